Context: an optimization exercise on an open-source flow, tuned for small area. The choices shown serve that exercise and are no tape-out recipe. RTL that was checked went through simulation tests only; none was proved equivalent to the original. Runs are listed by start time; runs that overlapped did not see each other's results, and the first one shown may already differ from the original design. Some runs may be left out. An edit can pass the tests and still lose a function that they never use. No functional check of the RTL was part of runs 3 and 4.

<file path="flow/run.sh">
#!/bin/bash
# synth_recipe.tcl (not shown) runs the flow's synth.tcl, then flattens the netlist and writes it again
# the make line also repeats each setting of config.mk as NAME=value (left out here)
make -C /OpenROAD-flow-scripts/flow DESIGN_CONFIG=/design/flow/config.mk WORK_HOME=/design/flow/orfs CLKGATE_MAP_FILE= SYNTH_SCRIPT=/design/flow/synth_recipe.tcl finish
</file>
<file path="flow/config.mk">
export PLATFORM = sky130hd
export DESIGN_NAME = tone_keypad_recorder_player
export DESIGN_NICKNAME = tone_keypad_recorder_player
export VERILOG_FILES = /design/flow/design.v
export SDC_FILE = /design/flow/constraint.sdc
export NUM_CORES = 4
export LEC_CHECK = 0
export CAP_MARGIN = 20
export CORE_MARGIN = 2
export CORE_UTILIZATION = 30
export PLACE_DENSITY = 0.45
export SLEW_MARGIN = 20
</file>
<file path="flow/constraint.sdc">
create_clock -name core_clock -period 12.0 [get_ports {clk}]
set_input_delay 2.4000 -clock core_clock [delete_from_list [all_inputs] [get_ports {clk}]]
set_output_delay 2.4000 -clock core_clock [all_outputs]
set_load 0.01 [all_outputs]
</file>
<file path="flow/design.v">
package tkrp_pkg;
    localparam int DEF_SLOTS    = 3;
    localparam int DEF_SONG_LEN = 128;
    localparam int DEF_NOTES    = 12;
    localparam int KEY_BITS   = 12;
    localparam int CMD_W      = 3;
    localparam int MODE_W     = 3;
    localparam int NOTE_OUT_W = 4;
    localparam int OCT_W      = 4;
    localparam int REM_W      = 8;
    localparam int LIMIT_W    = 8;
    localparam int ENTRY_W    = 8;
    localparam logic [CMD_W-1:0] CMD_NONE = 3'd0;
    localparam logic [CMD_W-1:0] CMD_A    = 3'd1;
    localparam logic [CMD_W-1:0] CMD_B    = 3'd2;
    localparam logic [CMD_W-1:0] CMD_C    = 3'd3;
    localparam logic [CMD_W-1:0] CMD_D    = 3'd4;
    localparam logic [ENTRY_W-1:0] SILENT_CODE = 8'hFF;
    localparam logic [LIMIT_W-1:0] LIMIT_RESET = 8'd120;
    localparam logic signed [OCT_W-1:0] OCT_MAX = 4'sd4;
    localparam logic signed [OCT_W-1:0] OCT_MIN = -4'sd4;
    localparam int SHOW_PERIOD = 10;
    localparam int RECIP_MUL   = 205;
    localparam int RECIP_SHIFT = 11;
endpackage
module tkrp_song_store #(
    parameter int WORDS = 128
) (
    input  logic                     clk,
    input  logic [$clog2(WORDS)-1:0] addr,
    input  logic [1:0]               slot,
    input  logic                     we,
    input  logic [3:0]               wnote,
    input  logic [1:0]               wtrit,
    output logic [3:0]               rd_note,
    output logic [1:0]               rd_trit
);
    localparam int W = 17;
    function automatic logic [5:0] unpack3(input logic [4:0] v);
        unpack3 = '0;
        for (int i = 0; i < 27; i++)
        begin
            if (v == 5'(i))
            begin
                unpack3 = {2'(i / 9), 2'((i / 3) % 3), 2'(i % 3)};
            end
        end
    endfunction
    function automatic logic [4:0] pack3(input logic [5:0] t);
        pack3 = 5'(t[1:0]) + 5'(t[3:2]) * 5'd3 + 5'(t[5:4]) * 5'd9;
    endfunction
    logic [WORDS-1:0] sel;
    logic [W-1:0]     q [WORDS];
    logic [W-1:0]     rd_word;
    logic [W-1:0]     wr_word;
    logic [5:0]       trits, trits_new;
    always_comb
    begin
        for (int a = 0; a < WORDS; a++)
        begin
            sel[a] = (addr == $clog2(WORDS)'(a));
        end
    end
    always_comb
    begin
        rd_word = '0;
        for (int a = 1; a < WORDS; a++)
        begin
            rd_word = rd_word | ({W{sel[a]}} & q[a]);
        end
    end
    assign trits = unpack3(rd_word[4:0]);
    always_comb
    begin
        case (slot)
            2'd1:    begin rd_note = rd_word[12:9];  rd_trit = trits[3:2]; end
            2'd2:    begin rd_note = rd_word[16:13]; rd_trit = trits[5:4]; end
            default: begin rd_note = rd_word[8:5];   rd_trit = trits[1:0]; end
        endcase
    end
    always_comb
    begin
        trits_new = trits;
        wr_word   = rd_word;
        case (slot)
            2'd1:    begin wr_word[12:9]  = wnote; trits_new[3:2] = wtrit; end
            2'd2:    begin wr_word[16:13] = wnote; trits_new[5:4] = wtrit; end
            default: begin wr_word[8:5]   = wnote; trits_new[1:0] = wtrit; end
        endcase
        wr_word[4:0] = pack3(trits_new);
    end
    assign q[0] = '0;
    for (genvar a = 1; a < WORDS; a++)
    begin : g_word
        logic [W-1:0] word;
        always_ff @(posedge clk)
        begin
            if (we && sel[a])
            begin
                word <= wr_word;
            end
        end
        assign q[a] = word;
    end
endmodule
module tone_keypad_recorder_player #(
    parameter int SLOTS    = tkrp_pkg::DEF_SLOTS,
    parameter int SONG_LEN = tkrp_pkg::DEF_SONG_LEN,
    parameter int NOTES    = tkrp_pkg::DEF_NOTES
) (
    input  logic                                    clk,
    input  logic                                    rst_n,
    input  logic                                    cfg_wr_en,
    input  logic [tkrp_pkg::LIMIT_W-1:0]            cfg_wr_data,
    input  logic                                    in_valid,
    output logic                                    in_ready,
    input  logic [tkrp_pkg::KEY_BITS-1:0]           key_mask,
    input  logic [tkrp_pkg::CMD_W-1:0]              cmd,
    output logic                                    out_valid,
    input  logic                                    out_ready,
    output logic [tkrp_pkg::MODE_W-1:0]             mode,
    output logic [tkrp_pkg::NOTE_OUT_W-1:0]         live_note,
    output logic signed [tkrp_pkg::OCT_W-1:0]       live_octave,
    output logic [tkrp_pkg::NOTE_OUT_W-1:0]         play_note,
    output logic signed [tkrp_pkg::OCT_W-1:0]       play_octave,
    output logic [tkrp_pkg::REM_W-1:0]              remaining,
    output logic                                    show_update
);
    localparam logic [2:0] MODE_FREE     = 3'd0;
    localparam logic [2:0] MODE_REC_SEL  = 3'd1;
    localparam logic [2:0] MODE_PLAY_SEL = 3'd2;
    localparam logic [2:0] MODE_RECORD   = 3'd3;
    localparam logic [2:0] MODE_REPLAY   = 3'd4;
    logic              out_valid_reg;
    logic [3:0]        live_note_reg;
    logic [2:0]        mode_reg;
    logic signed [3:0] oct_reg;
    logic [1:0]        slot_reg;
    logic [6:0]        pos_reg;
    logic [6:0]        lim_reg;         
    logic [7:0]        len_reg [3];
    logic signed [3:0] start_oct [3];   
    logic signed [3:0] acc_reg;         
    logic              accept;
    logic [3:0]        live;
    logic [7:0]        lim;
    logic [7:0]        len_cur;
    logic              is_rec, is_play, active;
    logic [8:0]        diff;
    logic              at_end;
    logic              show_ten;
    logic [7:0]        pos_inc;
    logic              up, down;
    logic [1:0]        step;
    logic signed [3:0] oct_step;
    logic [6:0]        st_addr;
    logic [3:0]        rd_note;
    logic [1:0]        rd_trit;
    logic              play_on;
    logic [1:0]        sel_slot;
    logic              sel_ok;
    assign in_ready = !out_valid_reg || out_ready;
    assign accept   = in_valid && in_ready;
    always_comb
    begin
        live = 4'd12;
        for (int i = 0; i < 12; i++)
        begin
            if (key_mask[i])
            begin
                live = 4'(i);
            end
        end
    end
    assign lim     = {lim_reg == 7'd0, lim_reg};
    assign len_cur = len_reg[slot_reg];
    assign is_rec  = (mode_reg == MODE_RECORD);
    assign is_play = (mode_reg == MODE_REPLAY);
    assign active  = is_rec || is_play;
    assign diff    = {1'b0, (is_rec ? lim : len_cur)} - {2'b0, pos_reg};
    assign at_end  = diff[8] || (diff[7:1] == 7'd0);
    assign pos_inc = {1'b0, pos_reg} + 8'd1;
    always_comb
    begin
        show_ten = 1'b0;
        for (int k = 10; k <= 120; k += 10)
        begin
            if (diff[7:0] == 8'(k))
            begin
                show_ten = 1'b1;
            end
        end
    end
    assign up       = (cmd == tkrp_pkg::CMD_C) && (oct_reg != 4'sd4);
    assign down     = (cmd == tkrp_pkg::CMD_D) && (oct_reg != -4'sd4);
    assign step     = {down, up};
    assign oct_step = up ? oct_reg + 4'sd1 : down ? oct_reg - 4'sd1 : oct_reg;
    assign sel_slot = 2'(cmd - tkrp_pkg::CMD_B);
    assign sel_ok   = (cmd == tkrp_pkg::CMD_B) || (cmd == tkrp_pkg::CMD_C) || (cmd == tkrp_pkg::CMD_D);
    assign st_addr = is_rec ? pos_inc[6:0] : pos_reg;
    tkrp_song_store #(
        .WORDS (128)
    ) u_store (
        .clk     (clk),
        .addr    (st_addr),
        .slot    (slot_reg),
        .we      (accept && is_rec),
        .wnote   (live),
        .wtrit   (step),
        .rd_note (rd_note),
        .rd_trit (rd_trit)
    );
    always_ff @(posedge clk or negedge rst_n)
    begin
        if (!rst_n)
        begin
            lim_reg <= 7'd120;
        end
        else if (cfg_wr_en)
        begin
            if (cfg_wr_data == 8'd0)
            begin
                lim_reg <= 7'd1;
            end
            else if (cfg_wr_data >= 8'd128)
            begin
                lim_reg <= 7'd0;
            end
            else
            begin
                lim_reg <= cfg_wr_data[6:0];
            end
        end
    end
    always_ff @(posedge clk or negedge rst_n)
    begin
        if (!rst_n)
        begin
            mode_reg <= MODE_FREE;
            oct_reg  <= '0;
        end
        else if (accept)
        begin
            case (mode_reg)
                MODE_FREE:
                begin
                    if (cmd == tkrp_pkg::CMD_A)
                    begin
                        mode_reg <= MODE_REC_SEL;
                    end
                    else if (cmd == tkrp_pkg::CMD_B)
                    begin
                        mode_reg <= MODE_PLAY_SEL;
                    end
                    else
                    begin
                        oct_reg <= oct_step;
                    end
                end
                MODE_REC_SEL, MODE_PLAY_SEL:
                begin
                    if (cmd == tkrp_pkg::CMD_A)
                    begin
                        mode_reg <= MODE_FREE;
                    end
                    else if (sel_ok)
                    begin
                        mode_reg <= (mode_reg == MODE_REC_SEL) ? MODE_RECORD : MODE_REPLAY;
                    end
                end
                MODE_RECORD, MODE_REPLAY:
                begin
                    oct_reg <= oct_step;
                    if (at_end || cmd == tkrp_pkg::CMD_A)
                    begin
                        mode_reg <= MODE_FREE;
                    end
                end
                default:
                begin
                    mode_reg <= MODE_FREE;
                end
            endcase
        end
    end
    always_ff @(posedge clk)
    begin
        if (accept)
        begin
            if (mode_reg == MODE_REC_SEL || mode_reg == MODE_PLAY_SEL)
            begin
                if (sel_ok)
                begin
                    slot_reg <= sel_slot;
                    pos_reg  <= '0;
                end
            end
            else
            begin
                pos_reg <= pos_inc[6:0];
            end
            if (is_play)
            begin
                if (pos_reg == 7'd0)
                begin
                    acc_reg <= start_oct[slot_reg];
                end
                else
                begin
                    acc_reg <= (rd_trit == 2'd1) ? acc_reg + 4'sd1
                             : (rd_trit == 2'd2) ? acc_reg - 4'sd1 : acc_reg;
                end
            end
        end
    end
    for (genvar s = 0; s < 3; s++)
    begin : g_slot
        always_ff @(posedge clk)
        begin
            if (accept && mode_reg == MODE_REC_SEL && sel_ok && sel_slot == 2'(s))
            begin
                start_oct[s] <= oct_reg;
            end
        end
        always_ff @(posedge clk or negedge rst_n)
        begin
            if (!rst_n)
            begin
                len_reg[s] <= '0;
            end
            else if (accept && is_rec && slot_reg == 2'(s)
                     && (at_end || cmd == tkrp_pkg::CMD_A))
            begin
                len_reg[s] <= pos_inc;
            end
        end
    end
    always_ff @(posedge clk or negedge rst_n)
    begin
        if (!rst_n)
        begin
            out_valid_reg <= 1'b0;
        end
        else
        begin
            out_valid_reg <= accept || (out_valid_reg && !out_ready);
        end
    end
    always_ff @(posedge clk)
    begin
        if (accept)
        begin
            live_note_reg <= live;
        end
    end
    assign play_on     = is_play && (pos_reg != 7'd0) && (rd_note != 4'd12);
    assign out_valid   = out_valid_reg;
    assign mode        = mode_reg;
    assign live_note   = live_note_reg;
    assign live_octave = oct_reg;
    assign play_note   = play_on ? rd_note : 4'd12;
    assign play_octave = play_on ? acc_reg : 4'sd0;
    assign remaining   = active ? diff[7:0] : 8'd0;
    assign show_update = active && (pos_reg != 7'd0) && show_ten;
endmodule
</file>
==> qor.txt, run 1 <==
Grt met2 use - 41.2%
Filler cell count - 26593
Reg2reg start - mode_reg[1]
DR DRC count - 0
# resized after CTS - 0
YS warnings - 5
ANT nets after route - 0
Num rows - 195
Delay-heaviest family, CP - simple AND/OR/NAND/NOR gates
CP Launch Type - flop
Wire per inst - 45.5 um
Grt met3 use - 9.84%
Top Ports - 58
Tcrit/Tclk final - 97.6%
Largest register FFs - 2159
Hold Fails Final Rpt - 0
F_max - 85.4 MHz
Vias in the first global route - 54294
Post-synthesis area per instance - 16.4 um2
Worst EP arrival - 9.31 ns
Worst setup startpoint - pos_reg[1]
Post-Syn Area - 0.0854 mm2
Drt first-iter violations - 11957
Grt peak-use layer - met2
Status - timing/DRC/antenna clean
CP max FO - 29
Root Buffer - clkbuf_16
Ratio of cells with drive above 1 in the final layout - 16.2%
# setup viols final - 0
Number of antenna violations at the first check in global routing - 32
# Post-CTS Setup Buffers - 0
Max-Cap Viols - 0
Post-DP HPWL - 266 mm
Final worst hold slack - 0.480 ns
Tot GR Track Use - 29.2%
Crit path kind - flop to output pin
Pin count of the biggest net entering global routing - 128
Drt first pass iters - 9
Yosys reg bits - 2227
Multi-input gate area - 0.0184 mm2
Total gr overflow - 0
Routing usage on met1 - 39.1%
Hold Path Class - flop to flop
Area Growth Syn to Fin - 18.5%
TritonCTS Buffers - 235
Setup Total Neg Slack - 0 ns
TritonCTS clock tree - done
Crit-path max cell delay - 0.98 ns
Bufs on Longest Clock Path - 3
Crit path required time - 9.60 ns
Worst-margin pin slew - 1.39 ns
Final Max Tran Viols - 0
Tmin final - 11.71 ns
Clock Skews - 0.104 ns
Endpoint class of the critical path - output pin
Post-layout nets - 5588
Hold_buf cts - 0
Clk latency of the worst-skew pair - 0.97 ns
Sequential Area - 0.0667 mm2
Chip height - 538 um
Unrepaired setup endpoints after global routing - no
Die ar. - 0.289 mm2
Post-Synthesis Net Count - 5269
Starting Density - 30.2%
Crit-path cells - ha_1 -> nand3_1 -> o21ai_1 -> nand2_2 -> nand2_4 -> nor2_1 -> a221oi_1 -> o211ai_1 -> a2111oi_0 -> nand4_1 -> nor4_1 -> nand4b_1 -> a2bb2oi_1 -> mux2i_1 -> a311o_1 -> nor2_1 -> clkdlybuf4s50_1
Async set-or-reset flop fraction in the synthesized netlist - 1.75%
Total number of vias - 59674
Die width - 538 um
Crit path max-delay cell type - a2111oi_0
Clk pin slew, worst setup/hold paths - 0.06 ns
End-of-flow core utilization - 35.8%
CP most frequent cell - nor2_1
Drt total wl - 432 mm
Clock sink count - 2227
Hold Startpoint - len_reg[0][7]
WP buf/inv - 1
Core area - 0.283 mm2
Post-synthesis sequential area ratio - 78.1%
First-pass GRT wire length - 556 mm
Vias per cell - 6.29
Gpl congestion - 1.00
Slew headroom - 7.37%
Commonest register cell after synthesis - edfxtp_1
Distinct cells, synth - 92
H-tree depth - 4
# port buffers - 57
Post-Syn Instances - 5210
Post-synth EDFFs - 2188
[metal layers]
layer / part of all wire [%] / up-vias
met3: 14 / 988
met1: 38 / 31482
li1: - / 22227
met5: 0.085 / -
met4: 6.7 / 22
met2: 41 / 4955
[synth_stat cells (13+ instances only)]
cell | instances | share of area (%)
o211ai_1 | 14 | 0.12
a31oi_1 | 71 | 0.52
a32oi_1 | 32 | 0.33
inv_1 | 30 | 0.13
mux2i_1 | 35 | 0.41
nand3_1 | 128 | 0.75
edfxtp_1 | 2188 | 77
buf_1 | 92 | 0.40
dfrtp_1 | 35 | 1.0
xnor2_1 | 24 | 0.25
mux2_2 | 17 | 0.22
o22ai_1 | 74 | 0.54
a22oi_1 | 528 | 4.6
a21oi_1 | 263 | 1.5
nor4_1 | 41 | 0.30
and3_1 | 13 | 0.095
nand2_1 | 241 | 1.1
a221o_1 | 14 | 0.16
ha_1 | 26 | 0.38
a222oi_1 | 77 | 0.90
nand4_1 | 48 | 0.35
a21o_1 | 15 | 0.13
buf_2 | 97 | 0.57
a221oi_1 | 133 | 1.4
a211oi_1 | 27 | 0.24
clkbuf_1 | 134 | 0.59
a2111oi_0 | 22 | 0.23
o21ai_0 | 103 | 0.60
nor3_1 | 82 | 0.48
nor2_1 | 276 | 1.2
a22o_1 | 85 | 0.87
[logic make-up (layout without fill, tap and decap cells)]
| group | count (synthesis) | in the layout | synth area share, % |
|---|---|---|---|
| mux | 52 | 52 | 0.634 |
| other cells | 0 | 9 | 0 |
| compound gates | 1581 | 1581 | 13.5 |
| xor+xnor | 36 | 36 | 0.413 |
| fa+ha+maj | 31 | 31 | 0.498 |
| buf+inv | 370 | 892 | 1.86 |
| simple gates | 913 | 913 | 5.04 |
| flops | 2227 | 2227 | 78.1 |
[stage by stage]
stage,std cells,setup slack [ns],area [um2]
floorplan,5210,1.41,85400
global placement,9025,1.38,93500
detailed placement,9032,1.62,93700
CTS,9472,0.688,101000
global route,9478,0.379,101000
finish,9484,0.290,101000
[final timing paths]
check / end / slack (ns) / cells past startpoint
worst max-delay path: play_octave[1] / 0.29 / 17
worst max register to register: u_store.g_word[92].word[2] / 1.41 / 21
worst min-delay path: len_reg[0][7] / 0.48 / 2
min in group asynchronous: len_reg[2][4] / 1.64 / 1
worst min register to register: len_reg[0][7] / 0.48 / 2
max in group asynchronous: out_valid_reg / 9.79 / 1
[placed cells by master, fill, tap and decap left out, types with 34 or more instances in the layout]
cell             instances
edfxtp_1              2188
a22oi_1                528
buf_4                  315
a21oi_1                248
clkbuf_16              237
nand2_1                234
nor2_1                 180
a221oi_1               131
nand3_1                128
o21ai_0                102
a22o_1                  85
a222oi_1                77
nor2_2                  76
o22ai_1                 71
clkinv_1                68
a31oi_1                 65
clkbuf_1                60
clkdlybuf4s50_1         56
nand4_1                 48
nor3_1                  43
clkinv_2                42
buf_12                  40
dfrtp_1                 35
nor3_2                  34
[worst register-to-register path, delay by kind of cell (launching register included)]
| family | cells | cell delay, ns |
|---|---|---|
| and+or+nand+nor | 6 | 2.96 |
| AOI/OAI and AO/OA | 7 | 3.05 |
| buffers and inverters | 3 | 1.02 |
| adders and majority gates | 5 | 2.51 |
| DFF | 1 | 0.66 |
[area by class of cell]
cell class              instances  share of cell area (%)
well taps                    3743                    4.63
clock inverters               141                    1.26
clock buffers                 299                    6.11
diodes                          9                  0.0222
inverters                      33                   0.122
flip-flops and latches       2227                    65.9
multi-input cells            2613                    18.2
repair buffers                419                    3.80
Power of run 1 is not shown: the default activity estimate is doubtful for this run.
==> run 2, diff against run 1 <==
--- a/flow/design.v
+++ b/flow/design.v
@@ -23,84 +23,130 @@
     localparam int RECIP_MUL   = 205;
     localparam int RECIP_SHIFT = 11;
 endpackage
-module tkrp_song_store #(
-    parameter int WORDS = 128
-) (
-    input  logic                     clk,
-    input  logic [$clog2(WORDS)-1:0] addr,
-    input  logic [1:0]               slot,
-    input  logic                     we,
-    input  logic [3:0]               wnote,
-    input  logic [1:0]               wtrit,
-    output logic [3:0]               rd_note,
-    output logic [1:0]               rd_trit
+module tkrp_song_store (
+    input  logic       clk,
+    input  logic       rst_n,
+    input  logic       wr_en,
+    input  logic [6:0] wr_k,
+    input  logic [1:0] wr_slot,
+    input  logic [5:0] wr_data,
+    input  logic [6:0] rd_k,
+    input  logic [1:0] rd_slot,
+    output logic       rd_hit,
+    output logic [5:0] rd_data
 );
-    localparam int W = 17;
-    function automatic logic [5:0] unpack3(input logic [4:0] v);
-        unpack3 = '0;
-        for (int i = 0; i < 27; i++)
-        begin
-            if (v == 5'(i))
-            begin
-                unpack3 = {2'(i / 9), 2'((i / 3) % 3), 2'(i % 3)};
-            end
-        end
-    endfunction
-    function automatic logic [4:0] pack3(input logic [5:0] t);
-        pack3 = 5'(t[1:0]) + 5'(t[3:2]) * 5'd3 + 5'(t[5:4]) * 5'd9;
-    endfunction
-    logic [WORDS-1:0] sel;
-    logic [W-1:0]     q [WORDS];
-    logic [W-1:0]     rd_word;
-    logic [W-1:0]     wr_word;
-    logic [5:0]       trits, trits_new;
-    always_comb
+    localparam int PLACES = 128;
+    localparam int TAPS   = PLACES / 4;
+    logic [6:0]  t;
+    logic [17:0] q [PLACES];
+    logic [2:0]  pv;
+    logic [4:0]  ptap  [1:3];
+    logic [1:0]  pslot [1:3];
+    logic [5:0]  pdata [1:3];
+    logic [6:0]  wpl;
+    logic [1:0]  wait_n;
+    logic [6:0]  land;
+    logic        w_now;
+    logic        w_go;
+    logic [4:0]  w_tap;
+    logic [1:0]  w_slot;
+    logic [5:0]  w_data;
+    logic [6:0]  rpl;
+    logic [TAPS-1:0] rsel;
+    logic [17:0] rword;
+    always_ff @(posedge clk)
     begin
-        for (int a = 0; a < WORDS; a++)
-        begin
-            sel[a] = (addr == $clog2(WORDS)'(a));
-        end
+        t <= t + 7'd1;
     end
-    always_comb
+    assign wpl    = t - wr_k + 7'd1;
+    assign wait_n = 2'(-wpl[1:0]);
+    assign land   = wpl + 7'(wait_n);
+    assign w_now  = wr_en && (wait_n == 2'd0);
+    assign w_go   = w_now || pv[0];
+    assign w_tap  = w_now ? land[6:2] : ptap[1];
+    assign w_slot = w_now ? wr_slot : pslot[1];
+    assign w_data = w_now ? wr_data : pdata[1];
+    always_ff @(posedge clk or negedge rst_n)
     begin
-        rd_word = '0;
-        for (int a = 1; a < WORDS; a++)
+        if (!rst_n)
         begin
-            rd_word = rd_word | ({W{sel[a]}} & q[a]);
+            pv <= '0;
+        end
+        else
+        begin
+            pv[2] <= wr_en && (wait_n == 2'd3);
+            pv[1] <= (wr_en && (wait_n == 2'd2)) || pv[2];
+            pv[0] <= (wr_en && (wait_n == 2'd1)) || pv[1];
         end
     end
-    assign trits = unpack3(rd_word[4:0]);
-    always_comb
+    always_ff @(posedge clk)
     begin
-        case (slot)
-            2'd1:    begin rd_note = rd_word[12:9];  rd_trit = trits[3:2]; end
-            2'd2:    begin rd_note = rd_word[16:13]; rd_trit = trits[5:4]; end
-            default: begin rd_note = rd_word[8:5];   rd_trit = trits[1:0]; end
-        endcase
+        ptap[3]  <= land[6:2];
+        pslot[3] <= wr_slot;
+        pdata[3] <= wr_data;
+        for (int j = 1; j < 3; j++)
+        begin
+            if (wr_en && wait_n == 2'(j))
+            begin
+                ptap[j]  <= land[6:2];
+                pslot[j] <= wr_slot;
+                pdata[j] <= wr_data;
+            end
+            else
+            begin
+                ptap[j]  <= ptap[j+1];
+                pslot[j] <= pslot[j+1];
+                pdata[j] <= pdata[j+1];
+            end
+        end
     end
+    for (genvar i = 0; i < PLACES; i++)
+    begin : g_place
+        logic [17:0] word;
+        if (i % 4 == 0)
+        begin : g_tap
+            always_ff @(posedge clk)
+            begin
+                for (int s = 0; s < 3; s++)
+                begin
+                    if (w_go && w_tap == 5'(i / 4) && w_slot == 2'(s))
+                    begin
+                        word[6*s +: 6] <= w_data;
+                    end
+                    else
+                    begin
+                        word[6*s +: 6] <= q[(i + PLACES - 1) % PLACES][6*s +: 6];
+                    end
+                end
+            end
+        end
+        else
+        begin : g_pass
+            always_ff @(posedge clk)
+            begin
+                word <= q[i - 1];
+            end
+        end
+        assign q[i] = word;
+    end
+    assign rpl    = t - rd_k;
+    assign rd_hit = (rpl[1:0] == 2'd0);
     always_comb
     begin
-        trits_new = trits;
-        wr_word   = rd_word;
-        case (slot)
-            2'd1:    begin wr_word[12:9]  = wnote; trits_new[3:2] = wtrit; end
-            2'd2:    begin wr_word[16:13] = wnote; trits_new[5:4] = wtrit; end
-            default: begin wr_word[8:5]   = wnote; trits_new[1:0] = wtrit; end
-        endcase
-        wr_word[4:0] = pack3(trits_new);
-    end
-    assign q[0] = '0;
-    for (genvar a = 1; a < WORDS; a++)
-    begin : g_word
-        logic [W-1:0] word;
-        always_ff @(posedge clk)
+        for (int m = 0; m < TAPS; m++)
         begin
-            if (we && sel[a])
-            begin
-                word <= wr_word;
-            end
+            rsel[m] = (rpl[6:2] == 5'(m));
+        end
+        rword = '0;
+        for (int m = 0; m < TAPS; m++)
+        begin
+            rword = rword | ({18{rsel[m]}} & q[4 * m]);
         end
-        assign q[a] = word;
+        case (rd_slot)
+            2'd1:    rd_data = rword[11:6];
+            2'd2:    rd_data = rword[17:12];
+            default: rd_data = rword[5:0];
+        endcase
     end
 endmodule
 module tone_keypad_recorder_player #(
@@ -153,9 +199,19 @@
     logic              up, down;
     logic [1:0]        step;
     logic signed [3:0] oct_step;
-    logic [6:0]        st_addr;
-    logic [3:0]        rd_note;
-    logic [1:0]        rd_trit;
+    logic [5:0]        entry;
+    logic [5:0]        head [3][2];
+    logic [5:0]        pbuf [4];
+    logic [6:0]        fetch_reg;       
+    logic [5:0]        cur_reg;         
+    logic              sel_play;
+    logic [6:0]        fetch_k;
+    logic [1:0]        fetch_slot;
+    logic [2:0]        fill;
+    logic              fetch_en;
+    logic              rd_hit;
+    logic [5:0]        rd_data;
+    logic [5:0]        next_entry;
     logic              play_on;
     logic [1:0]        sel_slot;
     logic              sel_ok;
@@ -197,19 +253,63 @@
     assign oct_step = up ? oct_reg + 4'sd1 : down ? oct_reg - 4'sd1 : oct_reg;
     assign sel_slot = 2'(cmd - tkrp_pkg::CMD_B);
     assign sel_ok   = (cmd == tkrp_pkg::CMD_B) || (cmd == tkrp_pkg::CMD_C) || (cmd == tkrp_pkg::CMD_D);
-    assign st_addr = is_rec ? pos_inc[6:0] : pos_reg;
-    tkrp_song_store #(
-        .WORDS (128)
-    ) u_store (
+    assign entry = {step, live};
+    for (genvar hs = 0; hs < 3; hs++)
+    begin : g_head
+        for (genvar hk = 0; hk < 2; hk++)
+        begin : g_k
+            always_ff @(posedge clk)
+            begin
+                if (accept && is_rec && slot_reg == 2'(hs) && pos_reg == 7'(hk))
+                begin
+                    head[hs][hk] <= entry;
+                end
+            end
+        end
+    end
+    assign sel_play   = accept && (mode_reg == MODE_PLAY_SEL) && sel_ok;
+    assign fetch_k    = sel_play ? 7'd2 : fetch_reg;
+    assign fetch_slot = sel_play ? sel_slot : slot_reg;
+    assign fill       = 3'(fetch_reg) - ((pos_reg[6:1] == 6'd0) ? 3'd2 : 3'(pos_reg));
+    assign fetch_en   = rd_hit && (sel_play || (is_play && !fill[2]));
+    tkrp_song_store u_store (
         .clk     (clk),
-        .addr    (st_addr),
-        .slot    (slot_reg),
-        .we      (accept && is_rec),
-        .wnote   (live),
-        .wtrit   (step),
-        .rd_note (rd_note),
-        .rd_trit (rd_trit)
+        .rst_n   (rst_n),
+        .wr_en   (accept && is_rec && pos_reg[6:1] != 6'd0),
+        .wr_k    (pos_reg),
+        .wr_slot (slot_reg),
+        .wr_data (entry),
+        .rd_k    (fetch_k),
+        .rd_slot (fetch_slot),
+        .rd_hit  (rd_hit),
+        .rd_data (rd_data)
     );
+    always_ff @(posedge clk)
+    begin
+        if (sel_play || (is_play && accept) || fetch_en)
+        begin
+            fetch_reg <= fetch_k + 7'(fetch_en);
+        end
+        if (fetch_en)
+        begin
+            pbuf[fetch_k[1:0]] <= rd_data;
+        end
+    end
+    always_comb
+    begin
+        if (pos_reg[6:1] == 6'd0)
+        begin
+            next_entry = head[slot_reg][pos_reg[0]];
+        end
+        else if (fetch_reg == pos_reg)
+        begin
+            next_entry = rd_data;
+        end
+        else
+        begin
+            next_entry = pbuf[pos_reg[1:0]];
+        end
+    end
     always_ff @(posedge clk or negedge rst_n)
     begin
         if (!rst_n)
@@ -301,14 +401,15 @@
             end
             if (is_play)
             begin
+                cur_reg <= next_entry;
                 if (pos_reg == 7'd0)
                 begin
                     acc_reg <= start_oct[slot_reg];
                 end
                 else
                 begin
-                    acc_reg <= (rd_trit == 2'd1) ? acc_reg + 4'sd1
-                             : (rd_trit == 2'd2) ? acc_reg - 4'sd1 : acc_reg;
+                    acc_reg <= cur_reg[4] ? acc_reg + 4'sd1
+                             : cur_reg[5] ? acc_reg - 4'sd1 : acc_reg;
                 end
             end
         end
@@ -353,12 +454,12 @@
             live_note_reg <= live;
         end
     end
-    assign play_on     = is_play && (pos_reg != 7'd0) && (rd_note != 4'd12);
+    assign play_on     = is_play && (pos_reg != 7'd0) && (cur_reg[3:0] != 4'd12);
     assign out_valid   = out_valid_reg;
     assign mode        = mode_reg;
     assign live_note   = live_note_reg;
     assign live_octave = oct_reg;
-    assign play_note   = play_on ? rd_note : 4'd12;
+    assign play_note   = play_on ? cur_reg[3:0] : 4'd12;
     assign play_octave = play_on ? acc_reg : 4'sd0;
     assign remaining   = active ? diff[7:0] : 8'd0;
     assign show_update = active && (pos_reg != 7'd0) && show_ten;
==> run 2 against run 1 <==
Compared with the run above: worst setup slack better by 2.5 ns; largest cell class unchanged; critical endpoint is now cur_reg[1]; critical path type is now input pin to flop; still clean on timing, DRC and antenna; fmax grew 28%; first-iteration DRC count down 68%.
==> qor.txt, run 2 <==
Post-Syn Instances - 4882
Pre-CTS WS - 2.28 ns
Root Buffer - clkbuf_16
CP Launch Type - input pin
CP endpoint - cur_reg[1]
Number of antenna violations at the first check in global routing - 32
Setup Total Neg Slack - 0 ns
Most frequent cells in the layout - dfxtp_1, mux2_2, clkbuf_16
Status - timing/DRC/antenna clean
Wire per inst - 29.3 um
CP max FO - 15
Bufs on Longest Clock Path - 4
Vias per cell - 4.75
Reg2reg path depth - 15
Post-layout nets - 5185
Crit path kind - input pin to flop
Reg2reg setup slack - 4.46 ns
Final worst slack - 2.84 ns
Met2 wire length - 104 mm
Num rows - 175
Endpoint class of the critical path - flop
Commonest non-fill, non-tap cell in the layout - dfxtp_1
Async set-or-reset flop fraction in the synthesized netlist - 1.68%
Die width - 483 um
# port buffers - 57
Core area - 0.227 mm2
Top layer used by detailed routing - met5
Final worst hold slack - 0.277 ns
Filler cell count - 21723
Drt first-iter violations - 3777
Tcrit/Tclk final - 76.3%
Worst-margin pin slew - 1.25 ns
Worst setup startpoint - cmd[0]
Post-synth EDFFs - 102
# setup viols final - 0
Largest register FFs - 2304
Drt total wl - 244 mm
Most frequent cell after synthesis - dfxtp_1
Max-Cap Viols - 0
Post-DP HPWL - 177 mm
M1 WL - 109 mm
Synth top area share - 68.5%
H-tree depth - 5
Largest cells by area after synthesis - dfxtp_1, mux2_2, edfxtp_1, dfrtp_1, nand2_1
Tot GR Track Use - 20.7%
Biggest area consumer among synthesized cells - dfxtp_1
Ratio of cells with drive above 1 in the final layout - 23.1%
TritonCTS Buffers - 274
Clock Skews - 0.0763 ns
Post-synth top cells - dfxtp_1, mux2_2, nand2_1, nor2_1, clkbuf_1
Yosys reg bits - 2496
Unrepaired setup endpoints after global routing - no
Hold Fails Final Rpt - 0
Slew headroom - 14.2%
Clk latency of the worst-skew pair - 0.93 ns
Metal3 WL - 16.8 mm
Top reg by flops - u_store.g_place.word
F_max - 109 MHz
DR DRC count - 0
Worst EP arrival - 9.84 ns
Final Max Tran Viols - 0
YS warnings - 9
Total number of vias - 39562
Total gr overflow - 0
TritonCTS clock tree - done
Clk pin slew, worst setup/hold paths - 0.06 ns
Post-Synthesis Net Count - 4954
Distinct cells, synth - 93
ANT nets after route - 0
# Post-CTS Setup Buffers - 0
Post-Syn Area - 0.0687 mm2
Hold Path Class - flop to flop
Reg2reg start - mode_reg[1]
Area Growth Syn to Fin - 19.5%
Chip height - 483 um
Post-synthesis area per instance - 14.1 um2
Gpl congestion - 0.984
Die ar. - 0.233 mm2
Clock sink count - 2496
Vias in the first global route - 38575
Tmin final - 9.16 ns
Pin count of the biggest net entering global routing - 97
Top Ports - 58
Post-synthesis sequential area ratio - 74.5%
Commonest register cell after synthesis - dfxtp_1
First-pass GRT wire length - 330 mm
Drt first pass iters - 8
Hold_buf cts - 0
Crit path required time - 12.68 ns
Crit Reg-Reg Endpoint - cur_reg[1]
Starting Density - 30.2%
# resized after CTS - 0
## run 2: cell count changes after synthesis, moves of 78 or more
cell      change
dfxtp_1    +2352
edfxtp_1   -2086
mux2_2      +612
a22oi_1     -457
a21oi_1     -171
a221oi_1    -108
nor2_1      -108
buf_1        -78
## run 2: cell families (layout without fill, tap and decap cells)
logic type,count (synthesis),in the layout,share of synthesized area [%]
flip-flops,2496,2496,74.5
AND/OR/NAND/NOR,789,789,5.51
multiplexers,674,674,11.1
AO/OA/AOI/OAI,570,570,5.86
buffers and inverters,255,672,1.46
XOR/XNOR,54,54,0.708
adder cells (fa/ha/maj),44,44,0.845
other,0,14,0
## run 2: routing by layer
metal | track usage [%] | vias to the layer above
li1 | - | 17563
met1 | 27.7 | 19829
met2 | 30.8 | 1644
met3 | 4.90 | 518
met4 | 10.9 | 8
met5 | 0 | -
## run 2: final cells by class
type	instances	area (um2)	area share (%)
diodes	14	35.0	0.0427
clock buffers	393	8030	9.77
clock inverters	69	689	0.839
inverters	53	199	0.242
multi-input cells	2131	16900	20.5
flip-flops and latches	2496	51200	62.3
well taps	3009	3760	4.58
repair buffers	157	1360	1.65
## run 2: per-stage QoR
stage	instance area [um2]	utilization, %	instances
floorplan	68700	-	4882
global placement	73300	32.2	7845
detailed placement	73400	32.3	7845
CTS	82100	36.1	8307
global route	82100	36.1	8309
finish	82100	36.1	8322
## run 2: critical path, cell delays in order
cell	delay, ns
clkdlybuf4s50_1	0.60
or3b_1	0.60
a2111oi_4	0.73
nor2_1	0.25
xnor2_1	0.19
ha_1	0.25
nor4b_1	0.40
a21boi_0	0.68
or3_1	0.53
nand2_1	0.62
buf_4	0.45
a32oi_1	0.20
nand4_1	0.10
a2111oi_0	1.04
a22oi_1	0.48
a21o_1	0.28
## run 2: worst min-delay path by stage
stage | from | to | slack [ns] | cells past startpoint
finish | u_store.g_place[117].word[6] | u_store.g_place[118].word[6] | 0.28 | 0
global route | u_store.g_place[117].word[6] | u_store.g_place[118].word[6] | 0.27 | 0
CTS | u_store.g_place[117].word[6] | u_store.g_place[118].word[6] | 0.27 | 0
detailed placement | u_store.g_place[30].word[11] | u_store.g_place[31].word[11] | 0.31 | 0
global placement | u_store.g_place[50].word[10] | u_store.g_place[51].word[10] | 0.31 | 0
floorplan | u_store.g_place[101].word[0] | u_store.g_place[102].word[0] | 0.31 | 0
Power of run 2 is not shown: the default activity estimate is doubtful for this run.
==> run 3, diff against run 2 <==
--- a/flow/design.v
+++ b/flow/design.v
@@ -35,17 +35,16 @@
     output logic       rd_hit,
     output logic [5:0] rd_data
 );
-    localparam int PLACES = 128;
+    localparam int PLACES = 124;
     localparam int TAPS   = PLACES / 4;
     logic [6:0]  t;
     logic [17:0] q [PLACES];
     logic [2:0]  pv;
     logic [4:0]  ptap  [1:3];
-    logic [1:0]  pslot [1:3];
     logic [5:0]  pdata [1:3];
     logic [6:0]  wpl;
     logic [1:0]  wait_n;
-    logic [6:0]  land;
+    logic [4:0]  wtap;
     logic        w_now;
     logic        w_go;
     logic [4:0]  w_tap;
@@ -53,18 +52,20 @@
     logic [5:0]  w_data;
     logic [6:0]  rpl;
     logic [TAPS-1:0] rsel;
+    logic [7:0]  wdiff, rdiff;
     logic [17:0] rword;
     always_ff @(posedge clk)
     begin
-        t <= t + 7'd1;
+        t <= (t == 7'(PLACES - 1)) ? 7'd0 : t + 7'd1;
     end
-    assign wpl    = t - wr_k + 7'd1;
-    assign wait_n = 2'(-wpl[1:0]);
-    assign land   = wpl + 7'(wait_n);
+    assign wdiff  = {1'b0, t} - {1'b0, wr_k} + 8'd3;
+    assign wpl    = wdiff[7] ? 7'(wdiff + 8'(PLACES)) : wdiff[6:0];
+    assign wait_n = ~wpl[1:0];
+    assign wtap   = (wpl[6:2] == 5'(TAPS - 1)) ? 5'd0 : wpl[6:2] + 5'd1;
     assign w_now  = wr_en && (wait_n == 2'd0);
     assign w_go   = w_now || pv[0];
-    assign w_tap  = w_now ? land[6:2] : ptap[1];
-    assign w_slot = w_now ? wr_slot : pslot[1];
+    assign w_tap  = w_now ? wtap : ptap[1];
+    assign w_slot = wr_slot;
     assign w_data = w_now ? wr_data : pdata[1];
     always_ff @(posedge clk or negedge rst_n)
     begin
@@ -81,21 +82,18 @@
     end
     always_ff @(posedge clk)
     begin
-        ptap[3]  <= land[6:2];
-        pslot[3] <= wr_slot;
+        ptap[3]  <= wtap;
         pdata[3] <= wr_data;
         for (int j = 1; j < 3; j++)
         begin
             if (wr_en && wait_n == 2'(j))
             begin
-                ptap[j]  <= land[6:2];
-                pslot[j] <= wr_slot;
+                ptap[j]  <= wtap;
                 pdata[j] <= wr_data;
             end
             else
             begin
                 ptap[j]  <= ptap[j+1];
-                pslot[j] <= pslot[j+1];
                 pdata[j] <= pdata[j+1];
             end
         end
@@ -129,7 +127,8 @@
         end
         assign q[i] = word;
     end
-    assign rpl    = t - rd_k;
+    assign rdiff  = {1'b0, t} - {1'b0, rd_k} + 8'd3;
+    assign rpl    = rdiff[7] ? 7'(rdiff + 8'(PLACES)) : rdiff[6:0];
     assign rd_hit = (rpl[1:0] == 2'd0);
     always_comb
     begin
@@ -200,13 +199,12 @@
     logic [1:0]        step;
     logic signed [3:0] oct_step;
     logic [5:0]        entry;
-    logic [5:0]        head [3][2];
+    logic [5:0]        head [3][3];
     logic [5:0]        pbuf [4];
     logic [6:0]        fetch_reg;       
     logic [5:0]        cur_reg;         
     logic              sel_play;
-    logic [6:0]        fetch_k;
-    logic [1:0]        fetch_slot;
+    logic              in_head;
     logic [2:0]        fill;
     logic              fetch_en;
     logic              rd_hit;
@@ -256,7 +254,7 @@
     assign entry = {step, live};
     for (genvar hs = 0; hs < 3; hs++)
     begin : g_head
-        for (genvar hk = 0; hk < 2; hk++)
+        for (genvar hk = 0; hk < 3; hk++)
         begin : g_k
             always_ff @(posedge clk)
             begin
@@ -267,39 +265,42 @@
             end
         end
     end
-    assign sel_play   = accept && (mode_reg == MODE_PLAY_SEL) && sel_ok;
-    assign fetch_k    = sel_play ? 7'd2 : fetch_reg;
-    assign fetch_slot = sel_play ? sel_slot : slot_reg;
-    assign fill       = 3'(fetch_reg) - ((pos_reg[6:1] == 6'd0) ? 3'd2 : 3'(pos_reg));
-    assign fetch_en   = rd_hit && (sel_play || (is_play && !fill[2]));
+    assign sel_play = accept && (mode_reg == MODE_PLAY_SEL) && sel_ok;
+    assign in_head  = (pos_reg[6:2] == 5'd0) && (pos_reg[1:0] != 2'd3);
+    assign fill     = 3'(fetch_reg) - (in_head ? 3'd3 : 3'(pos_reg));
+    assign fetch_en = rd_hit && is_play && !fill[2];
     tkrp_song_store u_store (
         .clk     (clk),
         .rst_n   (rst_n),
-        .wr_en   (accept && is_rec && pos_reg[6:1] != 6'd0),
+        .wr_en   (accept && is_rec && !in_head && !at_end && cmd != tkrp_pkg::CMD_A),
         .wr_k    (pos_reg),
         .wr_slot (slot_reg),
         .wr_data (entry),
-        .rd_k    (fetch_k),
-        .rd_slot (fetch_slot),
+        .rd_k    (fetch_reg),
+        .rd_slot (slot_reg),
         .rd_hit  (rd_hit),
         .rd_data (rd_data)
     );
     always_ff @(posedge clk)
     begin
-        if (sel_play || (is_play && accept) || fetch_en)
+        if (sel_play)
         begin
-            fetch_reg <= fetch_k + 7'(fetch_en);
+            fetch_reg <= 7'd3;
+        end
+        else if (fetch_en)
+        begin
+            fetch_reg <= fetch_reg + 7'd1;
         end
         if (fetch_en)
         begin
-            pbuf[fetch_k[1:0]] <= rd_data;
+            pbuf[fetch_reg[1:0]] <= rd_data;
         end
     end
     always_comb
     begin
-        if (pos_reg[6:1] == 6'd0)
+        if (in_head)
         begin
-            next_entry = head[slot_reg][pos_reg[0]];
+            next_entry = head[slot_reg][pos_reg[1:0]];
         end
         else if (fetch_reg == pos_reg)
         begin
--- a/flow/config.mk
+++ b/flow/config.mk
@@ -7,6 +7,9 @@
 export LEC_CHECK = 0
 export CAP_MARGIN = 20
 export CORE_MARGIN = 2
-export CORE_UTILIZATION = 30
-export PLACE_DENSITY = 0.45
+export CORE_UTILIZATION = 60
+export CTS_BUF_LIST = sky130_fd_sc_hd__clkbuf_8
+export CTS_CLUSTER_DIAMETER = 50
+export CTS_CLUSTER_SIZE = 12
+export PLACE_DENSITY = 0.7
 export SLEW_MARGIN = 20
==> run 3 against run 2 <==
Compared with the run above: still clean on timing, DRC and antenna; utilization is 30 points higher; register-to-register slack better by 0.08 ns; wire length is 11% lower; global-route usage is 17 points higher; die area is 51% lower; synthesized cell count is 0.96% lower; first-iteration DRC count is 53% higher; worst hold slack hardly changed; flip-flop and latch count is 60 lower; worst setup slack better by 1.1 ns; clock skew is 0.0088 ns lower; non-clock buffer count is 8 higher; critical endpoint is now show_update; highest routed layer unchanged.
==> qor.txt, run 3 <==
Status - timing/DRC/antenna clean
F_max - 124 MHz
Post-Synthesis Net Count - 4926
Clk pin slew, worst setup/hold paths - 0.08 ns
Reg2reg start - fetch_reg[1]
CP Launch Type - flop
Yosys reg bits - 2436
Filler cell count - 8142
Most frequent cells in the layout - dfxtp_1, o2bb2ai_1, nand2_1
DR DRC count - 0
Slew headroom - 13.6%
Hold Fails Final Rpt - 0
Drt total wl - 216 mm
# Post-CTS Setup Buffers - 0
Total gr overflow - 0
Tcrit/Tclk final - 67.4%
Ratio of cells with drive above 1 in the final layout - 10.9%
Tot GR Track Use - 37.9%
# port buffers - 57
Most frequent cell after synthesis - dfxtp_1
Top Ports - 58
Die width - 337 um
Largest cells by area after synthesis - dfxtp_1, edfxtp_1, o2bb2ai_1, a22o_1, mux2_2
Drt first-iter violations - 5774
Worst EP arrival - 5.68 ns
Total number of vias - 41921
Root Buffer - clkbuf_8
CP max FO - 39
Final Max Tran Viols - 0
Clk latency of the worst-skew pair - 0.97 ns
TritonCTS clock tree - done
Crit Reg-Reg Endpoint - cur_reg[4]
Tmin final - 8.08 ns
Commonest register cell after synthesis - dfxtp_1
Post-synthesis sequential area ratio - 75.4%
Area Growth Syn to Fin - 9.73%
WHS Endpoint - u_store.g_place[58].word[4]
Distinct cells, synth - 90
Largest register FFs - 2232
Die ar. - 0.113 mm2
Crit path required time - 9.60 ns
Core area - 0.110 mm2
Post-synth top cells - dfxtp_1, o2bb2ai_1, nand2_1, nor2_1, a22o_1
Clock sink count - 2436
Crit path kind - flop to output pin
Setup Total Neg Slack - 0 ns
Async set-or-reset flop fraction in the synthesized netlist - 1.72%
Vias in the first global route - 39909
ANT nets after route - 0
Vias per cell - 6.35
Endpoint class of the critical path - output pin
Num rows - 122
Top reg by flops - u_store.g_place.word
# setup viols final - 0
Reg2reg setup slack - 4.54 ns
Post-synth EDFFs - 113
Max-Cap Viols - 0
Wire per inst - 32.7 um
Post-DP HPWL - 149 mm
TritonCTS Buffers - 228
Unrepaired setup endpoints after global routing - no
Post-Syn Area - 0.0664 mm2
Final worst hold slack - 0.277 ns
Drt first pass iters - 10
Commonest non-fill, non-tap cell in the layout - dfxtp_1
Hold_buf cts - 0
Hold Startpoint - u_store.g_place[57].word[4]
Gpl congestion - 1.03
Post-layout nets - 5143
Post-synthesis area per instance - 13.7 um2
# resized after CTS - 0
Post-Syn Instances - 4835
Hold Path Class - flop to flop
H-tree depth - 4
Clock Skews - 0.0674 ns
Starting Density - 60.3%
Hold Path Stages - 0
Pin count of the biggest net entering global routing - 44
Reg2reg path depth - 18
Bufs on Longest Clock Path - 3
Worst-margin pin slew - 1.30 ns
First-pass GRT wire length - 298 mm
YS warnings - 8
Synth top area share - 68.7%
Chip height - 337 um
Number of antenna violations at the first check in global routing - 16
Biggest area consumer among synthesized cells - dfxtp_1
-- run 3: cell types whose count changed in the layout (fill, tap and decap cells not counted), sizes merged, moves of 20 or more --
cell,delta
dfxtp,-71
mux2,-532
o2bb2ai,+360
clkinv,-30
and2,+25
o21ai,-35
a21oi,+20
a22oi,+33
a22o,+144
inv,+32
nand2,+24
clkbuf,-159
mux2i,-21
-- run 3: layer usage --
metal | vias to the layer above | global-route usage (%) | wire length (um)
li1 | 17779 | - | -
met1 | 20498 | 49.0 | 83000
met2 | 2831 | 56.1 | 91800
met3 | 796 | 11.5 | 25400
met4 | 17 | 22.9 | 15700
met5 | - | 0 | 181
-- run 3: final cells by class --
type / count / area, um2 / area share [%]
flip-flops and latches: 2436 / 50100 / 68.8
clock buffers: 234 / 3220 / 4.42
inverters: 66 / 248 / 0.340
diodes: 11 / 27.5 / 0.0378
well taps: 1488 / 1860 / 2.55
repair buffers: 165 / 1380 / 1.90
multi-input cells: 2155 / 15600 / 21.4
clock inverters: 46 / 453 / 0.621
-- run 3: cell families (layout without fill, tap and decap cells) --
family          count (synthesis)  after routing  synth area share (%)
simple gates                  792            792                  5.54
compound gates               1124           1124                  13.4
mux                           122            122                  2.19
other cells                     0             11                     0
xor+xnor                       54             54                 0.712
buf+inv                       244            511                  1.46
flops                        2436           2436                  75.4
fa+ha+maj                      63             63                  1.27
-- run 3: through the flow --
stage               worst slack, ns  area, um2  instances  utilization, %
floorplan                      5.55      66400       4835               -
global placement               4.95      69100       6306            62.7
detailed placement             4.86      69100       6308            62.7
CTS                            3.93      72800       6588            66.1
global route                   3.54      72900       6593            66.1
finish                         3.92      72900       6601            66.1
-- run 3: critical path: stages, from the launching register on --
cell and delay (ns):
edfxtp_1 0.48, inv_1 0.12, ha_2 0.16, buf_4 0.55, a221oi_1 0.20, nor3_1 0.19, a21o_1 0.13, ha_1 0.22
nor2b_1 0.13, o21ai_0 0.20, a21boi_0 0.11, o21ai_0 0.27, a21boi_0 0.17, or2_2 0.37, xnor2_1 0.16, or4_1 0.50
nand3_1 0.09, o311a_1 0.16, clkdlybuf4s50_1 0.53
-- run 3: how the worst max path moves through the flow --
stage / startpoint / endpoint / cells after the start
3_3_place_gp: slot_reg[0] / show_update / 18
5_1_grt: slot_reg[0] / show_update / 18
6_report: slot_reg[0] / show_update / 18
2_1_floorplan: slot_reg[1] / show_update / 19
4_1_cts: slot_reg[0] / show_update / 18
3_5_place_dp: out_ready / u_store.g_place[60].word[15] / 14
Power of run 3 is not shown: the default activity estimate is doubtful for this run.
==> run 4, diff against run 3 <==
==> flow/flow/run.sh (new file) <==
#!/bin/bash
# Standard layout, but clock tree synthesis without dummy loads and with mid-size buffers.
set -e
export CTS_ARGS="-sink_clustering_enable -repair_clock_nets -dont_use_dummy_load -sink_clustering_size 12 -sink_clustering_max_diameter 50 -buf_list sky130_fd_sc_hd__clkbuf_8"
bash standard.sh > standard.log 2>&1
==> flow/standard.sh (new file) <==
#!/bin/bash
# synth_recipe.tcl (not shown) runs the flow's synth.tcl, then flattens the netlist and writes it again
# the make line also repeats each setting of config.mk as NAME=value (left out here)
make -C /OpenROAD-flow-scripts/flow DESIGN_CONFIG=/design/flow/config.mk WORK_HOME=/design/flow/orfs CLKGATE_MAP_FILE= SYNTH_SCRIPT=/design/flow/synth_recipe.tcl "${@:-finish}"
--- a/flow/config.mk
+++ b/flow/config.mk
@@ -8,8 +8,5 @@
 export CAP_MARGIN = 20
 export CORE_MARGIN = 2
 export CORE_UTILIZATION = 60
-export CTS_BUF_LIST = sky130_fd_sc_hd__clkbuf_8
-export CTS_CLUSTER_DIAMETER = 50
-export CTS_CLUSTER_SIZE = 12
 export PLACE_DENSITY = 0.7
 export SLEW_MARGIN = 20
removed: flow/run.sh
==> run 4 against run 3 <==
Compared with the run above: cell count is 0.79% lower; clock-buffer cell count is 6 lower; via count increased by 0.42%; register-to-register slack better by 0.06 ns; flip-flop and latch count stayed put; worst setup slack gained 0.015 ns; sequential share of layout area rose by 0.51 points; critical path type unchanged; first-iteration DRC count is 1.4% higher; still clean on timing, DRC and antenna; die area is the same; critical path depth stayed put.
==> qor.txt, run 4 <==
Worst EP arrival - 5.67 ns
Top Ports - 58
Final Max Tran Viols - 0
Largest register FFs - 2232
Filler cell count - 8177
Drt first pass iters - 8
Number of antenna violations at the first check in global routing - 17
Drt first-iter violations - 5855
Post-Syn Instances - 4835
Unrepaired setup endpoints after global routing - no
YS warnings - 8
Post-synthesis area per instance - 13.7 um2
Post-Synthesis Net Count - 4926
# port buffers - 57
F_max - 124 MHz
CP max FO - 39
Post-layout nets - 5142
Max-Cap Viols - 0
# setup viols final - 0
Slew headroom - 13.6%
Endpoint class of the critical path - output pin
Commonest non-fill, non-tap cell in the layout - dfxtp_1
Chip height - 337 um
ANT nets after route - 0
Gpl congestion - 1.03
# Post-CTS Setup Buffers - 0
Async set-or-reset flop fraction in the synthesized netlist - 1.72%
Clk latency of the worst-skew pair - 0.98 ns
Adder-cell area share of the yosys netlist - 1.27%
Hold Path Class - flop to flop
Post-synth EDFFs - 113
Grt peak-use layer - met2
Crit path required time - 9.60 ns
Commonest register cell after synthesis - dfxtp_1
Biggest area consumer among synthesized cells - dfxtp_1
Yosys reg bits - 2436
Starting Density - 60.3%
First-pass GRT wire length - 297 mm
Tmin final - 8.07 ns
Tot GR Track Use - 37.8%
Clock sink count - 2436
TritonCTS Buffers - 228
Grt met3 use - 11.5%
Drt total wl - 216 mm
Clock Skews - 0.138 ns
Bufs on Longest Clock Path - 3
Crit path kind - flop to output pin
Total gr overflow - 0
Top reg by flops - u_store.g_place.word
Num rows - 122
Largest family of logic cells by synthesized area - compound AO/OA/AOI/OAI gates
CP Launch Type - flop
Ratio of cells with drive above 1 in the final layout - 10.3%
Hold_buf cts - 0
Most frequent cell after synthesis - dfxtp_1
Simple-Gate Fraction of Synth Area - 5.54%
Core area - 0.110 mm2
# resized after CTS - 0
Die ar. - 0.113 mm2
Wire per inst - 32.9 um
Post-Syn Area - 0.0664 mm2
Root Buffer - clkbuf_8
Post-synthesis sequential area ratio - 75.4%
Grt met2 use - 55.9%
Routing usage on met1 - 48.8%
DR DRC count - 0
Clk pin slew, worst setup/hold paths - 0.07 ns
Largest cells by area after synthesis - dfxtp_1, edfxtp_1, o2bb2ai_1, a22o_1, mux2_2
Synth top area share - 68.7%
Setup Total Neg Slack - 0 ns
Vias in the first global route - 39737
Total number of vias - 42097
Post-synthesis mux area share - 2.19%
Distinct cells, synth - 90
Vias per cell - 6.43
TritonCTS clock tree - done
Area Growth Syn to Fin - 8.91%
Complex-gate fraction of the synthesized area - 13.4%
XOR/XNOR Fraction of Synth Area - 0.712%
Most frequent cells in the layout - dfxtp_1, o2bb2ai_1, nand2_1
Worst-margin pin slew - 1.29 ns
Status - timing/DRC/antenna clean
Die width - 337 um
Post-synth top cells - dfxtp_1, o2bb2ai_1, nand2_1, nor2_1, a22o_1
Tcrit/Tclk final - 67.2%
Pin count of the biggest net entering global routing - 44
Post-DP HPWL - 149 mm
H-tree depth - 4
Hold Fails Final Rpt - 0
==> run 4: stage by stage <==
step	setup WS, ns	hold WS (ns)	std cells	area, um2	util, %
floorplan	5.55	0.310	4835	66400	-
global placement	4.95	0.310	6306	69100	62.7
detailed placement	4.86	0.312	6308	69100	62.7
CTS	4.00	0.245	6536	72300	65.6
global route	3.62	0.266	6540	72300	65.6
finish	3.93	0.225	6549	72300	65.6
==> run 4: worst paths after layout <==
| path | cells past startpoint | endpoint | slack, ns | start |
|---|---|---|---|---|
| setup / recovery | 18 | show_update | 3.93 | slot_reg[0] |
| hold / removal | 0 | u_store.g_place[55].word[14] | 0.23 | u_store.g_place[54].word[14] |
| setup reg to reg | 19 | cur_reg[1] | 4.60 | fetch_reg[1] |
| hold reg to reg | 0 | u_store.g_place[55].word[14] | 0.23 | u_store.g_place[54].word[14] |
| max in group asynchronous | 1 | out_valid_reg | 9.68 | rst_n |
| min in group asynchronous | 1 | lim_reg[0] | 1.69 | rst_n |
==> run 4: critical path: stages, from the launching register on <==
cell and delay, ns:
edfxtp_1 0.48, inv_1 0.13, ha_2 0.16, buf_4 0.57, a221oi_1 0.20, nor3_1 0.19, a21o_1 0.13, ha_1 0.22
nor2b_1 0.13, o21ai_0 0.20, a21boi_0 0.11, o21ai_0 0.28, a21boi_0 0.17, or2_2 0.37, xnor2_1 0.16, or4_1 0.50
nand3_1 0.10, o311a_1 0.17, clkdlybuf4s50_1 0.53
==> run 4: layout make-up <==
class	count	area, um2	share of cell area (%)
flip-flops and latches	2436	50100	69.3
inverters	66	248	0.342
well taps	1488	1860	2.57
clock buffers	228	3140	4.34
repair buffers	164	1370	1.90
multi-input cells	2155	15600	21.5
diodes	12	30.0	0.0415
==> run 4: cell families after synthesis <==
group | Yosys count
AOI/OAI and AO/OA | 1124
xor gates and xnor gates | 54
adders and majority gates | 63
buffers and inverters | 244
DFF | 2436
muxes | 122
and+or+nand+nor | 792
==> run 4: routing by layer <==
layer,wire (um),part of all wire [%]
met5,47,0.022
met4,16200,7.5
met3,25800,12
met2,91200,42
met1,82500,38
Power of run 4 is not shown: the default activity estimate is doubtful for this run.
==> run 5, diff against run 4 <==
--- a/flow/design.v
+++ b/flow/design.v
@@ -54,9 +54,16 @@
     logic [TAPS-1:0] rsel;
     logic [7:0]  wdiff, rdiff;
     logic [17:0] rword;
-    always_ff @(posedge clk)
+    always_ff @(posedge clk or negedge rst_n)
     begin
-        t <= (t == 7'(PLACES - 1)) ? 7'd0 : t + 7'd1;
+        if (!rst_n)
+        begin
+            t <= '0;
+        end
+        else
+        begin
+            t <= (t == 7'(PLACES - 1)) ? 7'd0 : t + 7'd1;
+        end
     end
     assign wdiff  = {1'b0, t} - {1'b0, wr_k} + 8'd3;
     assign wpl    = wdiff[7] ? 7'(wdiff + 8'(PLACES)) : wdiff[6:0];
==> flow/run.sh (new file) <==
#!/bin/bash
# synth_recipe.tcl (not shown) runs the flow's synth.tcl, then flattens the netlist and writes it again
# the make line also repeats each setting of config.mk as NAME=value (left out here)
make -C /OpenROAD-flow-scripts/flow DESIGN_CONFIG=/design/flow/config.mk WORK_HOME=/design/flow/orfs CLKGATE_MAP_FILE= SYNTH_SCRIPT=/design/flow/synth_recipe.tcl finish
--- a/flow/config.mk
+++ b/flow/config.mk
@@ -8,5 +8,8 @@
 export CAP_MARGIN = 20
 export CORE_MARGIN = 2
 export CORE_UTILIZATION = 60
+export CTS_BUF_LIST = sky130_fd_sc_hd__clkbuf_8
+export CTS_CLUSTER_DIAMETER = 50
+export CTS_CLUSTER_SIZE = 12
 export PLACE_DENSITY = 0.7
 export SLEW_MARGIN = 20
removed: flow/flow/run.sh
removed: flow/standard.sh
==> run 5 against run 4 <==
Compared with the run above: still clean; die area is 1.9% higher; flip-flop and latch count stayed put; design area is 1.7% higher; clock-buffer cell count is 2 higher; sequential share of layout area is 1.1 points lower; worst hold slack better by 0.076 ns; non-clock buffer count is 40 lower; register-to-register slack better by 0.23 ns; synthesized cell count is 0.23% lower; first-iteration DRC count is 29% lower.
==> qor.txt, run 5 <==
Pin count of the biggest net entering global routing - 94
Vias per cell - 5.79
Hold Path Stages - 0
Die ar. - 0.116 mm2
Most frequent cell after synthesis - dfxtp_1
Adder-cell area share of the yosys netlist - 1.24%
Num rows - 123
Hold_buf cts - 0
# resized after CTS - 0
Largest cells by area after synthesis - dfxtp_1, mux2_2, edfxtp_1, dfrtp_1, nand2_1
Cell Area, Placed - 0.0700 mm2
Clk latency of the worst-skew pair - 0.95 ns
Root Buffer - clkbuf_8
Slew headroom - 19.7%
Reg2reg setup slack - 4.83 ns
YS warnings - 8
Post-DP HPWL - 117 mm
CP Launch Type - flop
Crit-path max cell delay - 0.56 ns
Drt first-iter violations - 4149
Drt total wl - 176 mm
Synth top area share - 67.3%
Core area - 0.112 mm2
XOR/XNOR Fraction of Synth Area - 0.815%
Largest family of logic cells by synthesized area - multiplexers
# Post-CTS Setup Buffers - 0
Post-synthesis mux area share - 10.6%
Post-synth top cells - dfxtp_1, mux2_2, nand2_1, nor2_1, clkbuf_1
First-pass GRT wire length - 252 mm
Die width - 340 um
WHS Endpoint - u_store.g_place[79].word[0]
Clk pin slew, worst setup/hold paths - 0.08 ns
CP max FO - 24
DR DRC count - 0
Top reg by flops - u_store.g_place.word
Tot GR Track Use - 30.1%
Total gr overflow - 0
Crit path max-delay cell type - clkdlybuf4s50_1
Max-Cap Viols - 0
Distinct cells, synth - 101
Post-Syn Area - 0.0677 mm2
WP buf/inv - 3
Clock sink count - 2436
Simple-Gate Fraction of Synth Area - 5.34%
Post-layout nets - 5067
# setup viols final - 0
Largest register FFs - 2232
Wire per inst - 26.9 um
Crit Reg-Reg Endpoint - pbuf[0][1]
Starting Density - 60.3%
Async set-or-reset flop fraction in the synthesized netlist - 2.01%
Clock Skews - 0.0519 ns
F_max - 121 MHz
Complex-gate fraction of the synthesized area - 6.37%
Reg2reg path depth - 19
Total number of vias - 37821
Reg2reg start - fetch_reg[1]
Ratio of cells with drive above 1 in the final layout - 19.1%
Post-Synthesis Net Count - 4915
Endpoint class of the critical path - output pin
Gpl congestion - 0.957
Hold Startpoint - u_store.g_place[78].word[0]
Most frequent cells in the layout - dfxtp_1, mux2_2, clkbuf_8
Unrepaired setup endpoints after global routing - no
Final Max Tran Viols - 0
ANT nets after route - 0
Worst EP arrival - 5.87 ns
Tmin final - 8.27 ns
TritonCTS clock tree - done
Fin area - 0.0736 mm2
Hold Fails Final Rpt - 0
Post-Syn Instances - 4824
Post-synth EDFFs - 113
Post-synthesis area per instance - 14.0 um2
Vias in the first global route - 37084
Crit-path cells - inv_1 -> ha_1 -> buf_4 -> a22oi_1 -> a211oi_1 -> a21oi_1 -> ha_1 -> fa_1 -> nor2b_1 -> o21ai_1 -> a21boi_1 -> o21a_1 -> o21ai_0 -> nand2_1 -> xnor2_1 -> a211oi_1 -> a21oi_1 -> nor3_1 -> a311oi_1 -> nor3_1 -> clkdlybuf4s50_1
Commonest register cell after synthesis - dfxtp_1
Drt first pass iters - 6
Commonest non-fill, non-tap cell in the layout - dfxtp_1
Crit path kind - flop to output pin
Chip height - 340 um
# port buffers - 57
Crit path required time - 9.60 ns
Bufs on Longest Clock Path - 3
H-tree depth - 4
Area Growth Syn to Fin - 8.71%
Tcrit/Tclk final - 68.9%
Number of antenna violations at the first check in global routing - 10
TritonCTS Buffers - 227
Status - timing/DRC/antenna clean
Setup Total Neg Slack - 0 ns
Biggest area consumer among synthesized cells - dfxtp_1
Top Ports - 58
Worst-margin pin slew - 1.20 ns
Delay-heaviest family, CP - compound AO/OA/AOI/OAI gates
Hold Path Class - flop to flop
Post-synthesis sequential area ratio - 74.1%
Yosys reg bits - 2436
## run 5: cell types whose count changed after synthesis, moves of 22 or more
cell | previous run | this run
o2bb2ai_1 | 373 | 5
mux2_2 | 97 | 552
mux2_1 | 0 | 42
a22o_1 | 163 | 33
nor2_1 | 180 | 206
nand2_1 | 276 | 224
nand3_1 | 112 | 90
## run 5: worst max path at each step
stage                      startpoint                           end  slack, ns  cells after the start
after floorplan           slot_reg[0]                   show_update       5.38                     22
after global placement      out_ready  u_store.g_place[40].word[14]       4.55                     12
after detailed placement  slot_reg[0]                   show_update       4.84                     21
after CTS                 slot_reg[0]                   show_update       3.77                     21
after global routing      slot_reg[0]                   show_update       3.50                     21
final                     slot_reg[0]                   show_update       3.73                     21
## run 5: metrics by stage
step                      hold slack, ns  setup WS (ns)  utilization (%)  cells
after floorplan                    0.310           5.38                -   4824
after global placement             0.310           4.55             62.4   6245
after detailed placement           0.312           4.84             62.4   6246
after CTS                          0.288           3.77             65.5   6520
after global routing               0.310           3.50             65.6   6523
final                              0.301           3.73             65.6   6529
## run 5: logic make-up after synthesis
| kind of cell | after synthesis |
|---|---|
| flip-flops | 2436 |
| adder cells (fa/ha/maj) | 63 |
| XOR/XNOR | 58 |
| AO/OA/AOI/OAI | 607 |
| AND/OR/NAND/NOR | 765 |
| multiplexers | 631 |
| buffers and inverters | 264 |
## run 5: metal layers
metal,GRT usage (%),wire (um),vias to the layer above
met2,45.4,76800,1747
met1,41.2,75400,18687
li1,-,-,16932
met5,0,34,-
met4,13.4,8040,6
met3,7.39,15300,449
## run 5: area by class of cell
cell class,count,area [um2]
Clock buffer,230,3170
Fill cell,8186,38600
Clock inverter,44,380
Sequential cell,2436,50100
Inverter,63,236
Timing Repair Buffer,124,1070
Tap cell,1500,1880
Multi-Input combinational cell,2124,16700
Antenna cell,8,20.0
## run 5: worst reg2reg max path, delay by kind of cell, from the launching register on
| kind | cells | cell delay, ns |
|---|---|---|
| AO/OA/AOI/OAI | 4 | 1.51 |
| AND/OR/NAND/NOR | 6 | 2.31 |
| buffers and inverters | 4 | 0.95 |
| flip-flops | 1 | 0.45 |
| adder cells (fa/ha/maj) | 4 | 1.24 |
| XOR/XNOR | 1 | 0.59 |
Power of run 5 is not shown: the default activity estimate is doubtful for this run.
==> run 6, diff against run 5 <==
==> flow/flow/run.sh (new file) <==
#!/bin/bash
# Standard layout, but clock tree synthesis without dummy loads and with mid-size buffers.
set -e
export CTS_ARGS="-sink_clustering_enable -repair_clock_nets -dont_use_dummy_load -sink_clustering_size 16 -sink_clustering_max_diameter 60 -buf_list sky130_fd_sc_hd__clkbuf_8"
bash standard.sh > standard.log 2>&1
==> flow/standard.sh (new file) <==
#!/bin/bash
# synth_recipe.tcl (not shown) runs the flow's synth.tcl, then flattens the netlist and writes it again
# the make line also repeats each setting of config.mk as NAME=value (left out here)
make -C /OpenROAD-flow-scripts/flow DESIGN_CONFIG=/design/flow/config.mk WORK_HOME=/design/flow/orfs CLKGATE_MAP_FILE= SYNTH_SCRIPT=/design/flow/synth_recipe.tcl "${@:-finish}"
--- a/flow/config.mk
+++ b/flow/config.mk
@@ -8,8 +8,5 @@
 export CAP_MARGIN = 20
 export CORE_MARGIN = 2
 export CORE_UTILIZATION = 60
-export CTS_BUF_LIST = sky130_fd_sc_hd__clkbuf_8
-export CTS_CLUSTER_DIAMETER = 50
-export CTS_CLUSTER_SIZE = 12
 export PLACE_DENSITY = 0.7
 export SLEW_MARGIN = 20
removed: flow/run.sh
==> run 6 against run 5 <==
Compared with the run above: still clean on timing, DRC and antenna; flip-flop and latch count unchanged; first-iteration DRC count decreased by 3.9%; area after synthesis unchanged; fmax increased by 1.0%; clock skew increased by 0.028 ns; cell count decreased by 1.6%; critical path depth unchanged; worst setup slack improved by 0.083 ns; die area unchanged; worst hold slack got worse by 0.029 ns; non-clock buffer count decreased by 1; clock-buffer cell count decreased by 57.
==> qor.txt, run 6 <==
Distinct cells, synth - 101
Num rows - 123
TritonCTS Buffers - 173
Root Buffer - clkbuf_8
# setup viols final - 0
Clock sink count - 2436
Drt first-iter violations - 3989
Most frequent cell after synthesis - dfxtp_1
Yosys reg bits - 2436
Unrepaired setup endpoints after global routing - no
Most frequent cells in the layout - dfxtp_1, mux2_2, nand2_1
Crit path kind - flop to output pin
Commonest non-fill, non-tap cell in the layout - dfxtp_1
Drt first pass iters - 7
F_max - 122 MHz
Synth top area share - 67.3%
Total gr overflow - 0
Status - timing/DRC/antenna clean
Tcrit/Tclk final - 68.3%
Final Max Tran Viols - 0
Worst setup startpoint - slot_reg[0]
# port buffers - 57
Vias in the first global route - 36337
Gpl congestion - 0.957
Slew headroom - 10.8%
TritonCTS clock tree - done
XOR/XNOR Fraction of Synth Area - 0.815%
Ratio of cells with drive above 1 in the final layout - 17.8%
Top reg by flops - u_store.g_place.word
Total number of vias - 37194
Crit path required time - 9.60 ns
Setup Total Neg Slack - 0 ns
Biggest area consumer among synthesized cells - dfxtp_1
Area Growth Syn to Fin - 6.95%
Post-synthesis sequential area ratio - 74.1%
Crit-path max cell delay - 0.57 ns
Wire per inst - 27.1 um
Post-layout nets - 5012
# Post-CTS Setup Buffers - 0
Top Ports - 58
Endpoint class of the critical path - output pin
Worst-margin pin slew - 1.33 ns
Post-synthesis mux area share - 10.6%
Filler cell count - 8346
Adder-cell area share of the yosys netlist - 1.24%
Clk latency of the worst-skew pair - 0.91 ns
First-pass GRT wire length - 249 mm
Bufs on Longest Clock Path - 3
Placed Cells - 6246
Reg2reg start - fetch_reg[1]
Drt total wl - 174 mm
Max-Cap Viols - 0
Post-Syn Instances - 4824
Multi-input gate area - 0.0167 mm2
Hold Startpoint - u_store.g_place[102].word[15]
Hold Path Class - flop to flop
Post-DP HPWL - 117 mm
DR DRC count - 0
Complex-gate fraction of the synthesized area - 6.37%
CP max FO - 24
Clk pin slew, worst setup/hold paths - 0.10 ns
Post-synthesis area per instance - 14.0 um2
Clock Skews - 0.0800 ns
Worst EP arrival - 5.79 ns
CP Launch Type - flop
ANT nets after route - 0
Tmin final - 8.19 ns
Final non-filler cell total - 6423
# resized after CTS - 0
Die ar. - 0.116 mm2
Crit-path cells - inv_1 -> ha_1 -> buf_4 -> a22oi_1 -> a211oi_1 -> a21oi_1 -> ha_1 -> fa_1 -> nor2b_1 -> o21ai_1 -> a21boi_1 -> o21a_1 -> o21ai_0 -> nand2_1 -> xnor2_1 -> a211oi_1 -> a21oi_1 -> nor3_1 -> a311oi_1 -> nor3_1 -> clkdlybuf4s50_1
Vias per cell - 5.79
Post-Syn Area - 0.0677 mm2
Post-synth top cells - dfxtp_1, mux2_2, nand2_1, nor2_1, clkbuf_1
Number of antenna violations at the first check in global routing - 8
Async set-or-reset flop fraction in the synthesized netlist - 2.01%
Largest cells by area after synthesis - dfxtp_1, mux2_2, edfxtp_1, dfrtp_1, nand2_1
Largest family of logic cells by synthesized area - multiplexers
Hold_buf cts - 0
YS warnings - 8
Tot GR Track Use - 29.8%
Commonest register cell after synthesis - dfxtp_1
Post-Synthesis Net Count - 4915
Largest register FFs - 2232
End-of-flow core utilization - 64.5%
Chip height - 340 um
Delay-heaviest family, CP - compound AO/OA/AOI/OAI gates
Simple-Gate Fraction of Synth Area - 5.34%
Die width - 340 um
Sequential Area - 0.0501 mm2
Core area - 0.112 mm2
Starting Density - 60.3%
Crit path max-delay cell type - clkdlybuf4s50_1
Fin area - 0.0724 mm2
Cell Area, Placed - 0.0700 mm2
Hold Fails Final Rpt - 0
Pin count of the biggest net entering global routing - 94
H-tree depth - 4
Post-synth EDFFs - 113
WP buf/inv - 3
## run 6: cell counts after synthesis
Identical to the previous run, type by type.
## run 6: per-stage QoR
stage,hold slack [ns],setup slack [ns]
floorplan,0.310,5.38
global placement,0.310,4.55
detailed placement,0.312,4.84
CTS,0.268,3.82
global route,0.279,3.55
finish,0.272,3.81
## run 6: cell type report
type,instances,share of cell area (%)
Antenna cell,4,0.0138
Timing Repair Buffer,123,1.47
Clock buffer,173,3.29
Sequential cell,2436,69.3
Inverter,63,0.327
Tap cell,1500,2.59
Multi-Input combinational cell,2124,23.0
## run 6: cell families after synthesis
| family | Yosys count |
|---|---|
| compound gates | 607 |
| simple gates | 765 |
| flops | 2436 |
| fa+ha+maj | 63 |
| mux | 631 |
| buf+inv | 264 |
| xor+xnor | 58 |
## run 6: final timing paths
path | end | slack [ns] | cells past startpoint
setup / recovery | show_update | 3.81 | 21
hold / removal | u_store.g_place[103].word[15] | 0.27 | 0
setup reg to reg | pbuf[0][5] | 4.84 | 19
hold reg to reg | u_store.g_place[103].word[15] | 0.27 | 0
max in group asynchronous | u_store.t[5] | 9.98 | 1
min in group asynchronous | u_store.pv[1] | 1.53 | 1
## run 6: metal layers
metal / vias up / wire length (um) / track usage, %
met5: - / 25 / 0
met4: 4 / 8810 / 14.1
met3: 454 / 14800 / 6.71
met2: 1671 / 75400 / 44.8
met1: 18299 / 75300 / 41.3
li1: 16766 / - / -
Power of run 6 is not shown: the default activity estimate is doubtful for this run.
==> run 7, diff against run 6 <==
==> flow/flow/run.sh (replaced) <==
#!/bin/bash
# The standard layout (standard.sh, standard synthesis unchanged) with two changes:
# clock tree synthesis uses clkbuf_8 buffers for clusters of up to 16 registers and inserts
# no dummy loads, and the port buffers are buf_1 cells. The full output goes to standard.log.
set -e
export CTS_ARGS="-sink_clustering_enable -repair_clock_nets -dont_use_dummy_load -sink_clustering_size 16 -sink_clustering_max_diameter 60 -buf_list sky130_fd_sc_hd__clkbuf_8"
export BUFFER_PORTS_ARGS="-buffer_cell sky130_fd_sc_hd__buf_1"
bash standard.sh > standard.log 2>&1
==> run 7 against run 6 <==
Compared with the run above: flip-flop and latch count unchanged; still clean on timing, DRC and antenna; design area fell by 0.60%; fmax grew 5.1%; largest cell class unchanged; utilization decreased by 0.39 points.
==> qor.txt, run 7 <==
Status - timing/DRC/antenna clean
Crit-path cells - inv_1 -> ha_1 -> buf_4 -> a22oi_1 -> a211oi_1 -> a21oi_1 -> ha_1 -> fa_1 -> nor2b_1 -> o21ai_1 -> a21boi_1 -> o21a_1 -> o21ai_0 -> nand2_1 -> xnor2_1 -> a211oi_1 -> a21oi_1 -> nor3_1 -> a311oi_1 -> nor3_1 -> buf_1
H-tree depth - 4
Unrepaired setup endpoints after global routing - no
# resized after CTS - 0
Async set-or-reset flop fraction in the synthesized netlist - 2.01%
Crit path max-delay cell type - edfxtp_1
Gpl congestion - 0.946
Post-Syn Instances - 4824
Crit path required time - 9.60 ns
Pre-CTS WS - 4.96 ns
F_max - 128 MHz
ANT nets after route - 0
DR DRC count - 0
Tcrit/Tclk final - 65.0%
Bufs on Longest Clock Path - 3
Crit-path max cell delay - 0.45 ns
Post-synth EDFFs - 113
WP buf/inv - 3
Starting Density - 60.3%
Root Buffer - clkbuf_8
Most frequent cells in the layout - dfxtp_1, mux2_2, nand2_1
TritonCTS clock tree - done
Max-Cap Viols - 0
# port buffers - 57
Crit path kind - flop to output pin
Chip height - 340 um
Commonest register cell after synthesis - dfxtp_1
Most frequent cell after synthesis - dfxtp_1
Post-Synthesis Net Count - 4915
Top reg by flops - u_store.g_place.word
Vias per cell - 5.83
Number of antenna violations at the first check in global routing - 18
Clk latency of the worst-skew pair - 0.91 ns
Drt first-iter violations - 4554
Vias in the first global route - 36327
CP Launch Type - flop
Drt total wl - 175 mm
Tmin final - 7.79 ns
Pin count of the biggest net entering global routing - 94
TritonCTS Buffers - 172
Die ar. - 0.116 mm2
Clk pin slew, worst setup/hold paths - 0.11 ns
Biggest area consumer among synthesized cells - dfxtp_1
Drt first pass iters - 7
Hold_buf cts - 0
Total gr overflow - 0
Post-synthesis area per instance - 14.0 um2
Clock Skews - 0.105 ns
Final Max Tran Viols - 0
Clock sink count - 2436
Tot GR Track Use - 30.0%
Distinct cells, synth - 101
Final worst slack - 4.21 ns
YS warnings - 8
Die width - 340 um
Endpoint class of the critical path - output pin
Hold Fails Final Rpt - 0
Setup Total Neg Slack - 0 ns
Commonest non-fill, non-tap cell in the layout - dfxtp_1
Post-DP HPWL - 119 mm
Yosys reg bits - 2436
Largest cells by area after synthesis - dfxtp_1, mux2_2, edfxtp_1, dfrtp_1, nand2_1
Synth top area share - 67.3%
# setup viols final - 0
Top Ports - 58
Core area - 0.112 mm2
Post-layout nets - 5005
Slew headroom - 11.6%
Largest register FFs - 2232
First-pass GRT wire length - 250 mm
Post-synth top cells - dfxtp_1, mux2_2, nand2_1, nor2_1, clkbuf_1
Worst-margin pin slew - 1.32 ns
Wire per inst - 27.3 um
Delay-heaviest family, CP - compound AO/OA/AOI/OAI gates
Total number of vias - 37440
CP max FO - 26
Post-synthesis sequential area ratio - 74.1%
Post-Syn Area - 0.0677 mm2
# Post-CTS Setup Buffers - 0
Final worst hold slack - 0.278 ns
Placed Cells - 6240
Area Growth Syn to Fin - 6.31%
Ratio of cells with drive above 1 in the final layout - 17.5%
Worst EP arrival - 5.39 ns
Final non-filler cell total - 6417
Hold Path Class - flop to flop
Num rows - 123
==> run 7: cell types whose count changed in the layout (fill, tap and decap cells not counted), sizes merged <==
cell           before  now
buf                67  116
clkdlybuf4s50      56    0
diode               4    5
==> run 7: cell families (layout without fill, tap and decap cells) <==
| group | count (synthesis) | count (layout) | synth area share, % |
|---|---|---|---|
| fa+ha+maj | 63 | 63 | 1.24 |
| buf+inv | 264 | 352 | 1.56 |
| flops | 2436 | 2436 | 74.1 |
| mux | 631 | 631 | 10.6 |
| other cells | 0 | 5 | 0 |
| simple gates | 765 | 765 | 5.34 |
| xor+xnor | 58 | 58 | 0.815 |
| compound gates | 607 | 607 | 6.37 |
==> run 7: through the flow <==
stage	util, %	instance area, um2
global placement	62.0	69600
floorplan	-	67700
global route	64.1	71900
finish	64.1	72000
CTS	64.1	71900
detailed placement	62.0	69600
==> run 7: path summary, 6_finish.rpt <==
kind / slack (ns) / from / cells past startpoint / endpoint
max in group asynchronous: 9.84 / rst_n / 2 / u_store.t[2]
setup reg to reg: 4.61 / fetch_reg[1] / 17 / pbuf[3][3]
hold reg to reg: 0.28 / u_store.g_place[42].word[4] / 0 / u_store.g_place[43].word[4]
hold / removal: 0.28 / u_store.g_place[42].word[4] / 0 / u_store.g_place[43].word[4]
min in group asynchronous: 1.63 / rst_n / 2 / len_reg[1][3]
setup / recovery: 4.21 / slot_reg[1] / 21 / show_update
==> run 7: area by class of cell <==
type	instances	area [um2]
Antenna cell	5	12.5
Clock buffer	172	2370
Fill cell	8501	40200
Inverter	63	236
Multi-Input combinational cell	2124	16600
Sequential cell	2436	50100
Tap cell	1500	1880
Timing Repair Buffer	117	666
==> run 7: worst register-to-register path: stages, from the launching register on <==
cell and delay, ns:
dfxtp_1 0.46, inv_1 0.13, ha_1 0.30, ha_1 0.17, inv_1 0.07, fa_1 0.87, nand2_1 0.24, a211oi_1 0.31
o22ai_2 0.21, xnor2_4 0.60, buf_4 0.61, nand2_1 0.89, nor2_1 1.07, a22oi_1 0.15, o211ai_1 0.21, nor3_1 0.09
o22ai_1 0.58, and2_1 0.29
==> run 7: routing by layer <==
layer / global-route usage, % / wire length [um] / part of all wire (%) / vias up
met2: 44.5 / 75000 / 43 / 1788
met5: 0 / 35 / 0.020 / -
met3: 6.72 / 15900 / 9.0 / 472
met1: 42.3 / 75700 / 43 / 18421
met4: 13.7 / 8770 / 5.0 / 4
li1: - / - / - / 16755
Power of run 7 is not shown: the default activity estimate is doubtful for this run.
==> run 8, diff against run 7 <==
--- a/flow/design.v
+++ b/flow/design.v
@@ -30,6 +30,7 @@
     input  logic [6:0] wr_k,
     input  logic [1:0] wr_slot,
     input  logic [5:0] wr_data,
+    input  logic [2:0] wr_keep,
     input  logic [6:0] rd_k,
     input  logic [1:0] rd_slot,
     output logic       rd_hit,
@@ -37,23 +38,42 @@
 );
     localparam int PLACES = 124;
     localparam int TAPS   = PLACES / 4;
+    function automatic logic [5:0] unpack3(input logic [4:0] v);
+        unpack3 = '0;
+        for (int i = 0; i < 27; i++)
+        begin
+            if (v == 5'(i))
+            begin
+                unpack3 = {2'(i / 9), 2'((i / 3) % 3), 2'(i % 3)};
+            end
+        end
+    endfunction
+    function automatic logic [4:0] pack3(input logic [5:0] tr);
+        pack3 = 5'(tr[1:0]) + 5'(tr[3:2]) * 5'd3 + 5'(tr[5:4]) * 5'd9;
+    endfunction
     logic [6:0]  t;
-    logic [17:0] q [PLACES];
+    logic [16:0] q [PLACES];
     logic [2:0]  pv;
     logic [4:0]  ptap  [1:3];
     logic [5:0]  pdata [1:3];
+    logic [2:0]  pkeep [1:3];
     logic [6:0]  wpl;
     logic [1:0]  wait_n;
     logic [4:0]  wtap;
     logic        w_now;
     logic        w_go;
     logic [4:0]  w_tap;
-    logic [1:0]  w_slot;
     logic [5:0]  w_data;
+    logic [2:0]  w_keep;
+    logic [TAPS-1:0] wsel;
+    logic [4:0]  old_tr;
+    logic [5:0]  old_t, new_t;
+    logic [4:0]  new_tr;
     logic [6:0]  rpl;
     logic [TAPS-1:0] rsel;
     logic [7:0]  wdiff, rdiff;
-    logic [17:0] rword;
+    logic [16:0] rword;
+    logic [5:0]  rd_t;
     always_ff @(posedge clk or negedge rst_n)
     begin
         if (!rst_n)
@@ -72,8 +92,8 @@
     assign w_now  = wr_en && (wait_n == 2'd0);
     assign w_go   = w_now || pv[0];
     assign w_tap  = w_now ? wtap : ptap[1];
-    assign w_slot = wr_slot;
     assign w_data = w_now ? wr_data : pdata[1];
+    assign w_keep = w_now ? wr_keep : pkeep[1];
     always_ff @(posedge clk or negedge rst_n)
     begin
         if (!rst_n)
@@ -91,38 +111,74 @@
     begin
         ptap[3]  <= wtap;
         pdata[3] <= wr_data;
+        pkeep[3] <= wr_keep;
         for (int j = 1; j < 3; j++)
         begin
             if (wr_en && wait_n == 2'(j))
             begin
                 ptap[j]  <= wtap;
                 pdata[j] <= wr_data;
+                pkeep[j] <= wr_keep;
             end
             else
             begin
                 ptap[j]  <= ptap[j+1];
                 pdata[j] <= pdata[j+1];
+                pkeep[j] <= pkeep[j+1];
             end
         end
     end
+    always_comb
+    begin
+        for (int m = 0; m < TAPS; m++)
+        begin
+            wsel[m] = w_go && (w_tap == 5'(m));
+        end
+        old_tr = '0;
+        for (int m = 0; m < TAPS; m++)
+        begin
+            old_tr = old_tr | ({5{wsel[m]}} & q[(4 * m + PLACES - 1) % PLACES][16:12]);
+        end
+        old_t = unpack3(old_tr);
+        for (int s = 0; s < 3; s++)
+        begin
+            if (wr_slot == 2'(s))
+            begin
+                new_t[2*s +: 2] = w_data[5:4];
+            end
+            else
+            begin
+                new_t[2*s +: 2] = w_keep[s] ? old_t[2*s +: 2] : 2'd0;
+            end
+        end
+        new_tr = pack3(new_t);
+    end
     for (genvar i = 0; i < PLACES; i++)
     begin : g_place
-        logic [17:0] word;
+        logic [16:0] word;
         if (i % 4 == 0)
         begin : g_tap
             always_ff @(posedge clk)
             begin
                 for (int s = 0; s < 3; s++)
                 begin
-                    if (w_go && w_tap == 5'(i / 4) && w_slot == 2'(s))
+                    if (wsel[i / 4] && wr_slot == 2'(s))
                     begin
-                        word[6*s +: 6] <= w_data;
+                        word[4*s +: 4] <= w_data[3:0];
                     end
                     else
                     begin
-                        word[6*s +: 6] <= q[(i + PLACES - 1) % PLACES][6*s +: 6];
+                        word[4*s +: 4] <= q[(i + PLACES - 1) % PLACES][4*s +: 4];
                     end
                 end
+                if (wsel[i / 4])
+                begin
+                    word[16:12] <= new_tr;
+                end
+                else
+                begin
+                    word[16:12] <= q[(i + PLACES - 1) % PLACES][16:12];
+                end
             end
         end
         else
@@ -146,12 +202,13 @@
         rword = '0;
         for (int m = 0; m < TAPS; m++)
         begin
-            rword = rword | ({18{rsel[m]}} & q[4 * m]);
+            rword = rword | ({17{rsel[m]}} & q[4 * m]);
         end
+        rd_t = unpack3(rword[16:12]);
         case (rd_slot)
-            2'd1:    rd_data = rword[11:6];
-            2'd2:    rd_data = rword[17:12];
-            default: rd_data = rword[5:0];
+            2'd1:    rd_data = {rd_t[3:2], rword[7:4]};
+            2'd2:    rd_data = {rd_t[5:4], rword[11:8]};
+            default: rd_data = {rd_t[1:0], rword[3:0]};
         endcase
     end
 endmodule
@@ -218,6 +275,7 @@
     logic [5:0]        rd_data;
     logic [5:0]        next_entry;
     logic              play_on;
+    logic [2:0]        keep;
     logic [1:0]        sel_slot;
     logic              sel_ok;
     assign in_ready = !out_valid_reg || out_ready;
@@ -276,6 +334,10 @@
     assign in_head  = (pos_reg[6:2] == 5'd0) && (pos_reg[1:0] != 2'd3);
     assign fill     = 3'(fetch_reg) - (in_head ? 3'd3 : 3'(pos_reg));
     assign fetch_en = rd_hit && is_play && !fill[2];
+    for (genvar ks = 0; ks < 3; ks++)
+    begin : g_keep
+        assign keep[ks] = ({1'b0, pos_reg} + 8'd2) <= len_reg[ks];
+    end
     tkrp_song_store u_store (
         .clk     (clk),
         .rst_n   (rst_n),
@@ -283,6 +345,7 @@
         .wr_k    (pos_reg),
         .wr_slot (slot_reg),
         .wr_data (entry),
+        .wr_keep (keep),
         .rd_k    (fetch_reg),
         .rd_slot (slot_reg),
         .rd_hit  (rd_hit),
==> run 8 against run 7 <==
Compared with the run above: utilization is 0.62 points higher; worst setup slack lost 3.6 ns; flip-flop and latch count fell by 115; synthesized cell count rose by 14%; design area is 1.9% lower; clock skew increased by 0.026 ns; clock-buffer cell count is 3 lower; sequential share of layout area fell by 1.9 points; die area decreased by 2.5%; cell count increased by 10%; wire length grew 6.7%.
==> qor.txt, run 8 <==
Total number of vias - 41628
Top reg by flops - u_store.g_place.word
Hold Path Class - flop to flop
Post-synthesis sequential area ratio - 72.6%
CP Launch Type - flop
Biggest area consumer among synthesized cells - dfxtp_1
WP buf/inv - 3
TritonCTS clock tree - done
Synth top area share - 65.5%
Top Ports - 58
CP most frequent cell - ha_1
Commonest register cell after synthesis - dfxtp_1
Clk pin slew, worst setup/hold paths - 0.10 ns
Final Max Tran Viols - 0
Tmin final - 11.37 ns
Post-synthesis area per instance - 12.0 um2
Status - timing/DRC/antenna clean
Delay-heaviest family, CP - simple AND/OR/NAND/NOR gates
Bufs on Longest Clock Path - 3
Gpl congestion - 0.990
Post-synth top cells - dfxtp_1, nand2_1, o21ai_0, nor2_1, a22oi_1
Post-DP HPWL - 135 mm
Wire per inst - 26.5 um
Crit path max-delay cell type - o31ai_2
First-pass GRT wire length - 269 mm
Filler cell count - 8403
Pin count of the biggest net entering global routing - 65
Hold Fails Final Rpt - 0
Endpoint class of the critical path - flop
Largest cells by area after synthesis - dfxtp_1, edfxtp_1, nand2_1, o21ai_0, a22oi_1
Clock sink count - 2321
Ratio of cells with drive above 1 in the final layout - 7.23%
Die width - 336 um
Setup Total Neg Slack - 0 ns
ANT nets after route - 0
Yosys reg bits - 2321
YS warnings - 9
Drt first-iter violations - 4453
# Post-CTS Setup Buffers - 0
Post-Synthesis Net Count - 5641
Post-synth EDFFs - 113
Drt total wl - 187 mm
# setup viols final - 0
# resized after CTS - 0
Number of antenna violations at the first check in global routing - 11
Tot GR Track Use - 33.1%
End-of-flow core utilization - 64.8%
Area Growth Syn to Fin - 7.04%
Worst EP arrival - 12.01 ns
Distinct cells, synth - 100
# port buffers - 57
TritonCTS Buffers - 169
H-tree depth - 4
Vias per cell - 5.89
Total gr overflow - 0
Die ar. - 0.113 mm2
Tcrit/Tclk final - 94.8%
Num rows - 121
Largest register FFs - 2108
Crit-path max cell delay - 1.08 ns
Starting Density - 60.5%
Crit path required time - 12.63 ns
CP max FO - 24
Drt first pass iters - 8
Post-Syn Area - 0.0659 mm2
Unrepaired setup endpoints after global routing - no
Commonest non-fill, non-tap cell in the layout - dfxtp_1
Chip height - 336 um
Core area - 0.109 mm2
Worst-margin pin slew - 1.14 ns
Crit path kind - flop to flop
Most frequent cells in the layout - dfxtp_1, nand2_1, o21ai_0
Vias in the first global route - 38995
DR DRC count - 0
F_max - 87.9 MHz
Clock Skews - 0.131 ns
Async set-or-reset flop fraction in the synthesized netlist - 2.11%
Most frequent cell after synthesis - dfxtp_1
Slew headroom - 23.4%
Max-Cap Viols - 0
Root Buffer - clkbuf_8
Post-layout nets - 5784
Hold_buf cts - 0
Post-Syn Instances - 5513
Clk latency of the worst-skew pair - 0.88 ns
-- run 8: cell count changes in the layout (fill, tap and decap cells not counted), sizes merged, moves of 19 or more --
cell / delta
dfxtp: -115
a221oi: +28
a22oi: +70
ha: +35
nand2: +619
o21ai: +469
nor3: +43
mux2: -550
o22ai: -19
buf: +50
inv: +33
a22o: +21
nand4: +24
-- run 8: cell type report --
| type | instances | area [um2] | area share (%) |
|---|---|---|---|
| sequential | 2321 | 47800 | 67.8 |
| multi-input combinational | 2900 | 17200 | 24.4 |
| clock buffer | 169 | 2330 | 3.30 |
| tap | 1414 | 1770 | 2.51 |
| timing repair buffer | 168 | 1070 | 1.51 |
| inverter | 96 | 360 | 0.511 |
| antenna | 3 | 7.51 | 0.0106 |
-- run 8: path summary, 6_finish.rpt --
| kind | from | endpoint | slack [ns] | depth (start not counted) |
|---|---|---|---|---|
| max | slot_reg[0] | u_store.g_place[96].word[16] | 0.63 | 35 |
| max reg2reg | slot_reg[0] | u_store.g_place[96].word[16] | 0.63 | 35 |
| min in group asynchronous | rst_n | len_reg[0][3] | 1.69 | 2 |
| min reg2reg | u_store.g_place[106].word[0] | u_store.g_place[107].word[0] | 0.25 | 0 |
| max in group asynchronous | rst_n | len_reg[1][1] | 9.78 | 2 |
| min | u_store.g_place[106].word[0] | u_store.g_place[107].word[0] | 0.25 | 0 |
-- run 8: logic make-up (layout without fill, tap and decap cells) --
group / count (synthesis) / count (layout) / share of synthesized area (%)
buffers and inverters: 292 / 433 / 1.69
muxes: 90 / 90 / 1.65
xor gates and xnor gates: 60 / 60 / 0.797
adders and majority gates: 101 / 101 / 2.02
and+or+nand+nor: 1447 / 1447 / 9.52
DFF: 2321 / 2321 / 72.6
AOI/OAI and AO/OA: 1202 / 1202 / 11.8
other: 0 / 3 / 0
-- run 8: worst reg2reg max path: cells and delay by family, from the launching register on --
family,cells,cell delay (ns)
AO/OA/AOI/OAI,13,2.98
XOR/XNOR,1,0.34
adder cells (fa/ha/maj),7,2.25
buffers and inverters,3,1.02
flip-flops,1,0.46
multiplexers,1,0.41
AND/OR/NAND/NOR,10,3.70
-- run 8: stage by stage --
step | hold slack [ns] | instance area [um2] | setup slack, ns | instances
2_1_floorplan | 0.310 | 65900 | 3.29 | 5513
3_3_place_gp | 0.309 | 68200 | 0.748 | 6898
3_5_place_dp | 0.312 | 68200 | 0.667 | 6898
4_1_cts | 0.248 | 70500 | 0.639 | 7067
5_1_grt | 0.271 | 70600 | 0.0218 | 7069
6_report | 0.253 | 70600 | 0.626 | 7071
-- run 8: metal layers --
metal / global-route usage, % / share of wire [%]
met1: 50.3 / 47
met2: 47.3 / 41
met3: 6.25 / 8.7
met4: 11.0 / 3.3
met5: 0 / 0.0070
Power of run 8 is not shown: the default activity estimate is doubtful for this run.
==> run 9, diff against run 8 <==
--- a/flow/design.v
+++ b/flow/design.v
@@ -49,7 +49,14 @@
         end
     endfunction
     function automatic logic [4:0] pack3(input logic [5:0] tr);
-        pack3 = 5'(tr[1:0]) + 5'(tr[3:2]) * 5'd3 + 5'(tr[5:4]) * 5'd9;
+        pack3 = '0;
+        for (int i = 0; i < 27; i++)
+        begin
+            if (tr == {2'(i / 9), 2'((i / 3) % 3), 2'(i % 3)})
+            begin
+                pack3 = 5'(i);
+            end
+        end
     endfunction
     logic [6:0]  t;
     logic [16:0] q [PLACES];
@@ -65,6 +72,7 @@
     logic [4:0]  w_tap;
     logic [5:0]  w_data;
     logic [2:0]  w_keep;
+    logic [TAPS-1:0] wdec;
     logic [TAPS-1:0] wsel;
     logic [4:0]  old_tr;
     logic [5:0]  old_t, new_t;
@@ -132,12 +140,13 @@
     begin
         for (int m = 0; m < TAPS; m++)
         begin
-            wsel[m] = w_go && (w_tap == 5'(m));
+            wdec[m] = (w_tap == 5'(m));
+            wsel[m] = w_go && wdec[m];
         end
         old_tr = '0;
         for (int m = 0; m < TAPS; m++)
         begin
-            old_tr = old_tr | ({5{wsel[m]}} & q[(4 * m + PLACES - 1) % PLACES][16:12]);
+            old_tr = old_tr | ({5{wdec[m]}} & q[(4 * m + PLACES - 1) % PLACES][16:12]);
         end
         old_t = unpack3(old_tr);
         for (int s = 0; s < 3; s++)
==> run 9 against run 8 <==
Compared with the run above: synthesized cell count down 4.3%; still clean; cell count down 3.1%; global-route usage up 0.85 points; non-clock buffer count up 10.
==> qor.txt, run 9 <==
First-pass GRT wire length - 272 mm
CP max FO - 31
# resized after CTS - 0
Post-synth top cells - dfxtp_1, nand2_1, o21ai_0, nor2_1
Commonest non-fill, non-tap cell in the layout - dfxtp_1
Chip height - 335 um
Endpoint class of the critical path - flop
H-tree depth - 4
Most frequent cells in the layout - dfxtp_1, nand2_1, o21ai_0
Clk latency of the worst-skew pair - 0.91 ns
Bufs on Longest Clock Path - 3
Die ar. - 0.112 mm2
Top Ports - 58
Die width - 335 um
Vias in the first global route - 38656
Largest register FFs - 2108
Crit path required time - 12.69 ns
Async set-or-reset flop fraction in the synthesized netlist - 2.11%
Tcrit/Tclk final - 83.8%
Post-DP HPWL - 134 mm
Tmin final - 10.05 ns
Distinct cells, synth - 112
Clock Skews - 0.148 ns
Final Max Tran Viols - 0
Hold Path Class - flop to flop
Num rows - 121
Tot GR Track Use - 33.9%
Final non-filler cell total - 6854
Unrepaired setup endpoints after global routing - no
# setup viols final - 0
Starting Density - 60.4%
F_max - 99.5 MHz
Root Buffer - clkbuf_8
Drt first pass iters - 8
Post-Syn Area - 0.0657 mm2
Synth top area share - 65.8%
Clk pin slew, worst setup/hold paths - 0.10 ns
Crit path max-delay cell type - a2111oi_0
Placed Cells - 6681
Gpl congestion - 0.973
Slew headroom - 11.5%
Ratio of cells with drive above 1 in the final layout - 10.0%
Hold_buf cts - 0
Largest cells by area after synthesis - dfxtp_1, edfxtp_1, nand2_1, o21ai_0, dfrtp_1
TritonCTS Buffers - 171
Number of antenna violations at the first check in global routing - 12
Max-Cap Viols - 0
YS warnings - 9
# port buffers - 57
# Post-CTS Setup Buffers - 0
Clock sink count - 2321
Post-synthesis sequential area ratio - 72.9%
Final worst hold slack - 0.258 ns
Post-synth EDFFs - 113
Drt first-iter violations - 4604
Crit path kind - flop to flop
CP most frequent cell - nor2_1
Drt total wl - 192 mm
Biggest area consumer among synthesized cells - dfxtp_1
WP buf/inv - 2
Post-synthesis area per instance - 12.4 um2
Status - timing/DRC/antenna clean
Hold Fails Final Rpt - 0
DR DRC count - 0
Crit-path max cell delay - 0.89 ns
Pin count of the biggest net entering global routing - 60
Yosys reg bits - 2321
Commonest register cell after synthesis - dfxtp_1
Setup Total Neg Slack - 0 ns
Post-Synthesis Net Count - 5390
Area Growth Syn to Fin - 7.47%
Wire per inst - 28.0 um
Post-Syn Instances - 5274
Top reg by flops - u_store.g_place.word
Worst-margin pin slew - 1.33 ns
Worst EP arrival - 10.74 ns
ANT nets after route - 0
Core area - 0.109 mm2
Vias per cell - 5.97
Post-layout nets - 5556
End-of-flow core utilization - 64.9%
Total gr overflow - 0
TritonCTS clock tree - done
Total number of vias - 40936
Delay-heaviest family, CP - simple AND/OR/NAND/NOR gates
CP Launch Type - flop
Most frequent cell after synthesis - dfxtp_1
-- run 9: changes by cell type after synthesis, sizes merged, moves of 28 or more --
cell    change
nor3       -28
mux2       +66
nand2     -219
a22oi      -43
nor4       +42
clkbuf     -32
a22o       +30
o21ai      -60
-- run 9: worst paths after layout --
path | start | to | slack, ns | cells past startpoint
max | slot_reg[1] | u_store.g_place[0].word[13] | 1.95 | 27
max reg2reg | slot_reg[1] | u_store.g_place[0].word[13] | 1.95 | 27
max in group asynchronous | rst_n | u_store.pv[0] | 9.87 | 2
min in group asynchronous | rst_n | len_reg[2][5] | 1.64 | 2
min reg2reg | u_store.g_place[2].word[16] | u_store.g_place[3].word[16] | 0.26 | 0
min | u_store.g_place[2].word[16] | u_store.g_place[3].word[16] | 0.26 | 0
-- run 9: logic make-up after synthesis --
family                     Yosys count  synth area share (%)
AOI/OAI and AO/OA                 1167                  11.7
xor gates and xnor gates            67                 0.972
adders and majority gates           89                  1.77
buffers and inverters              285                  1.79
DFF                               2321                  72.9
muxes                              140                  2.67
and+or+nand+nor                   1205                  8.22
-- run 9: area by class of cell --
cell class                      count  area, um2
Sequential cell                  2321      47800
Antenna cell                        2       5.00
Timing Repair Buffer              178       1120
Inverter                          100        375
Fill cell                        8219      38100
Tap cell                         1414       1770
Multi-Input combinational cell   2668      17100
Clock buffer                      171       2350
-- run 9: metal layers --
layer  global-route usage, %  wire length (um)  share of wire [%]
met1                    46.2             80800                 42
met3                    5.90             14900                7.8
met2                    53.1             85800                 45
met5                       0                27              0.014
met4                    15.8             10100                5.2
-- run 9: per-stage QoR --
step           setup WS, ns  instance area (um2)
2_1_floorplan          4.76                65700
3_3_place_gp           2.22                68200
3_5_place_dp           2.09                68200
4_1_cts                2.02                70600
5_1_grt                1.39                70600
6_report               1.95                70600
Power of run 9 is not shown: the default activity estimate is doubtful for this run.
==> run 10, diff against run 9 <==
--- a/flow/design.v
+++ b/flow/design.v
@@ -27,6 +27,7 @@
     input  logic       clk,
     input  logic       rst_n,
     input  logic       wr_en,
+    input  logic       wr_phase,
     input  logic [6:0] wr_k,
     input  logic [1:0] wr_slot,
     input  logic [5:0] wr_data,
@@ -38,28 +39,81 @@
 );
     localparam int PLACES = 124;
     localparam int TAPS   = PLACES / 4;
-    function automatic logic [5:0] unpack3(input logic [4:0] v);
-        unpack3 = '0;
-        for (int i = 0; i < 27; i++)
+    function automatic logic [6:0] enc7(input logic [3:0] n, input logic [1:0] ta,
+                                        input logic [1:0] tb);
+        logic [3:0] c;
+        c = 4'(ta) * 4'd3 + 4'(tb);
+        if (c[3])
         begin
-            if (v == 5'(i))
-            begin
-                unpack3 = {2'(i / 9), 2'((i / 3) % 3), 2'(i % 3)};
-            end
+            enc7 = {n[2:0], 4'd13 + 4'(n[3])};
+        end
+        else
+        begin
+            enc7 = {c[2:0], n};
         end
     endfunction
-    function automatic logic [4:0] pack3(input logic [5:0] tr);
-        pack3 = '0;
-        for (int i = 0; i < 27; i++)
+    function automatic logic [7:0] dec7(input logic [6:0] v);
+        logic [3:0] c;
+        logic [3:0] n;
+        if (v[3:0] >= 4'd13)
         begin
-            if (tr == {2'(i / 9), 2'((i / 3) % 3), 2'(i % 3)})
-            begin
-                pack3 = 5'(i);
-            end
+            c = 4'd8;
+            n = {v[3:0] == 4'd14, v[6:4]};
+        end
+        else
+        begin
+            c = 4'(v[6:4]);
+            n = v[3:0];
+        end
+        dec7 = {2'(c / 4'd3), 2'(c % 4'd3), n};
+    endfunction
+    function automatic logic [8:0] enc9(input logic [3:0] na, input logic [3:0] nb,
+                                        input logic [1:0] tr);
+        logic [3:0] m;
+        m = na - 4'd6;
+        if (!tr[1])
+        begin
+            enc9 = {tr[0], na, nb};
+        end
+        else if (na <= 4'd5)
+        begin
+            enc9 = {na[0], 4'd13 + 4'(na[2:1]), nb};
+        end
+        else if (na <= 4'd11)
+        begin
+            enc9 = {m[0], nb, 4'd13 + 4'(m[2:1])};
+        end
+        else
+        begin
+            enc9 = {nb[0], 4'd13 + 4'((nb % 4'd6) / 4'd2), 4'd13 + 4'(nb / 4'd6)};
+        end
+    endfunction
+    function automatic logic [9:0] dec9(input logic [8:0] v);
+        logic       b;
+        logic [3:0] g1, g2;
+        logic [3:0] x1, x2;
+        {b, g1, g2} = v;
+        x1 = g1 - 4'd13;
+        x2 = g2 - 4'd13;
+        if (g1 < 4'd13 && g2 < 4'd13)
+        begin
+            dec9 = {1'b0, b, g1, g2};
+        end
+        else if (g2 < 4'd13)
+        begin
+            dec9 = {2'd2, 4'(x1[1:0]) * 4'd2 + 4'(b), g2};
+        end
+        else if (g1 < 4'd13)
+        begin
+            dec9 = {2'd2, 4'd6 + 4'(x2[1:0]) * 4'd2 + 4'(b), g1};
+        end
+        else
+        begin
+            dec9 = {2'd2, 4'd12, 4'(b) + 4'(x1[1:0]) * 4'd2 + 4'(x2[1:0]) * 4'd6};
         end
     endfunction
     logic [6:0]  t;
-    logic [16:0] q [PLACES];
+    logic [15:0] q [PLACES];
     logic [2:0]  pv;
     logic [4:0]  ptap  [1:3];
     logic [5:0]  pdata [1:3];
@@ -72,16 +126,19 @@
     logic [4:0]  w_tap;
     logic [5:0]  w_data;
     logic [2:0]  w_keep;
-    logic [TAPS-1:0] wdec;
     logic [TAPS-1:0] wsel;
-    logic [4:0]  old_tr;
-    logic [5:0]  old_t, new_t;
-    logic [4:0]  new_tr;
     logic [6:0]  rpl;
+    logic [4:0]  rtap;
     logic [TAPS-1:0] rsel;
     logic [7:0]  wdiff, rdiff;
-    logic [16:0] rword;
-    logic [5:0]  rd_t;
+    logic [15:0] rword;
+    logic [7:0]  d7;
+    logic [9:0]  d9;
+    logic [3:0]  rn [3];
+    logic [1:0]  rt [3];
+    logic [3:0]  nn [3];
+    logic [1:0]  nt [3];
+    logic [15:0] new_word;
     always_ff @(posedge clk or negedge rst_n)
     begin
         if (!rst_n)
@@ -95,13 +152,14 @@
     end
     assign wdiff  = {1'b0, t} - {1'b0, wr_k} + 8'd3;
     assign wpl    = wdiff[7] ? 7'(wdiff + 8'(PLACES)) : wdiff[6:0];
-    assign wait_n = ~wpl[1:0];
-    assign wtap   = (wpl[6:2] == 5'(TAPS - 1)) ? 5'd0 : wpl[6:2] + 5'd1;
+    assign wait_n = 2'(-wpl[1:0]);
+    assign wtap   = (wpl[1:0] == 2'd0) ? wpl[6:2]
+                  : (wpl[6:2] == 5'(TAPS - 1)) ? 5'd0 : wpl[6:2] + 5'd1;
     assign w_now  = wr_en && (wait_n == 2'd0);
     assign w_go   = w_now || pv[0];
-    assign w_tap  = w_now ? wtap : ptap[1];
-    assign w_data = w_now ? wr_data : pdata[1];
-    assign w_keep = w_now ? wr_keep : pkeep[1];
+    assign w_tap  = pv[0] ? ptap[1] : wtap;
+    assign w_data = pv[0] ? pdata[1] : wr_data;
+    assign w_keep = pv[0] ? pkeep[1] : wr_keep;
     always_ff @(posedge clk or negedge rst_n)
     begin
         if (!rst_n)
@@ -136,90 +194,74 @@
             end
         end
     end
+    assign rdiff  = {1'b0, t} - {1'b0, rd_k} + 8'd3;
+    assign rpl    = rdiff[7] ? 7'(rdiff + 8'(PLACES)) : rdiff[6:0];
+    assign rd_hit = (rpl[1:0] == 2'd0);
+    assign rtap   = (wr_phase || pv[0]) ? w_tap : rpl[6:2];
     always_comb
     begin
         for (int m = 0; m < TAPS; m++)
         begin
-            wdec[m] = (w_tap == 5'(m));
-            wsel[m] = w_go && wdec[m];
+            rsel[m] = (rtap == 5'(m));
+            wsel[m] = w_go && (w_tap == 5'(m));
         end
-        old_tr = '0;
+        rword = '0;
         for (int m = 0; m < TAPS; m++)
         begin
-            old_tr = old_tr | ({5{wdec[m]}} & q[(4 * m + PLACES - 1) % PLACES][16:12]);
+            rword = rword | ({16{rsel[m]}} & q[4 * m]);
         end
-        old_t = unpack3(old_tr);
+        d7 = dec7(rword[6:0]);
+        d9 = dec9(rword[15:7]);
+        rn[0] = d7[3:0];
+        rt[0] = d7[7:6];
+        rt[1] = d7[5:4];
+        rn[1] = d9[7:4];
+        rn[2] = d9[3:0];
+        rt[2] = d9[9:8];
+        case (rd_slot)
+            2'd1:    rd_data = {rt[1], rn[1]};
+            2'd2:    rd_data = {rt[2], rn[2]};
+            default: rd_data = {rt[0], rn[0]};
+        endcase
         for (int s = 0; s < 3; s++)
         begin
             if (wr_slot == 2'(s))
             begin
-                new_t[2*s +: 2] = w_data[5:4];
+                nn[s] = w_data[3:0];
+                nt[s] = w_data[5:4];
+            end
+            else if (w_keep[s])
+            begin
+                nn[s] = rn[s];
+                nt[s] = rt[s];
             end
             else
             begin
-                new_t[2*s +: 2] = w_keep[s] ? old_t[2*s +: 2] : 2'd0;
+                nn[s] = '0;
+                nt[s] = '0;
             end
         end
-        new_tr = pack3(new_t);
+        new_word = {enc9(nn[1], nn[2], nt[2]), enc7(nn[0], nt[0], nt[1])};
     end
     for (genvar i = 0; i < PLACES; i++)
     begin : g_place
-        logic [16:0] word;
-        if (i % 4 == 0)
-        begin : g_tap
+        logic [15:0] word;
+        if (i % 4 == 1)
+        begin : g_write
             always_ff @(posedge clk)
             begin
-                for (int s = 0; s < 3; s++)
-                begin
-                    if (wsel[i / 4] && wr_slot == 2'(s))
-                    begin
-                        word[4*s +: 4] <= w_data[3:0];
-                    end
-                    else
-                    begin
-                        word[4*s +: 4] <= q[(i + PLACES - 1) % PLACES][4*s +: 4];
-                    end
-                end
-                if (wsel[i / 4])
-                begin
-                    word[16:12] <= new_tr;
-                end
-                else
-                begin
-                    word[16:12] <= q[(i + PLACES - 1) % PLACES][16:12];
-                end
+                word <= wsel[i / 4] ? new_word : q[i - 1];
             end
         end
         else
         begin : g_pass
             always_ff @(posedge clk)
             begin
-                word <= q[i - 1];
+                word <= q[(i + PLACES - 1) % PLACES];
             end
         end
         assign q[i] = word;
     end
-    assign rdiff  = {1'b0, t} - {1'b0, rd_k} + 8'd3;
-    assign rpl    = rdiff[7] ? 7'(rdiff + 8'(PLACES)) : rdiff[6:0];
-    assign rd_hit = (rpl[1:0] == 2'd0);
-    always_comb
-    begin
-        for (int m = 0; m < TAPS; m++)
-        begin
-            rsel[m] = (rpl[6:2] == 5'(m));
-        end
-        rword = '0;
-        for (int m = 0; m < TAPS; m++)
-        begin
-            rword = rword | ({17{rsel[m]}} & q[4 * m]);
-        end
-        rd_t = unpack3(rword[16:12]);
-        case (rd_slot)
-            2'd1:    rd_data = {rd_t[3:2], rword[7:4]};
-            2'd2:    rd_data = {rd_t[5:4], rword[11:8]};
-            default: rd_data = {rd_t[1:0], rword[3:0]};
-        endcase
-    end
 endmodule
 module tone_keypad_recorder_player #(
     parameter int SLOTS    = tkrp_pkg::DEF_SLOTS,
@@ -351,6 +393,7 @@
         .clk     (clk),
         .rst_n   (rst_n),
         .wr_en   (accept && is_rec && !in_head && !at_end && cmd != tkrp_pkg::CMD_A),
+        .wr_phase(is_rec),
         .wr_k    (pos_reg),
         .wr_slot (slot_reg),
         .wr_data (entry),
==> run 10 against run 9 <==
Compared with the run above: worst hold slack improved by 0.013 ns; wire length is 7.1% lower; fmax fell by 9.3%; cell count fell by 3.3%; critical path depth up 18; clock-buffer cell count fell by 8; largest cell class unchanged.
==> qor.txt, run 10 <==
Setup Total Neg Slack - 0 ns
First-pass GRT wire length - 254 mm
Hold Path Class - flop to flop
Unrepaired setup endpoints after global routing - no
Largest cells by area after synthesis - dfxtp_1, edfxtp_1, o21ai_0, nand2_1, mux2_2
Area Growth Syn to Fin - 7.13%
Drt total wl - 178 mm
Tmin final - 11.08 ns
Die ar. - 0.107 mm2
DR DRC count - 0
Post-Syn Instances - 5127
Drt first pass iters - 8
Yosys reg bits - 2197
CP Launch Type - flop
Endpoint class of the critical path - flop
Post-synth top cells - dfxtp_1, nand2_1, o21ai_0, nor2_1, clkbuf_1
Final worst slack - 0.923 ns
Clk pin slew, worst setup/hold paths - 0.09 ns
Async set-or-reset flop fraction in the synthesized netlist - 2.23%
Cell Area, Placed - 0.0649 mm2
Gpl congestion - 0.984
Filler cell count - 7936
Num rows - 118
ANT nets after route - 0
Most frequent cells in the layout - dfxtp_1, nand2_1, o21ai_0
Slew headroom - 18.1%
Clock sink count - 2197
Vias per cell - 5.91
Fin area - 0.0672 mm2
H-tree depth - 4
Largest register FFs - 1984
Hold_buf cts - 0
Clock Skews - 0.123 ns
Clk latency of the worst-skew pair - 0.91 ns
Status - timing/DRC/antenna clean
Vias in the first global route - 37085
Reg2reg path depth - 45
# setup viols final - 0
Crit path kind - flop to flop
Synth top area share - 64.9%
Worst setup startpoint - pos_reg[1]
Hold Fails Final Rpt - 0
Crit path required time - 12.68 ns
Core area - 0.104 mm2
Bufs on Longest Clock Path - 3
Chip height - 327 um
Crit Reg-Reg Endpoint - u_store.g_place[85].word[5]
Crit path max-delay cell type - nor4b_1
Post-synthesis area per instance - 12.2 um2
F_max - 90.3 MHz
Multi-input gate area - 0.0163 mm2
Post-synth EDFFs - 113
Reg2reg setup slack - 0.92 ns
Max-Cap Viols - 0
Ratio of cells with drive above 1 in the final layout - 10.0%
Hold Path Stages - 0
Post-synthesis sequential area ratio - 72.3%
CP max FO - 31
Distinct cells, synth - 110
Reg2reg start - pos_reg[1]
TritonCTS clock tree - done
Tot GR Track Use - 33.0%
Worst EP arrival - 11.76 ns
YS warnings - 13
Tcrit/Tclk final - 92.3%
Total gr overflow - 0
Wire per inst - 26.8 um
Post-DP HPWL - 120 mm
Top reg by flops - u_store.g_place.word
Number of antenna violations at the first check in global routing - 6
Post-Syn Area - 0.0627 mm2
Post-Synthesis Net Count - 5257
Crit-path max cell delay - 0.79 ns
Post-layout nets - 5378
End-of-flow core utilization - 64.8%
Most frequent cell after synthesis - dfxtp_1
Root Buffer - clkbuf_8
Pin count of the biggest net entering global routing - 50
Starting Density - 60.5%
Final Max Tran Viols - 0
Total number of vias - 39170
# port buffers - 57
Drt first-iter violations - 5167
Die width - 327 um
Commonest register cell after synthesis - dfxtp_1
Commonest non-fill, non-tap cell in the layout - dfxtp_1
Pre-CTS WS - 1.25 ns
Sequential Area - 0.0454 mm2
TritonCTS Buffers - 163
Worst-margin pin slew - 1.23 ns
Biggest area consumer among synthesized cells - dfxtp_1
Top Ports - 58
# resized after CTS - 0
CP endpoint - u_store.g_place[85].word[5]
# Post-CTS Setup Buffers - 0
==> run 10: how the worst min path moves through the flow <==
stage,end,slack (ns),startpoint
2_1_floorplan,u_store.g_place[0].word[0],0.31,u_store.g_place[123].word[0]
3_5_place_dp,u_store.g_place[104].word[13],0.31,u_store.g_place[103].word[13]
6_report,u_store.g_place[3].word[14],0.27,u_store.g_place[2].word[14]
5_1_grt,u_store.g_place[11].word[13],0.25,u_store.g_place[10].word[13]
4_1_cts,u_store.g_place[11].word[13],0.24,u_store.g_place[10].word[13]
3_3_place_gp,u_store.g_place[80].word[2],0.31,u_store.g_place[79].word[2]
==> run 10: area by class of cell <==
cell class,instances,share of cell area (%)
antenna,5,0.0186
clock buffer,163,3.34
inverter,98,0.549
multi-input combinational,2597,24.2
sequential,2197,67.5
tap,1380,2.57
timing repair buffer,191,1.82
==> run 10: cell families (layout without fill, tap and decap cells) <==
kind of cell / count (synthesis) / after routing / synth area share [%]
AO/OA/AOI/OAI: 1091 / 1091 / 11.0
XOR/XNOR: 67 / 67 / 0.999
adder cells (fa/ha/maj): 102 / 102 / 2.15
buffers and inverters: 333 / 452 / 2.11
flip-flops: 2197 / 2197 / 72.3
multiplexers: 166 / 166 / 3.10
other: 0 / 5 / 0
AND/OR/NAND/NOR: 1171 / 1171 / 8.34
==> run 10: critical path: cells and delay by family (launching register included) <==
family          cells  cell delay [ns]
fa+ha+maj          10             2.54
flops               1             0.38
compound gates      8             1.52
xor+xnor            1             0.57
mux                 3             0.56
simple gates       14             3.88
buf+inv             9             1.38
==> run 10: metrics by stage <==
stage | hold slack, ns | std cells
6_report | 0.271 | 6631
5_1_grt | 0.253 | 6629
3_3_place_gp | 0.310 | 6462
3_5_place_dp | 0.312 | 6462
2_1_floorplan | 0.310 | 5127
4_1_cts | 0.238 | 6625
==> run 10: per-layer routing <==
metal / up-vias / wire [um] / GRT usage (%)
met5: - / 59 / 0
li1: 17711 / - / -
met2: 1966 / 75400 / 48.2
met3: 464 / 18400 / 8.49
met1: 19021 / 75800 / 46.5
met4: 8 / 8290 / 14.3
Power of run 10 is not shown: the default activity estimate is doubtful for this run.
==> run 11, diff against run 10 <==
--- a/flow/config.mk
+++ b/flow/config.mk
@@ -8,5 +8,6 @@
 export CAP_MARGIN = 20
 export CORE_MARGIN = 2
 export CORE_UTILIZATION = 60
+export GPL_TIMING_DRIVEN = 0
 export PLACE_DENSITY = 0.7
 export SLEW_MARGIN = 20
==> run 11 against run 10 <==
Compared with the run above: synthesized cell count is the same; non-clock buffer count grew 142; worst hold slack gained 0.0018 ns; fmax shrank 5.4%; die area is the same; area after synthesis is the same; flip-flop and latch count is the same; critical endpoint is now u_store.g_place[1].word[6].
==> qor.txt, run 11 <==
WHS Endpoint - u_store.g_place[114].word[7]
Placed Cells - 6589
Largest cells by area after synthesis - dfxtp_1, edfxtp_1, o21ai_0, nand2_1, mux2_2
Clock Skews - 0.0944 ns
Crit-path max cell delay - 0.67 ns
Largest register FFs - 1984
CP most frequent cell - ha_1
TritonCTS clock tree - done
Total gr overflow - 0
Hold Path Stages - 0
Total number of vias - 40955
Vias per cell - 6.04
Post-synth EDFFs - 113
# setup viols final - 0
Crit path kind - flop to flop
Most frequent cells in the layout - dfxtp_1, nand2_1, o21ai_0
Post-Syn Area - 0.0627 mm2
Top Ports - 58
Async set-or-reset flop fraction in the synthesized netlist - 2.23%
Number of antenna violations at the first check in global routing - 18
CP max FO - 10
Most frequent cell after synthesis - dfxtp_1
Post-Syn Instances - 5127
Final non-filler cell total - 6777
Worst-margin pin slew - 1.35 ns
Hold Startpoint - u_store.g_place[113].word[7]
CP Launch Type - flop
Distinct cells, synth - 110
Drt total wl - 203 mm
Die width - 327 um
Post-Synthesis Net Count - 5257
YS warnings - 13
DR DRC count - 0
Fin area - 0.0678 mm2
Commonest non-fill, non-tap cell in the layout - dfxtp_1
Drt first-iter violations - 5138
Hold Path Class - flop to flop
Ratio of cells with drive above 1 in the final layout - 9.62%
Crit path max-delay cell type - or4_1
Post-synthesis area per instance - 12.2 um2
Reg2reg setup slack - 0.29 ns
Post-synth top cells - dfxtp_1, nand2_1, o21ai_0, nor2_1, clkbuf_1
# port buffers - 57
Post-synthesis sequential area ratio - 72.3%
TritonCTS Buffers - 162
Post-layout nets - 5519
Vias in the first global route - 38797
Tcrit/Tclk final - 97.6%
Crit Reg-Reg Endpoint - u_store.g_place[1].word[6]
Final Max Tran Viols - 0
Hold Fails Final Rpt - 0
Gpl congestion - 1.07
Drt first pass iters - 8
Biggest area consumer among synthesized cells - dfxtp_1
Commonest register cell after synthesis - dfxtp_1
Tot GR Track Use - 37.6%
H-tree depth - 4
F_max - 85.4 MHz
Bufs on Longest Clock Path - 3
Clk latency of the worst-skew pair - 0.89 ns
Reg2reg path depth - 47
Worst EP arrival - 12.31 ns
Synth top area share - 64.9%
Hold_buf cts - 0
Num rows - 118
Top reg by flops - u_store.g_place.word
Chip height - 327 um
Clock sink count - 2197
Cell Area, Placed - 0.0651 mm2
Root Buffer - clkbuf_8
Die ar. - 0.107 mm2
Max-Cap Viols - 0
ANT nets after route - 0
Clk pin slew, worst setup/hold paths - 0.09 ns
Slew headroom - 10.0%
Worst setup startpoint - pos_reg[1]
Pin count of the biggest net entering global routing - 30
Area Growth Syn to Fin - 8.03%
Endpoint class of the critical path - flop
Reg2reg start - pos_reg[1]
Core area - 0.104 mm2
Post-DP HPWL - 154 mm
Starting Density - 60.5%
Yosys reg bits - 2197
Crit path required time - 12.59 ns
Status - timing/DRC/antenna clean
First-pass GRT wire length - 282 mm
Wire per inst - 30.0 um
Tmin final - 11.71 ns
## run 11: cell counts after synthesis
Identical to the previous run, type by type.
## run 11: logic make-up after synthesis
kind of cell / share of synthesized area [%]
AO/OA/AOI/OAI: 11.0
XOR/XNOR: 0.999
adder cells (fa/ha/maj): 2.15
buffers and inverters: 2.11
flip-flops: 72.3
multiplexers: 3.10
AND/OR/NAND/NOR: 8.34
## run 11: layout make-up
| class | count | area (um2) |
|---|---|---|
| Clock buffer | 162 | 2230 |
| Timing Repair Buffer | 100 | 622 |
| Buffer | 233 | 1020 |
| Inverter | 98 | 375 |
| Sequential cell | 2197 | 45400 |
| Fill cell | 7996 | 35900 |
| Multi-Input combinational cell | 2597 | 16400 |
| Tap cell | 1380 | 1730 |
| Antenna cell | 10 | 25.0 |
## run 11: worst max path at each step
stage	endpoint	slack (ns)
floorplan	u_store.g_place[101].word[4]	2.40
global placement	u_store.g_place[77].word[5]	-3.40
detailed placement	u_store.g_place[77].word[5]	-2.82
CTS	u_store.g_place[77].word[0]	0.009
global route	u_store.g_place[1].word[6]	-0.02
finish	u_store.g_place[1].word[6]	0.29
## run 11: metal layers
metal	GRT usage (%)	share of wire, %	wire length, um
met3	9.74	9.7	19700
met4	22.7	6.9	14000
met1	50.7	41	84200
met5	0	0.011	22
met2	54.5	42	85300
## run 11: through the flow
stage	util, %	worst slack [ns]	hold WS, ns	setup TNS, ns
2_1_floorplan	-	2.40	0.310	0
3_3_place_gp	62.4	-3.40	0.310	-999.84
3_5_place_dp	62.8	-2.82	0.312	-558.88
4_1_cts	65.1	0.00866	0.265	0
5_1_grt	65.4	-0.0162	0.278	-0.0162
6_report	65.4	0.289	0.273	0
## run 11: timing repair
action,CTS,global route
setup buffers,5,10
gates resized for setup,47,59
endpoints found under the setup margin,417,319
pin swaps,2,3
## run 11: critical path, delay by kind of cell (launching register included)
kind / cells / cell delay [ns]
flops: 1 / 0.40
simple gates: 12 / 2.69
buf+inv: 11 / 1.99
compound gates: 10 / 2.25
fa+ha+maj: 10 / 2.88
xor+xnor: 1 / 0.49
mux: 3 / 0.67
Power of run 11 is not shown: the default activity estimate is doubtful for this run.
==> run 12, diff against run 11 <==
--- a/flow/config.mk
+++ b/flow/config.mk
@@ -5,9 +5,8 @@
 export SDC_FILE = /design/flow/constraint.sdc
 export NUM_CORES = 4
 export LEC_CHECK = 0
-export CAP_MARGIN = 20
+export CAP_MARGIN = 0
 export CORE_MARGIN = 2
 export CORE_UTILIZATION = 60
-export GPL_TIMING_DRIVEN = 0
 export PLACE_DENSITY = 0.7
-export SLEW_MARGIN = 20
+export SLEW_MARGIN = 0
==> run 12 against run 11 <==
Compared with the run above: synthesized cell count stayed put; die area stayed put; wire length is 12% lower; critical path type unchanged; still clean; via count is 3.5% lower.
==> qor.txt, run 12 <==
TritonCTS clock tree - done
Most frequent cell after synthesis - dfxtp_1
Setup Total Neg Slack - 0 ns
Largest cells by area after synthesis - dfxtp_1, edfxtp_1, o21ai_0, nand2_1, mux2_2
# resized after CTS - 0
Largest register FFs - 1984
Post-synthesis area per instance - 12.2 um2
Crit-path max cell delay - 0.80 ns
Hold Startpoint - u_store.g_place[91].word[5]
Worst-margin pin slew - 1.28 ns
Post-Syn Area - 0.0627 mm2
Crit path kind - flop to flop
Synth top area share - 64.9%
Reg2reg start - pos_reg[4]
Slew headroom - 14.6%
Vias in the first global route - 37185
First-pass GRT wire length - 254 mm
Async set-or-reset flop fraction in the synthesized netlist - 2.23%
Filler cell count - 7915
Status - timing/DRC/antenna clean
CP most frequent cell - ha_1
Commonest register cell after synthesis - dfxtp_1
Delay-heaviest family, CP - simple AND/OR/NAND/NOR gates
F_max - 90.4 MHz
Tot GR Track Use - 33.0%
ANT nets after route - 0
Worst EP arrival - 11.75 ns
Clk pin slew, worst setup/hold paths - 0.10 ns
Starting Density - 60.5%
Post-layout nets - 5377
Core area - 0.104 mm2
Biggest area consumer among synthesized cells - dfxtp_1
H-tree depth - 4
Post-DP HPWL - 120 mm
WP buf/inv - 8
Area Growth Syn to Fin - 7.09%
TritonCTS Buffers - 163
Post-synthesis sequential area ratio - 72.3%
Reg2reg path depth - 43
Ratio of cells with drive above 1 in the final layout - 9.93%
YS warnings - 13
Clk latency of the worst-skew pair - 0.90 ns
Num rows - 118
Final worst slack - 0.932 ns
Total number of vias - 39524
Pin count of the biggest net entering global routing - 50
Yosys reg bits - 2197
WHS Endpoint - u_store.g_place[92].word[5]
Bufs on Longest Clock Path - 3
Gpl congestion - 0.984
Total gr overflow - 0
Unrepaired setup endpoints after global routing - no
Tmin final - 11.07 ns
Root Buffer - clkbuf_8
Pre-CTS WS - 1.26 ns
CP Launch Type - flop
# setup viols final - 0
# Post-CTS Setup Buffers - 0
Vias per cell - 5.96
Top reg by flops - u_store.g_place.word
Endpoint class of the critical path - flop
Clock Skews - 0.106 ns
Wire per inst - 26.9 um
Crit path required time - 12.69 ns
Post-synth top cells - dfxtp_1, nand2_1, o21ai_0, nor2_1, clkbuf_1
# port buffers - 57
Hold Path Class - flop to flop
Number of antenna violations at the first check in global routing - 3
Post-Syn Instances - 5127
Hold_buf cts - 0
Clock sink count - 2197
Hold Path Stages - 0
Reg2reg setup slack - 0.93 ns
Post-synth EDFFs - 113
Chip height - 327 um
Drt first pass iters - 8
Most frequent cells in the layout - dfxtp_1, nand2_1, o21ai_0
Die width - 327 um
Die ar. - 0.107 mm2
Tcrit/Tclk final - 92.2%
Crit path max-delay cell type - nor4b_1
CP max FO - 31
Max-Cap Viols - 0
Drt total wl - 179 mm
Drt first-iter violations - 4809
Top Ports - 58
Post-Synthesis Net Count - 5257
Distinct cells, synth - 110
Hold Fails Final Rpt - 0
Crit Reg-Reg Endpoint - u_store.g_place[37].word[5]
End-of-flow core utilization - 64.8%
Commonest non-fill, non-tap cell in the layout - dfxtp_1
DR DRC count - 0
Final Max Tran Viols - 0
run 12: layer usage:
layer,global-route usage (%),share of wire (%),vias up
met5,0,0.0045,-
met4,15.1,4.8,2
met3,8.73,11,486
met2,48.3,42,2017
met1,46.1,42,19311
li1,-,-,17708
run 12: how the worst max path moves through the flow:
| stage | from | to | slack [ns] | cells past startpoint |
|---|---|---|---|---|
| CTS | pos_reg[1] | u_store.g_place[37].word[5] | 1.19 | 45 |
| detailed placement | pos_reg[0] | u_store.g_place[85].word[4] | 1.26 | 44 |
| global placement | pos_reg[0] | u_store.g_place[57].word[4] | 1.33 | 44 |
| global route | pos_reg[1] | u_store.g_place[85].word[5] | 0.37 | 46 |
| finish | pos_reg[4] | u_store.g_place[37].word[5] | 0.93 | 43 |
| floorplan | pos_reg[1] | u_store.g_place[101].word[4] | 2.40 | 46 |
run 12: stage by stage:
step / instance area (um2) / std cells / hold slack [ns]
after floorplan: 62700 / 5127 / 0.310
after global placement: 64900 / 6462 / 0.310
after detailed placement: 64900 / 6462 / 0.312
after CTS: 67200 / 6625 / 0.252
after global routing: 67200 / 6627 / 0.269
final: 67200 / 6631 / 0.262
run 12: worst reg2reg max path, delay by kind of cell, from the launching register on:
kind / cells / cell delay, ns
AND/OR/NAND/NOR: 13 / 3.70
adder cells (fa/ha/maj): 9 / 2.47
AO/OA/AOI/OAI: 9 / 1.76
buffers and inverters: 8 / 1.32
XOR/XNOR: 1 / 0.57
multiplexers: 3 / 0.56
flip-flops: 1 / 0.46
run 12: cell families after synthesis:
family / after synthesis / synth area share, %
DFF: 2197 / 72.3
and+or+nand+nor: 1171 / 8.34
AOI/OAI and AO/OA: 1091 / 11.0
buffers and inverters: 333 / 2.11
muxes: 166 / 3.10
adders and majority gates: 102 / 2.15
xor gates and xnor gates: 67 / 0.999
run 12: cell type report:
class,instances,area (um2),area share [%]
Clock buffer,163,2240,3.34
Inverter,98,369,0.549
Timing Repair Buffer,190,1210,1.81
Multi-Input combinational cell,2597,16300,24.2
Sequential cell,2197,45400,67.5
Antenna cell,6,15.0,0.0223
Tap cell,1380,1730,2.57
Power of run 12 is not shown: the default activity estimate is doubtful for this run.

==> port drivers added, routing unchanged <==
Ports are ideal in the flow. The routed layouts listed here were re-timed in OpenROAD. Step 1 sets driving cells, clkbuf_16 on the clock port and buf_2 on the other inputs (assumed; they add their load-dependent delay and slew). Step 2 adds t to the input delays and takes it off the output delays; t is the mean of the earliest and latest rising clock arrival at the registers after step 1. Input paths then give back, and output paths get back, about the clock's delay inside the block. a / b / c = ideal ports / drivers / drivers and shift; a / b = the first two.
run | t (ns) | slack for setup (ns) | hold slack, ns | worst register clock-pin slew, ns
run 1 | 1.016 | 0.290 / 0.190 / 1.207 | 0.480 / 0.480 / 0.480 | 0.07 / 0.07
run 2 | 0.988 | 2.840 / 2.836 / 1.921 | 0.277 / 0.277 / 0.277 | 0.07 / 0.07
run 3 | 1.005 | 3.916 / 3.845 / 4.542 | 0.277 / 0.277 / 0.277 | 0.09 / 0.09
run 4 | 0.973 | 3.931 / 3.861 / 4.598 | 0.225 / 0.225 / 0.225 | 0.09 / 0.09
run 5 | 0.994 | 3.726 / 3.658 / 4.652 | 0.301 / 0.301 / 0.301 | 0.09 / 0.09
run 6 | 0.932 | 3.809 / 3.742 / 4.675 | 0.272 / 0.272 / 0.272 | 0.11 / 0.11
run 7 | 0.920 | 4.205 / 4.138 / 4.606 | 0.278 / 0.278 / 0.278 | 0.11 / 0.11
run 8 | 0.888 | 0.626 / 0.626 / 0.626 | 0.253 / 0.253 / 0.253 | 0.11 / 0.11
run 9 | 0.908 | 1.949 / 1.949 / 1.934 | 0.258 / 0.258 / 0.258 | 0.10 / 0.10
run 10 | 0.917 | 0.923 / 0.923 / 0.923 | 0.271 / 0.271 / 0.271 | 0.11 / 0.11
run 11 | 0.918 | 0.289 / 0.289 / 0.289 | 0.273 / 0.273 / 0.273 | 0.11 / 0.11
run 12 | 0.911 | 0.932 / 0.932 / 0.932 | 0.262 / 0.262 / 0.262 | 0.11 / 0.11
After both steps every run listed still meets setup and hold. The setup slack of run 2, which loses most, moves by -0.004 ns with the drivers and by -0.919 ns with both steps.
